Source: an optimization exercise on an open RTL-to-GDS flow (aim: small area, a short achievable clock period and few clock cycles per item). Production flows keep margins and buffers that such runs may drop.
The RTL was checked by simulation tests, not by an equivalence proof against the original design.
The runs stand in the order in which they began. Some may have run side by side, so a run need not build on the results above it, and the first need not be the original design.
Not every run is shown, and edits may drop behaviour that the tests do not exercise.
Power figures rest on the tool's default switching activity, not on a simulated workload.

===== flow/design.v =====
`default_nettype none
package aalu_pkg;
    localparam int DATA_W   = 32;
    localparam int ACTION_W = 3;
    localparam int USER_W   = 4;
    localparam logic [ACTION_W-1:0] ACT_ADD = 3'd0;
    localparam logic [ACTION_W-1:0] ACT_SUB = 3'd1;
    localparam logic [ACTION_W-1:0] ACT_MUL = 3'd2;
    localparam logic [ACTION_W-1:0] ACT_DIV = 3'd3;
    localparam logic [ACTION_W-1:0] ACT_POW = 3'd4;
    localparam logic [ACTION_W-1:0] ACT_MOD = 3'd5;
    localparam logic [2:0] ST_IDLE     = 3'd0;
    localparam logic [2:0] ST_MUL      = 3'd1;
    localparam logic [2:0] ST_DIV      = 3'd2;
    localparam logic [2:0] ST_POW      = 3'd3;
    localparam logic [2:0] ST_POW_WAIT = 3'd4;
    localparam logic [2:0] ST_DONE     = 3'd5;
endpackage
`default_nettype wire
`default_nettype none
module aalu_mul
#(
    parameter int WIDTH = aalu_pkg::DATA_W
) (
    input  wire logic             aclk,
    input  wire logic             aresetn,
    input  wire logic             start,
    input  wire logic [WIDTH-1:0] mcand,
    input  wire logic [WIDTH-1:0] mplier,
    output logic                  done,
    output logic      [WIDTH-1:0] product
);
    localparam int CNT_W = (WIDTH > 1) ? $clog2(WIDTH) : 1;
    localparam logic [CNT_W-1:0] LAST = CNT_W'(WIDTH - 1);
    logic [WIDTH-1:0] mcand_reg, mcand_next;
    logic [WIDTH-1:0] mplier_reg, mplier_next;
    logic [WIDTH-1:0] prod_reg, prod_next;
    logic [CNT_W-1:0] cnt_reg, cnt_next;
    logic             run_reg, run_next;
    logic             done_reg, done_next;
    always_comb begin
        mcand_next  = mcand_reg;
        mplier_next = mplier_reg;
        prod_next   = prod_reg;
        cnt_next    = cnt_reg;
        run_next    = run_reg;
        done_next   = 1'b0;
        if (start) begin
            mcand_next  = mcand;
            mplier_next = mplier;
            prod_next   = '0;
            cnt_next    = '0;
            run_next    = 1'b1;
        end else if (run_reg) begin
            if (mplier_reg[0]) begin
                prod_next = prod_reg + mcand_reg;
            end
            mcand_next  = mcand_reg << 1;
            mplier_next = mplier_reg >> 1;
            cnt_next    = cnt_reg + CNT_W'(1);
            if (cnt_reg == LAST) begin
                run_next  = 1'b0;
                done_next = 1'b1;
            end
        end
    end
    always_ff @(posedge aclk) begin
        if (!aresetn) begin
            run_reg  <= 1'b0;
            done_reg <= 1'b0;
        end else begin
            run_reg  <= run_next;
            done_reg <= done_next;
        end
        mcand_reg  <= mcand_next;
        mplier_reg <= mplier_next;
        prod_reg   <= prod_next;
        cnt_reg    <= cnt_next;
    end
    assign done    = done_reg;
    assign product = prod_reg;
endmodule
`default_nettype wire
`default_nettype none
module aalu_div
#(
    parameter int WIDTH = aalu_pkg::DATA_W
) (
    input  wire logic             aclk,
    input  wire logic             aresetn,
    input  wire logic             start,
    input  wire logic [WIDTH-1:0] dividend,
    input  wire logic [WIDTH-1:0] divisor,
    output logic                  done,
    output logic      [WIDTH-1:0] quotient,
    output logic      [WIDTH-1:0] remainder
);
    localparam int CNT_W = (WIDTH > 1) ? $clog2(WIDTH) : 1;
    localparam logic [CNT_W-1:0] LAST = CNT_W'(WIDTH - 1);
    logic [WIDTH-1:0] quo_reg, quo_next;
    logic [WIDTH-1:0] rem_reg, rem_next;
    logic [WIDTH-1:0] dsr_reg, dsr_next;
    logic [CNT_W-1:0] cnt_reg, cnt_next;
    logic             neg_q_reg, neg_q_next;
    logic             neg_r_reg, neg_r_next;
    logic             run_reg, run_next;
    logic             done_reg, done_next;
    logic [WIDTH:0]   shifted;
    logic [WIDTH:0]   diff;
    assign shifted = {rem_reg, quo_reg[WIDTH-1]};
    assign diff    = shifted - {1'b0, dsr_reg};
    always_comb begin
        quo_next   = quo_reg;
        rem_next   = rem_reg;
        dsr_next   = dsr_reg;
        cnt_next   = cnt_reg;
        neg_q_next = neg_q_reg;
        neg_r_next = neg_r_reg;
        run_next   = run_reg;
        done_next  = 1'b0;
        if (start) begin
            quo_next   = dividend[WIDTH-1] ? (~dividend + WIDTH'(1)) : dividend;
            dsr_next   = divisor[WIDTH-1] ? (~divisor + WIDTH'(1)) : divisor;
            rem_next   = '0;
            cnt_next   = '0;
            neg_q_next = dividend[WIDTH-1] ^ divisor[WIDTH-1];
            neg_r_next = dividend[WIDTH-1];
            run_next   = 1'b1;
        end else if (run_reg) begin
            if (!diff[WIDTH]) begin
                rem_next = diff[WIDTH-1:0];
                quo_next = {quo_reg[WIDTH-2:0], 1'b1};
            end else begin
                rem_next = shifted[WIDTH-1:0];
                quo_next = {quo_reg[WIDTH-2:0], 1'b0};
            end
            cnt_next = cnt_reg + CNT_W'(1);
            if (cnt_reg == LAST) begin
                run_next  = 1'b0;
                done_next = 1'b1;
            end
        end
    end
    always_ff @(posedge aclk) begin
        if (!aresetn) begin
            run_reg  <= 1'b0;
            done_reg <= 1'b0;
        end else begin
            run_reg  <= run_next;
            done_reg <= done_next;
        end
        quo_reg   <= quo_next;
        rem_reg   <= rem_next;
        dsr_reg   <= dsr_next;
        cnt_reg   <= cnt_next;
        neg_q_reg <= neg_q_next;
        neg_r_reg <= neg_r_next;
    end
    assign done      = done_reg;
    assign quotient  = neg_q_reg ? (~quo_reg + WIDTH'(1)) : quo_reg;
    assign remainder = neg_r_reg ? (~rem_reg + WIDTH'(1)) : rem_reg;
endmodule
`default_nettype wire
`default_nettype none
module accumulator_alu
(
    input  wire logic                    aclk,
    input  wire logic                    aresetn,
    input  wire logic                    s_tvalid,
    output logic                         s_tready,
    input  wire logic [63:0]         s_tdata,   
    input  wire logic [3:0]          s_tuser,   
    output logic                         m_tvalid,
    input  wire logic                    m_tready,
    output logic      [31:0]         m_tdata,   
    output logic      [0:0]              m_tuser    
);
    logic [2:0]        state_reg, state_next;
    logic [aalu_pkg::ACTION_W-1:0] act_reg, act_next;
    logic [aalu_pkg::ACTION_W-1:0] in_act;
    logic [aalu_pkg::DATA_W-1:0] acc_reg, acc_next;
    logic [aalu_pkg::DATA_W-1:0] res_reg, res_next;
    logic              err_reg, err_next;
    logic [aalu_pkg::DATA_W-1:0] pacc_reg, pacc_next;
    logic [aalu_pkg::DATA_W-1:0] psq_reg, psq_next;
    logic [aalu_pkg::DATA_W-2:0] pexp_reg, pexp_next;
    logic              mval_reg, mval_next;
    logic [aalu_pkg::DATA_W-1:0] mdata_reg, mdata_next;
    logic              merr_reg, merr_next;
    logic [aalu_pkg::DATA_W-1:0] op_a, op_b;
    logic              mul_start, div_start;
    logic [aalu_pkg::DATA_W-1:0] mul0_a, mul0_b;
    logic              mul0_done, mul1_done;
    logic [aalu_pkg::DATA_W-1:0] mul0_p, mul1_p;
    logic              div_done;
    logic [aalu_pkg::DATA_W-1:0] div_q, div_r;
    assign in_act = s_tuser[aalu_pkg::ACTION_W-1:0];
    assign op_a   = s_tuser[aalu_pkg::ACTION_W] ? acc_reg : s_tdata[aalu_pkg::DATA_W-1:0];
    assign op_b   = s_tdata[2*aalu_pkg::DATA_W-1:aalu_pkg::DATA_W];
    aalu_mul #(.WIDTH(aalu_pkg::DATA_W)) u_mul0 (
        .aclk    (aclk),
        .aresetn (aresetn),
        .start   (mul_start),
        .mcand   (mul0_a),
        .mplier  (mul0_b),
        .done    (mul0_done),
        .product (mul0_p)
    );
    aalu_mul #(.WIDTH(aalu_pkg::DATA_W)) u_mul1 (
        .aclk    (aclk),
        .aresetn (aresetn),
        .start   (mul_start),
        .mcand   (psq_reg),
        .mplier  (psq_reg),
        .done    (mul1_done),
        .product (mul1_p)
    );
    aalu_div #(.WIDTH(aalu_pkg::DATA_W)) u_div (
        .aclk      (aclk),
        .aresetn   (aresetn),
        .start     (div_start),
        .dividend  (op_a),
        .divisor   (op_b),
        .done      (div_done),
        .quotient  (div_q),
        .remainder (div_r)
    );
    always_comb begin
        state_next = state_reg;
        act_next   = act_reg;
        acc_next   = acc_reg;
        res_next   = res_reg;
        err_next   = err_reg;
        pacc_next  = pacc_reg;
        psq_next   = psq_reg;
        pexp_next  = pexp_reg;
        mval_next  = mval_reg && !m_tready;
        mdata_next = mdata_reg;
        merr_next  = merr_reg;
        mul_start  = 1'b0;
        div_start  = 1'b0;
        mul0_a     = pacc_reg;
        mul0_b     = psq_reg;
        s_tready   = 1'b0;
        case (state_reg)
            aalu_pkg::ST_IDLE: begin
                s_tready = 1'b1;
                if (s_tvalid) begin
                    act_next = in_act;
                    err_next = 1'b0;
                    case (in_act)
                        aalu_pkg::ACT_ADD: begin
                            res_next   = op_a + op_b;
                            state_next = aalu_pkg::ST_DONE;
                        end
                        aalu_pkg::ACT_SUB: begin
                            res_next   = op_a - op_b;
                            state_next = aalu_pkg::ST_DONE;
                        end
                        aalu_pkg::ACT_MUL: begin
                            mul0_a     = op_a;
                            mul0_b     = op_b;
                            mul_start  = 1'b1;
                            state_next = aalu_pkg::ST_MUL;
                        end
                        aalu_pkg::ACT_DIV, aalu_pkg::ACT_MOD: begin
                            if (op_b == '0) begin
                                res_next   = acc_reg;
                                err_next   = 1'b1;
                                state_next = aalu_pkg::ST_DONE;
                            end else begin
                                div_start  = 1'b1;
                                state_next = aalu_pkg::ST_DIV;
                            end
                        end
                        aalu_pkg::ACT_POW: begin
                            if (op_b[aalu_pkg::DATA_W-1]) begin
                                res_next   = aalu_pkg::DATA_W'(1);
                                state_next = aalu_pkg::ST_DONE;
                            end else begin
                                pacc_next  = aalu_pkg::DATA_W'(1);
                                psq_next   = op_a;
                                pexp_next  = op_b[aalu_pkg::DATA_W-2:0];
                                state_next = aalu_pkg::ST_POW;
                            end
                        end
                        default: begin
                            res_next   = acc_reg;
                            state_next = aalu_pkg::ST_DONE;
                        end
                    endcase
                end
            end
            aalu_pkg::ST_MUL: begin
                if (mul0_done) begin
                    res_next   = mul0_p;
                    state_next = aalu_pkg::ST_DONE;
                end
            end
            aalu_pkg::ST_DIV: begin
                if (div_done) begin
                    res_next   = (act_reg == aalu_pkg::ACT_MOD) ? div_r : div_q;
                    state_next = aalu_pkg::ST_DONE;
                end
            end
            aalu_pkg::ST_POW: begin
                if (pexp_reg == '0) begin
                    res_next   = pacc_reg;
                    state_next = aalu_pkg::ST_DONE;
                end else begin
                    mul_start  = 1'b1;
                    state_next = aalu_pkg::ST_POW_WAIT;
                end
            end
            aalu_pkg::ST_POW_WAIT: begin
                if (mul0_done && mul1_done) begin
                    if (pexp_reg[0]) begin
                        pacc_next = mul0_p;
                    end
                    psq_next   = mul1_p;
                    pexp_next  = pexp_reg >> 1;
                    state_next = aalu_pkg::ST_POW;
                end
            end
            aalu_pkg::ST_DONE: begin
                if (!mval_reg || m_tready) begin
                    mval_next  = 1'b1;
                    mdata_next = res_reg;
                    merr_next  = err_reg;
                    acc_next   = res_reg;
                    state_next = aalu_pkg::ST_IDLE;
                end
            end
            default: begin
                state_next = aalu_pkg::ST_IDLE;
            end
        endcase
    end
    always_ff @(posedge aclk) begin
        if (!aresetn) begin
            state_reg <= aalu_pkg::ST_IDLE;
            acc_reg   <= '0;
            mval_reg  <= 1'b0;
        end else begin
            state_reg <= state_next;
            acc_reg   <= acc_next;
            mval_reg  <= mval_next;
        end
        act_reg   <= act_next;
        res_reg   <= res_next;
        err_reg   <= err_next;
        pacc_reg  <= pacc_next;
        psq_reg   <= psq_next;
        pexp_reg  <= pexp_next;
        mdata_reg <= mdata_next;
        merr_reg  <= merr_next;
    end
    assign m_tvalid   = mval_reg;
    assign m_tdata    = mdata_reg;
    assign m_tuser[0] = merr_reg;
endmodule
`default_nettype wire

===== flow/run.sh =====
#!/bin/bash
# synth_recipe.tcl (not shown) runs the flow's synth.tcl, then flattens the netlist and writes it again
# the make line also repeats each setting of config.mk as NAME=value (left out here)
make -C /OpenROAD-flow-scripts/flow DESIGN_CONFIG=/design/flow/config.mk WORK_HOME=/design/flow/orfs CLKGATE_MAP_FILE= SYNTH_SCRIPT=/design/flow/synth_recipe.tcl finish

===== flow/config.mk =====
export PLATFORM = sky130hd
export DESIGN_NAME = accumulator_alu
export DESIGN_NICKNAME = accumulator_alu
export VERILOG_FILES = /design/flow/design.v
export SDC_FILE = /design/flow/constraint.sdc
export NUM_CORES = 4
export LEC_CHECK = 0
export CAP_MARGIN = 20
export CORE_MARGIN = 2
export CORE_UTILIZATION = 40
export SLEW_MARGIN = 20

===== flow/constraint.sdc =====
create_clock -name core_clock -period 5.5 [get_ports {aclk}]
set_input_delay 1.1000 -clock core_clock [delete_from_list [all_inputs] [get_ports {aclk}]]
set_output_delay 1.1000 -clock core_clock [all_outputs]
set_load 0.01 [all_outputs]

==> results of run 1 <==
==> worst max-delay path by stage <==
stage                      startpoint          end  slack, ns  depth (start not counted)
after global routing      s_tdata[41]  res_reg[24]       0.08                         17
final                     s_tdata[41]  res_reg[24]       0.37                         17
after detailed placement  s_tdata[41]  res_reg[29]      -0.34                         20
after floorplan            s_tuser[3]  res_reg[22]       0.01                         18
after CTS                 s_tdata[41]  res_reg[24]       0.32                         17
after global placement    s_tdata[41]  res_reg[22]      -0.31                         17
==> per-stage QoR <==
| step | total power [mW] | util [%] | hold WS, ns |
|---|---|---|---|
| after global placement | 13.3 | 44.6 | 0.445 |
| after global routing | 18.5 | 47.2 | 0.461 |
| after detailed placement | 13.4 | 44.6 | 0.442 |
| after CTS | 17.5 | 47.2 | 0.457 |
| after floorplan | 10.9 | - | 0.400 |
| final | 17.5 | 47.2 | 0.460 |
==> critical path, delay by kind of cell <==
kind,cells,cell delay (ns)
xor+xnor,2,0.34
buf+inv,2,0.64
fa+ha+maj,1,0.26
compound gates,8,1.73
simple gates,4,1.41
==> logic make-up after synthesis <==
family          after synthesis  synth area share, %
simple gates               1241                 17.6
flops                       511                 44.3
mux                         116                 3.73
fa+ha+maj                   139                 5.68
compound gates              893                 17.8
buf+inv                     307                 3.79
xor+xnor                    254                 7.14
==> power groups by stage <==
stage               registers [mW]  logic (mW)  clock network [mW]
floorplan                     5.88        5.05                   0
global placement              6.18        7.11                   0
detailed placement            6.19        7.16                   0
CTS                           6.12        7.21                4.15
global route                  6.22        8.00                4.29
finish                        6.13        7.30                4.09
==> synth_stat cells, drive strengths merged (5+ instances only) <==
cell / count
o41ai: 22
nor4: 21
buf: 23
xor2: 101
a221oi: 24
o21bai: 12
ha: 135
xnor2: 153
nand4: 21
or2: 12
a21boi: 44
a21o: 72
or4: 19
a31oi: 18
nor3: 46
a211oi: 18
nand3: 56
and2: 19
and3: 51
dfxtp: 153
o31a: 6
o21a: 20
o21ai: 254
or3: 23
nor3b: 5
a311oi: 10
nand2b: 23
and4: 7
a21oi: 284
nor2: 246
a211o: 8
mux2i: 115
clkbuf: 173
nand2: 658
nor2b: 21
o211ai: 15
o31ai: 40
edfxtp: 358
inv: 111
a22oi: 5
==> what timing repair did <==
item	CTS	global route
gates resized for setup	0	4
setup endpoints to repair	0	4
hold buffers	0	0
setup buffers	0	0
==> cell type report <==
type                            instances  area, sq um  share of cell area, %
Antenna cell                            3         7.51                 0.0206
Clock buffer                           84         1700                   4.66
Clock inverter                         30          328                  0.898
Inverter                              111          417                   1.14
Multi-Input combinational cell       2643        16300                   44.6
Sequential cell                       511        13800                   37.8
Tap cell                             1040         1300                   3.56
Timing Repair Buffer                  311         2670                   7.31
==> routing by layer <==
| metal | GRT usage (%) | wire (um) |
|---|---|---|
| met5 | 0 | 22 |
| met4 | 11.4 | 5080 |
| met3 | 4.08 | 7460 |
| met2 | 42.3 | 49600 |
| met1 | 34.2 | 45000 |
==> key figures, run 1 <==
Clock network
  • Clk slew on worst S/H paths: 0.06 ns
  • Clock Tree Root: clkbuf_16
  • Longest Clk Path Bufs: 3
  • CTS tree: done
  • Num Clock Sinks: 511
  • Worst-skew pair later-pin latency: 0.66 ns
  • H-tree levels: 2
  • TritonCTS Buffers: 60

Worst setup path
  • Sequence of cells on the critical path: clkdlybuf4s50_1 > or4_4 > or3_4 > or3_1 > nand2_1 > xor2_1 > ha_1 > a21oi_1 > o21bai_1 > a2111oi_1 > o21ai_0 > o41ai_2 > buf_4 > o21ai_0 > a31oi_1 > xor2_1 > a21oi_1
  • Worst Path Required: 5.85 ns
  • Reg2Reg Setup Slack: 1.31 ns
  • Worst reg2reg path depth: 15
  • Slowest cell delay on critical path: 0.60 ns
  • CP max FO: 3
  • Worst Path Class, Setup: input port to register
  • FF-to-FF End: u_div.rem_reg[20]
  • Crit Reg-Reg Startpoint: u_div.quo_reg[31]
  • Worst Setup Start Kind: input port
  • WP data arrival: 5.48 ns
  • Slowest CP cell: or4_4
  • Crit end category: register

Synth
  • Post-synth EDFFs: 358
  • Ys async rst share: 0%
  • Cells after synthesis: 3461
  • Synthesized cell area: 0.0312 sq mm
  • Post-synth cell types: 85
  • Yosys top cell by area: edfxtp_1
  • Flops & latches, synth: 511
  • Average cell area after synthesis: 9.01 sq um
  • Synth area leaders: edfxtp_1 34%, dfxtp_1 9.8%, nand2_1 7.9%
  • Yosys warns: 3
  • Top FF cell, synth: edfxtp_1
  • Register area share after synthesis: 44.3%
  • Yosys top cell area share: 34.5%
  • Mapped Nets: 3672

Power
  • Lkg Pwr: 15.3 nW
  • Power density over the cells: 480 mW/mm^2
  • Psw: 7.05 mW
  • Max VDD drop: 0.000283 V
  • Comb pwr share: 41.7%
  • Internal power: 10.5 mW
  • Clock power share: 23.4%
  • Switching Share: 40.2%
  • Flop pwr share: 35.0%

STA
  • Final Hold Viols: 0
  • Peak Freq: 195 MHz
  • Crit share post-route: 93.2%
  • Clk_skew: 0.0721 ns
  • Fin crit period: 5.13 ns
  • Final setup fails: 0
  • Slew HR: 24.3%
  • Worst Tran Pin Value: 1.14 ns
  • Worst Slack Setup Final: 0.374 ns
  • Max Slew Vio Count: 0
  • RSZ-0062 raised after global routing: false
  • Final setup TNS: 0 ns

Die
  • IO Pins: 107
  • Core area: 0.0773 sq mm
  • Cell Rows: 102
  • Die H: 283 um
  • Starting Density: 40.3%
  • Die width: 283 um
  • Die footprint: 0.0802 sq mm

Detailed routing
  • Via count: 26768
  • Final WL: 107000 um
  • Avg WL per Cell: 22.6 um
  • Post-route ant nets: 0
  • Vias per inst: 5.66
  • # DRC: 0
  • First DRT Iteration DRCs: 2553
  • Initial DRT Pass Iterations: 6

Place
  • HPWL Detailed: 80100 um
  • Setup Slack @ Placement: -0.343 ns
  • Placed inst area: 0.0345 sq mm
  • IO Port Bufs: 106
  • GP Congestion: 0.975
  • Placed cells: 4616

Finish
  • Most common cell after layout, fill and taps aside: nand2_1
  • Most frequent cells in the layout: 653 x nand2_1, 358 x edfxtp_1, 284 x a21oi_1, 242 x nor2_1, 237 x o21ai_0
  • Fin area: 0.0365 sq mm
  • # fillers: 7421
  • Nets: 3849
  • Final non-filler cell total: 4733
  • Area added between synthesis and finish: 17.2%
  • Share of layout cells above drive strength 1: 9.76%

GRT
  • Vias in the first global route: 25172
  • GR Overflow Total: 0
  • Antenna violations before repair: 6
  • Gr usage total: 26.0%
  • First-pass GRT wire length: 159000 um
  • Largest net degree at the start of global routing: 143

Hold path
  • Cell depth of the worst hold path: 0
  • Hold path endpoint: mdata_reg[0]
  • Hold Path Class: register to register
  • Origin of the worst min-delay path: res_reg[0]

Outcome
  • Status: finished clean

Flow run
  • Max Cap Viol: 0
Testbench counts, summed over its fixed seeds: cycles 100,124, items 2,400.
==> run 2, diff against run 1 <==
==> flow/design.v (replaced) <==
`default_nettype none
package aalu_pkg;
    localparam int DATA_W   = 32;
    localparam int ACTION_W = 3;
    localparam int USER_W   = 4;
    localparam logic [ACTION_W-1:0] ACT_ADD = 3'd0;
    localparam logic [ACTION_W-1:0] ACT_SUB = 3'd1;
    localparam logic [ACTION_W-1:0] ACT_MUL = 3'd2;
    localparam logic [ACTION_W-1:0] ACT_DIV = 3'd3;
    localparam logic [ACTION_W-1:0] ACT_POW = 3'd4;
    localparam logic [ACTION_W-1:0] ACT_MOD = 3'd5;
    localparam int DIG_W = 8;
    localparam logic [2:0] ST_IDLE  = 3'd0;   
    localparam logic [2:0] ST_MD    = 3'd1;   
    localparam logic [2:0] ST_CPA   = 3'd2;   
    localparam logic [2:0] ST_FIN   = 3'd3;   
    localparam logic [2:0] ST_DNEG  = 3'd4;   
    localparam logic [2:0] ST_DIT   = 3'd5;   
    localparam logic [2:0] ST_DFIN  = 3'd6;   
    localparam logic [2:0] ST_DSHL  = 3'd7;   
    localparam logic [1:0] PH_MUL = 2'd0;     
    localparam logic [1:0] PH_SQ  = 2'd1;     
    localparam logic [1:0] PH_PM  = 2'd2;     
endpackage
`default_nettype wire
`default_nettype none
module aalu_mul
#(
    parameter int WIDTH = aalu_pkg::DATA_W
) (
    input  wire logic [WIDTH-1:0] s_in,
    input  wire logic [WIDTH-1:0] c_in,
    input  wire logic [WIDTH-1:0] mcand,
    input  wire logic [8:0]       chunk,
    output logic      [WIDTH-1:0] s_out,
    output logic      [WIDTH-1:0] c_out
);
    logic [WIDTH-1:0] pp [4];
    logic [3:0]       neg;
    logic [WIDTH-1:0] row_s, row_c;
    genvar i;
    generate
        for (i = 0; i < 4; i++) begin : g_booth
            logic b2, b1, b0, one, two;
            logic [WIDTH-1:0] mag;
            assign b2     = chunk[2*i+2];
            assign b1     = chunk[2*i+1];
            assign b0     = chunk[2*i];
            assign one    = b1 ^ b0;
            assign two    = (b2 & !b1 & !b0) | (!b2 & b1 & b0);
            assign neg[i] = b2 & !(b1 & b0);
            assign mag    = ({WIDTH{one}} & mcand) | ({WIDTH{two}} & {mcand[WIDTH-2:0], 1'b0});
            assign pp[i]  = (mag ^ {WIDTH{neg[i]}}) << (2 * i);
        end
    endgenerate
    assign row_s = {s_in[WIDTH-9:0], 1'b0, neg[3], 1'b0, neg[2], 1'b0, neg[1], 1'b0, neg[0]};
    assign row_c = {c_in[WIDTH-9:0], 8'b0};
    function automatic logic [WIDTH-1:0] fa_s(input logic [WIDTH-1:0] a, b, c);
        fa_s = a ^ b ^ c;
    endfunction
    function automatic logic [WIDTH-1:0] fa_c(input logic [WIDTH-1:0] a, b, c);
        fa_c = ((a & b) | (a & c) | (b & c)) << 1;
    endfunction
    logic [WIDTH-1:0] l1 [4];
    logic [WIDTH-1:0] l2 [3];
    assign l1[0] = fa_s(pp[0], pp[1], pp[2]);
    assign l1[1] = fa_c(pp[0], pp[1], pp[2]);
    assign l1[2] = fa_s(pp[3], row_s, row_c);
    assign l1[3] = fa_c(pp[3], row_s, row_c);
    assign l2[0] = fa_s(l1[0], l1[1], l1[2]);
    assign l2[1] = fa_c(l1[0], l1[1], l1[2]);
    assign l2[2] = l1[3];
    assign s_out = fa_s(l2[0], l2[1], l2[2]);
    assign c_out = fa_c(l2[0], l2[1], l2[2]);
endmodule
`default_nettype wire
`default_nettype none
module aalu_len
(
    input  wire logic [31:0] value,
    output logic      [4:0]  msb,
    output logic             nz
);
    logic [7:0] nib_nz;
    logic [1:0] nib_pos [8];
    logic [2:0] grp;
    always_comb begin
        for (int j = 0; j < 8; j++) begin
            nib_nz[j]     = value[4*j +: 4] != 4'd0;
            nib_pos[j][1] = value[4*j+3] | value[4*j+2];
            nib_pos[j][0] = value[4*j+3] | (!value[4*j+2] & value[4*j+1]);
        end
        grp[2] = |nib_nz[7:4];
        grp[1] = grp[2] ? |nib_nz[7:6] : |nib_nz[3:2];
        grp[0] = grp[2] ? (grp[1] ? nib_nz[7] : nib_nz[5])
                        : (grp[1] ? nib_nz[3] : nib_nz[1]);
        msb = {grp, nib_pos[grp]};
        nz  = |nib_nz;
    end
endmodule
`default_nettype wire
`default_nettype none
module accumulator_alu
(
    input  wire logic                    aclk,
    input  wire logic                    aresetn,
    input  wire logic                    s_tvalid,
    output logic                         s_tready,
    input  wire logic [63:0]         s_tdata,   
    input  wire logic [3:0]          s_tuser,   
    output logic                         m_tvalid,
    input  wire logic                    m_tready,
    output logic      [31:0]         m_tdata,   
    output logic      [0:0]              m_tuser    
);
    localparam int W = aalu_pkg::DATA_W;
    logic [2:0]   state_reg, state_next;
    logic [W-1:0] acc_reg, acc_next;
    logic         mval_reg, mval_next;
    logic         merr_reg, merr_next;
    logic [W-1:0] m_reg, m_next;       
    logic [W-1:0] r_reg, r_next;       
    logic [W-1:0] s_reg, s_next;       
    logic [W-1:0] c_reg, c_next;       
    logic [1:0]   dcnt_reg, dcnt_next;   
    logic [4:0]   ecnt_reg, ecnt_next;
    logic [1:0]   ph_reg, ph_next;
    logic         bz_reg, bz_next;
    logic [4:0]   msbs_reg, msbs_next;   
    logic [4:0]   msbm_reg, msbm_next;   
    logic         nzs_reg, nzs_next;     
    logic         dmod_reg, dmod_next;   
    logic         dneg_reg, dneg_next;   
    logic [2:0]   act;
    logic [W-1:0] op_a, op_b;
    logic         out_free;
    logic         simple;
    logic         take;
    logic [W-1:0] take_val;
    logic         take_err;
    assign act      = s_tuser[2:0];
    assign op_a     = s_tuser[3] ? acc_reg : s_tdata[W-1:0];
    assign op_b     = s_tdata[2*W-1:W];
    assign out_free = !mval_reg || m_tready;
    assign simple   = (act == aalu_pkg::ACT_ADD) || (act == aalu_pkg::ACT_SUB)
                   || (act[2:1] == 2'b11)
                   || ((act == aalu_pkg::ACT_POW) && op_b[W-1]);
    logic [W-1:0] port_sum;
    assign port_sum = op_a + (op_b ^ {W{act[0]}}) + W'(act[0]);
    logic [W-1:0] cs_s, cs_c;
    aalu_mul #(.WIDTH(W)) u_mul (
        .s_in  (s_reg),
        .c_in  (c_reg),
        .mcand (r_reg),
        .chunk (m_reg[W-1:W-9]),
        .s_out (cs_s),
        .c_out (cs_c)
    );
    function automatic logic [1:0] top_chunk(input logic [W-1:0] x);
        top_chunk = 2'd0;
        for (int i = 1; i < 4; i++)
            if (x[8*i-2 +: 8] != '0) top_chunk = 2'(i);
        if (x[W-2] || x[W-1]) top_chunk = 2'd3;
    endfunction
    function automatic logic [W-1:0] align(input logic [W-1:0] x, input logic [1:0] t);
        align = x << (8 * (3 - t));
    endfunction
    logic [W-1:0] cs_or;
    logic [1:0]   top_a, top_b, top_cs;
    assign cs_or  = s_reg | c_reg;
    assign top_a  = top_chunk(op_a);
    assign top_b  = top_chunk(op_b);
    assign top_cs = top_chunk({cs_or[W-2:0], 1'b0} | {cs_or[W-1], {(W-1){1'b0}}});
    logic [W-1:0] mag_s, mag_m;
    logic [4:0]   msb_s, msb_m, msb_b;
    logic         nz_s, nz_m, nz_b;
    logic [4:0]   shamt;
    logic [W-1:0] div_val;
    assign mag_s = s_reg[W-1] ? (~s_reg + W'(1)) : s_reg;
    assign mag_m = m_reg[W-1] ? (~m_reg + W'(1)) : m_reg;
    aalu_len u_len_s (.value(mag_s), .msb(msb_s), .nz(nz_s));
    aalu_len u_len_m (.value(mag_m), .msb(msb_m), .nz(nz_m));
    aalu_len u_len_b (.value({1'b0, op_b[W-2:0]}), .msb(msb_b), .nz(nz_b));
    assign shamt   = msbs_reg - msbm_reg;
    assign div_val = dmod_reg ? s_reg : r_reg;
    logic [W-1:0] add_x, add_y;
    logic         add_ci;
    logic [W:0]   add_sum;
    always_comb begin
        case (state_reg)
            aalu_pkg::ST_DIT: begin
                add_x  = s_reg;
                add_y  = ~m_reg;
                add_ci = 1'b1;
            end
            aalu_pkg::ST_DFIN: begin
                add_x  = '0;
                add_y  = div_val ^ {W{dneg_reg}};
                add_ci = dneg_reg;
            end
            default: begin
                add_x  = s_reg;
                add_y  = c_reg;
                add_ci = 1'b0;
            end
        endcase
    end
    assign add_sum = {1'b0, add_x} + {1'b0, add_y} + (W+1)'(add_ci);
    logic pow_last;
    logic to_pm;
    assign pow_last = (ecnt_reg == '0) && ((ph_reg == aalu_pkg::PH_PM) || !op_b[0]);
    assign to_pm    = (ph_reg == aalu_pkg::PH_SQ) && op_b[ecnt_reg];
    always_comb begin
        state_next = state_reg;
        m_next     = m_reg;
        r_next     = r_reg;
        s_next     = s_reg;
        c_next     = c_reg;
        dcnt_next  = dcnt_reg;
        ecnt_next  = ecnt_reg;
        ph_next    = ph_reg;
        bz_next    = bz_reg;
        msbs_next  = msbs_reg;
        msbm_next  = msbm_reg;
        nzs_next   = nzs_reg;
        dmod_next  = dmod_reg;
        dneg_next  = dneg_reg;
        take       = 1'b0;
        take_val   = acc_reg;
        take_err   = 1'b0;
        case (state_reg)
            aalu_pkg::ST_IDLE: begin
                if (simple) begin
                    take = 1'b1;
                    if (act[2:1] == 2'b00)      take_val = port_sum;
                    else if (act[2:1] == 2'b10) take_val = W'(1);
                end else if (s_tvalid) begin
                    case (act)
                        aalu_pkg::ACT_MUL: begin
                            if (top_a < top_b) begin
                                r_next    = op_b;
                                m_next    = align(op_a, top_a);
                                dcnt_next = top_a;
                            end else begin
                                r_next    = op_a;
                                m_next    = align(op_b, top_b);
                                dcnt_next = top_b;
                            end
                            s_next     = '0;
                            c_next     = '0;
                            ph_next    = aalu_pkg::PH_MUL;
                            state_next = aalu_pkg::ST_MD;
                        end
                        aalu_pkg::ACT_POW: begin
                            r_next     = op_a;
                            m_next     = align(op_a, top_a);
                            dcnt_next  = top_a;
                            s_next     = '0;
                            c_next     = '0;
                            ecnt_next  = msb_b - 5'd1;
                            ph_next    = aalu_pkg::PH_SQ;
                            state_next = (msb_b == '0) ? aalu_pkg::ST_FIN : aalu_pkg::ST_MD;
                        end
                        default: begin   
                            s_next     = op_a;
                            m_next     = op_b;
                            bz_next    = (op_b == '0);
                            state_next = aalu_pkg::ST_DNEG;
                        end
                    endcase
                end
            end
            aalu_pkg::ST_MD: begin
                if (r_reg == '0 && ph_reg != aalu_pkg::PH_MUL) begin
                    state_next = aalu_pkg::ST_FIN;
                end else begin
                    s_next    = cs_s;
                    c_next    = cs_c;
                    m_next    = m_reg << 8;
                    dcnt_next = dcnt_reg - 2'd1;
                    if (dcnt_reg == '0) state_next = aalu_pkg::ST_CPA;
                end
            end
            aalu_pkg::ST_CPA: begin
                if (ph_reg == aalu_pkg::PH_MUL || pow_last) begin
                    take     = 1'b1;
                    take_val = add_sum[W-1:0];
                end else begin
                    r_next     = add_sum[W-1:0];
                    s_next     = '0;
                    c_next     = '0;
                    if (to_pm) begin
                        ph_next = aalu_pkg::PH_PM;
                        if (top_cs < top_a) begin
                            r_next    = op_a;
                            m_next    = align(add_sum[W-1:0], top_cs);
                            dcnt_next = top_cs;
                        end else begin
                            m_next    = align(op_a, top_a);
                            dcnt_next = top_a;
                        end
                    end else begin
                        ph_next   = aalu_pkg::PH_SQ;
                        m_next    = align(add_sum[W-1:0], top_cs);
                        dcnt_next = top_cs;
                        ecnt_next = ecnt_reg - 5'd1;
                    end
                    state_next = aalu_pkg::ST_MD;
                end
            end
            aalu_pkg::ST_FIN: begin
                take     = 1'b1;
                take_val = nz_b ? r_reg : W'(1);
            end
            aalu_pkg::ST_DNEG: begin
                s_next     = mag_s;
                m_next     = mag_m;
                msbs_next  = msb_s;
                msbm_next  = msb_m;
                nzs_next   = nz_s;
                dmod_next  = act[2];
                dneg_next  = act[2] ? s_reg[W-1] : (s_reg[W-1] ^ m_reg[W-1]);
                state_next = aalu_pkg::ST_DSHL;
            end
            aalu_pkg::ST_DSHL: begin
                r_next = '0;
                if (bz_reg) begin
                    take     = 1'b1;
                    take_err = 1'b1;
                end else if (!nzs_reg || msbs_reg < msbm_reg) begin
                    take     = 1'b1;
                    take_val = dmod_reg ? op_a : '0;
                end else begin
                    m_next     = m_reg << shamt;
                    ecnt_next  = shamt;
                    state_next = aalu_pkg::ST_DIT;
                end
            end
            aalu_pkg::ST_DIT: begin
                if (add_sum[W]) s_next = add_sum[W-1:0];
                r_next    = {r_reg[W-2:0], add_sum[W]};
                m_next    = m_reg >> 1;
                ecnt_next = ecnt_reg - 5'd1;
                if (ecnt_reg == '0) state_next = aalu_pkg::ST_DFIN;
            end
            aalu_pkg::ST_DFIN: begin
                take     = 1'b1;
                take_val = add_sum[W-1:0];
            end
            default: begin
                state_next = aalu_pkg::ST_IDLE;
            end
        endcase
    end
    assign s_tready = out_free && take;
    always_comb begin
        acc_next  = acc_reg;
        mval_next = mval_reg && !m_tready;
        merr_next = merr_reg;
        if (s_tvalid && s_tready) begin
            acc_next   = take_val;
            mval_next  = 1'b1;
            merr_next  = take_err;
        end
    end
    always_ff @(posedge aclk) begin
        if (!aresetn) begin
            state_reg <= aalu_pkg::ST_IDLE;
            acc_reg   <= '0;
            mval_reg  <= 1'b0;
        end else begin
            state_reg <= (s_tvalid && s_tready) ? aalu_pkg::ST_IDLE : state_next;
            acc_reg   <= acc_next;
            mval_reg  <= mval_next;
        end
        merr_reg  <= merr_next;
        m_reg     <= m_next;
        r_reg     <= r_next;
        s_reg     <= s_next;
        c_reg     <= c_next;
        dcnt_reg  <= dcnt_next;
        ecnt_reg  <= ecnt_next;
        ph_reg    <= ph_next;
        bz_reg    <= bz_next;
        msbs_reg  <= msbs_next;
        msbm_reg  <= msbm_next;
        nzs_reg   <= nzs_next;
        dmod_reg  <= dmod_next;
        dneg_reg  <= dneg_next;
    end
    assign m_tvalid   = mval_reg;
    assign m_tdata    = acc_reg;
    assign m_tuser[0] = merr_reg;
endmodule
`default_nettype wire
--- a/flow/config.mk
+++ b/flow/config.mk
@@ -10,2 +10,3 @@
 export CORE_UTILIZATION = 40
+export SETUP_SLACK_MARGIN = 1.2
 export SLEW_MARGIN = 20
==> key figures, run 2 <==
Outcome
  • Status: finished clean

Finish
  • Most common cell after layout, fill and taps aside: a21oi_1
  • Final non-filler cell total: 4797
  • Most frequent cells in the layout: 331 x a21oi_1, 307 x buf_4, 272 x nand2_1, 248 x nor2_1, 213 x o21ai_0
  • # fillers: 7195
  • Share of layout cells above drive strength 1: 16.1%
  • Nets: 4098
  • Area added between synthesis and finish: 18.1%

GRT
  • Vias in the first global route: 31050
  • Antenna violations before repair: 12
  • First-pass GRT wire length: 233000 um
  • GR Overflow Total: 0
  • Largest net degree at the start of global routing: 63
  • Gr usage total: 43.4%

Worst setup path
  • CP bufs+invs: 3
  • Crit end category: register
  • WP data arrival: 4.80 ns
  • Worst reg2reg path depth: 17
  • CP max FO: 15
  • Slowest CP cell: a222oi_1
  • FF-to-FF End: acc_reg[30]
  • Worst Setup Start Kind: register
  • Crit Reg-Reg Startpoint: dmod_reg
  • Worst Path Required: 5.89 ns
  • Sequence of cells on the critical path: buf_12 > bufbuf_16 > mux2i_1 > xnor2_1 > o22ai_2 > a21oi_1 > ha_1 > nand2_1 > nor2_1 > nand3_1 > a21oi_4 > o21a_1 > o31a_1 > a31oi_2 > buf_4 > a222oi_1 > a31oi_1
  • Largest delay contributor family on the critical path: compound AO/OA/AOI/OAI gates
  • Slowest cell delay on critical path: 0.53 ns
  • Reg2Reg Setup Slack: 1.09 ns
  • Worst Path Class, Setup: register to register

Synth
  • Mapped Nets: 3993
  • Yosys top cell area share: 15.4%
  • Register area share after synthesis: 17.9%
  • Most common cell in the synthesized netlist: a21oi_1
  • Synthesized cell area: 0.0290 sq mm
  • Synth area leaders: edfxtp_1 15%, fa_1 6.9%, a21oi_1 6.0%
  • Post-synth EDFFs: 149
  • Average cell area after synthesis: 7.78 sq um
  • Post-synth cell types: 96
  • Cells after synthesis: 3724
  • Flops & latches, synth: 185
  • Top FF cell, synth: edfxtp_1
  • Synth top cells by count: 348 x a21oi_1, 294 x clkbuf_1, 274 x nand2_1
  • Ys async rst share: 0%
  • Yosys top cell by area: edfxtp_1
  • Yosys warns: 7

STA
  • Max Slew Vio Count: 0
  • Final Hold Viols: 0
  • Fin crit period: 4.41 ns
  • Final setup fails: 0
  • Peak Freq: 227 MHz
  • Final setup TNS: 0 ns
  • Slew HR: 20.5%
  • Worst Tran Pin Value: 1.18 ns
  • Crit share post-route: 80.2%
  • RSZ-0062 raised after global routing: true
  • Clk_skew: 0.0196 ns
  • Worst Slack Setup Final: 1.09 ns

Clock network
  • Clock Tree Root: clkbuf_16
  • Num Clock Sinks: 185
  • H-tree levels: 4
  • Worst-skew pair later-pin latency: 0.53 ns
  • CTS tree: done
  • TritonCTS Buffers: 17
  • Clk slew on worst S/H paths: 0.09 ns
  • Longest Clk Path Bufs: 2
  • Post-CTS Hold Fix Bufs: 0

Die
  • Starting Density: 40.5%
  • Core area: 0.0716 sq mm
  • Cell Rows: 98
  • Die footprint: 0.0746 sq mm
  • IO Pins: 107
  • Die width: 273 um
  • Die H: 273 um

Detailed routing
  • Via count: 34447
  • Post-route ant nets: 0
  • # DRC: 0
  • DRT met1 WL: 62500 um
  • Initial DRT Pass Iterations: 9
  • Routed wl met3: 26200 um
  • Final WL: 167000 um
  • Top sig layer: met5
  • Vias per inst: 7.18
  • Met2 routed wirelength: 64600 um
  • Avg WL per Cell: 34.9 um
  • First DRT Iteration DRCs: 6732

Place
  • IO Port Bufs: 106
  • Setup Slack @ Placement: 0.215 ns
  • Placed cells: 4701
  • HPWL Detailed: 124000 um
  • GP Congestion: 1.09

Hold path
  • Hold Path Class: register to register
  • Origin of the worst min-delay path: acc_reg[6]
  • Cell depth of the worst hold path: 1
  • Hold path endpoint: acc_reg[6]

Flow run
  • Max Cap Viol: 0
## run 2: cell count changes after synthesis, moves of 40 or more
cell	delta
clkbuf_1	+121
a21oi_1	+64
inv_1	+92
o211ai_1	+40
a22oi_1	+143
o22ai_1	+47
a211oi_1	+45
xor2_1	+40
edfxtp_1	-209
dfxtp_1	-117
fa_1	+96
nand2_1	-382
## run 2: worst max-delay path by stage
stage                            start           to  slack [ns]  cells past startpoint
final                         dmod_reg  acc_reg[30]        1.09                     17
after global routing          dmod_reg     r_reg[0]        1.03                     16
after CTS                 state_reg[1]  acc_reg[30]        1.17                     18
after detailed placement    s_tuser[3]  acc_reg[28]        0.21                     13
after global placement      s_tuser[3]  acc_reg[28]        0.27                     13
after floorplan             s_tuser[3]  acc_reg[31]        1.20                     15
## run 2: kinds of logic (layout without fill, tap and decap cells)
| family | Yosys count | in the layout | synth area share (%) |
|---|---|---|---|
| AO/OA/AOI/OAI | 1324 | 1324 | 30.4 |
| AND/OR/NAND/NOR | 968 | 968 | 16.2 |
| buffers and inverters | 557 | 675 | 7.32 |
| XOR/XNOR | 299 | 299 | 9.04 |
| adder cells (fa/ha/maj) | 197 | 197 | 11.1 |
| multiplexers | 194 | 194 | 7.98 |
| flip-flops | 185 | 185 | 17.9 |
| other | 0 | 5 | 0 |
## run 2: layout make-up
type,count,area [sq um],share of cell area [%]
clock buffer,19,433,1.27
antenna,5,12.5,0.0366
timing repair buffer,436,3800,11.1
inverter,207,805,2.35
tap,950,1190,3.47
clock inverter,13,168,0.490
multi-input combinational,2982,22600,66.1
sequential,185,5200,15.2
## run 2: repair_timing
action / in CTS / in global routing
pin swaps: 6 / 31
gates resized for setup: 57 / 136
cloned: 3 / 0
setup endpoints to repair: 111 / 142
setup buffers: 21 / 35
## run 2: through the flow
stage / utilization (%) / hold slack (ns) / area (sq um)
final: 47.8 / 0.545 / 34200
after global routing: 47.8 / 0.548 / 34200
after CTS: 46.5 / 0.531 / 33300
after detailed placement: 44.9 / 0.510 / 32200
after global placement: 44.9 / 0.510 / 32200
after floorplan: - / 0.521 / 29100
## run 2: routing by layer
| metal | GRT usage [%] | vias to the layer above |
|---|---|---|
| met1 | 56.9 | 16458 |
| li1 | - | 14078 |
| met3 | 16.2 | 722 |
| met4 | 27.9 | 16 |
| met5 | 0.257 | - |
| met2 | 59.3 | 3173 |
Testbench counts for the RTL of run 2, summed over its fixed seeds: cycles 14,373, items 2,400.
Power of run 2 is not shown: the default activity estimate is doubtful for this run.
==> run 3, diff against run 2 <==
--- a/flow/design.v
+++ b/flow/design.v
@@ -16,6 +16,5 @@
     localparam logic [2:0] ST_FIN   = 3'd3;   
-    localparam logic [2:0] ST_DNEG  = 3'd4;   
     localparam logic [2:0] ST_DIT   = 3'd5;   
     localparam logic [2:0] ST_DFIN  = 3'd6;   
-    localparam logic [2:0] ST_DSHL  = 3'd7;   
+    localparam logic [2:0] ST_DN    = 3'd7;   
     localparam logic [1:0] PH_MUL = 2'd0;     
@@ -102,2 +101,20 @@
 `default_nettype none
+module aalu_mlen
+(
+    input  wire logic [31:0] value,
+    output logic      [4:0]  msb,
+    output logic             nz
+);
+    logic [31:0] x;
+    logic [4:0]  msb_x;
+    logic        nz_x;
+    logic        low_mask;
+    assign x = value ^ {32{value[31]}};
+    aalu_len u_len (.value(x), .msb(msb_x), .nz(nz_x));
+    assign low_mask = ((x >> 1) & ~x) == '0;
+    assign msb = (value[31] && nz_x && low_mask) ? msb_x + 5'd1 : msb_x;
+    assign nz  = value[31] || nz_x;
+endmodule
+`default_nettype wire
+`default_nettype none
 module accumulator_alu
@@ -133,2 +150,3 @@
     logic         dneg_reg, dneg_next;   
+    logic         msign_reg, msign_next;  
     logic [2:0]   act;
@@ -173,3 +191,15 @@
     assign top_cs = top_chunk({cs_or[W-2:0], 1'b0} | {cs_or[W-1], {(W-1){1'b0}}});
-    logic [W-1:0] mag_s, mag_m;
+    logic pow_last;
+    logic to_pm;
+    assign pow_last = (ecnt_reg == '0) && ((ph_reg == aalu_pkg::PH_PM) || !op_b[0]);
+    assign to_pm    = (ph_reg == aalu_pkg::PH_SQ) && op_b[ecnt_reg];
+    logic         al_sum, al_b;
+    logic [W-1:0] al_src;
+    logic [1:0]   al_t;
+    logic [W-1:0] al_m;
+    assign al_sum = (state_reg == aalu_pkg::ST_CPA) && (!to_pm || top_cs < top_a);
+    assign al_b   = (state_reg != aalu_pkg::ST_CPA) && (act == aalu_pkg::ACT_MUL) && !(top_a < top_b);
+    assign al_src = al_sum ? add_sum[W-1:0] : (al_b ? op_b : op_a);
+    assign al_t   = al_sum ? top_cs : (al_b ? top_b : top_a);
+    assign al_m   = align(al_src, al_t);
     logic [4:0]   msb_s, msb_m, msb_b;
@@ -178,7 +208,5 @@
     logic [W-1:0] div_val;
-    assign mag_s = s_reg[W-1] ? (~s_reg + W'(1)) : s_reg;
-    assign mag_m = m_reg[W-1] ? (~m_reg + W'(1)) : m_reg;
-    aalu_len u_len_s (.value(mag_s), .msb(msb_s), .nz(nz_s));
-    aalu_len u_len_m (.value(mag_m), .msb(msb_m), .nz(nz_m));
-    aalu_len u_len_b (.value({1'b0, op_b[W-2:0]}), .msb(msb_b), .nz(nz_b));
+    aalu_mlen u_len_s (.value(op_a), .msb(msb_s), .nz(nz_s));
+    aalu_mlen u_len_m (.value(op_b), .msb(msb_m), .nz(nz_m));
+    aalu_len  u_len_b (.value({1'b0, op_b[W-2:0]}), .msb(msb_b), .nz(nz_b));
     assign shamt   = msbs_reg - msbm_reg;
@@ -192,4 +220,9 @@
                 add_x  = s_reg;
-                add_y  = ~m_reg;
-                add_ci = 1'b1;
+                add_y  = m_reg ^ {W{!msign_reg}};
+                add_ci = !msign_reg;
+            end
+            aalu_pkg::ST_DN: begin
+                add_x  = '0;
+                add_y  = s_reg ^ {W{s_reg[W-1]}};
+                add_ci = s_reg[W-1];
             end
@@ -208,6 +241,2 @@
     assign add_sum = {1'b0, add_x} + {1'b0, add_y} + (W+1)'(add_ci);
-    logic pow_last;
-    logic to_pm;
-    assign pow_last = (ecnt_reg == '0) && ((ph_reg == aalu_pkg::PH_PM) || !op_b[0]);
-    assign to_pm    = (ph_reg == aalu_pkg::PH_SQ) && op_b[ecnt_reg];
     always_comb begin
@@ -227,2 +256,3 @@
         dneg_next  = dneg_reg;
+        msign_next = msign_reg;
         take       = 1'b0;
@@ -239,11 +269,5 @@
                         aalu_pkg::ACT_MUL: begin
-                            if (top_a < top_b) begin
-                                r_next    = op_b;
-                                m_next    = align(op_a, top_a);
-                                dcnt_next = top_a;
-                            end else begin
-                                r_next    = op_a;
-                                m_next    = align(op_b, top_b);
-                                dcnt_next = top_b;
-                            end
+                            r_next     = al_b ? op_a : op_b;
+                            m_next     = al_m;
+                            dcnt_next  = al_t;
                             s_next     = '0;
@@ -255,4 +279,4 @@
                             r_next     = op_a;
-                            m_next     = align(op_a, top_a);
-                            dcnt_next  = top_a;
+                            m_next     = al_m;
+                            dcnt_next  = al_t;
                             s_next     = '0;
@@ -267,3 +291,9 @@
                             bz_next    = (op_b == '0);
-                            state_next = aalu_pkg::ST_DNEG;
+                            msbs_next  = msb_s;
+                            msbm_next  = msb_m;
+                            nzs_next   = nz_s;
+                            dmod_next  = act[2];
+                            dneg_next  = act[2] ? op_a[W-1] : (op_a[W-1] ^ op_b[W-1]);
+                            msign_next = op_b[W-1];
+                            state_next = aalu_pkg::ST_DN;
                         end
@@ -291,16 +321,10 @@
                     c_next     = '0;
+                    m_next     = al_m;
+                    dcnt_next  = al_t;
                     if (to_pm) begin
                         ph_next = aalu_pkg::PH_PM;
-                        if (top_cs < top_a) begin
-                            r_next    = op_a;
-                            m_next    = align(add_sum[W-1:0], top_cs);
-                            dcnt_next = top_cs;
-                        end else begin
-                            m_next    = align(op_a, top_a);
-                            dcnt_next = top_a;
-                        end
+                        if (!al_sum) r_next = add_sum[W-1:0];
+                        else         r_next = op_a;
                     end else begin
                         ph_next   = aalu_pkg::PH_SQ;
-                        m_next    = align(add_sum[W-1:0], top_cs);
-                        dcnt_next = top_cs;
                         ecnt_next = ecnt_reg - 5'd1;
@@ -314,13 +338,3 @@
             end
-            aalu_pkg::ST_DNEG: begin
-                s_next     = mag_s;
-                m_next     = mag_m;
-                msbs_next  = msb_s;
-                msbm_next  = msb_m;
-                nzs_next   = nz_s;
-                dmod_next  = act[2];
-                dneg_next  = act[2] ? s_reg[W-1] : (s_reg[W-1] ^ m_reg[W-1]);
-                state_next = aalu_pkg::ST_DSHL;
-            end
-            aalu_pkg::ST_DSHL: begin
+            aalu_pkg::ST_DN: begin
                 r_next = '0;
@@ -333,2 +347,3 @@
                 end else begin
+                    s_next     = add_sum[W-1:0];
                     m_next     = m_reg << shamt;
@@ -341,3 +356,3 @@
                 r_next    = {r_reg[W-2:0], add_sum[W]};
-                m_next    = m_reg >> 1;
+                m_next    = {msign_reg, m_reg[W-1:1]};
                 ecnt_next = ecnt_reg - 5'd1;
@@ -389,2 +404,3 @@
         dneg_reg  <= dneg_next;
+        msign_reg <= msign_next;
     end
==> key figures, run 3 <==
Synth
  • Flops & latches, synth: 186
  • Post-synth EDFFs: 150
  • Synthesized cell area: 0.0264 sq mm
  • Yosys top cell by area: edfxtp_1
  • Top FF cell, synth: edfxtp_1
  • Mapped Nets: 3503
  • Cells after synthesis: 3239
  • Register area share after synthesis: 19.8%
  • Post-synthesis xor/xnor area fraction: 10.5%
  • Yosys warns: 7
  • Average cell area after synthesis: 8.16 sq um
  • Yosys top cell area share: 17.1%
  • Post-synthesis mux area share: 8.91%
  • Post-synth cell types: 101
  • Simple-gate area share of the yosys netlist: 14.6%
  • Synth area leaders: edfxtp_1 17%, fa_1 7.6%, xor2_1 7.1%
  • Ys async rst share: 0%
  • Most common cell in the synthesized netlist: nand2_1
  • Compound-cell area share of the yosys netlist: 27.2%
  • Adder-cell area share of the yosys netlist: 12.0%
  • Synth top cells by count: 255 x nand2_1, 233 x o21ai_0, 227 x clkbuf_1
  • Main combinational cell family by area after synthesis: compound AO/OA/AOI/OAI gates

GRT
  • Gr usage total: 38.4%
  • Antenna violations before repair: 0
  • Vias in the first global route: 26436
  • GR Overflow Total: 0
  • Largest net degree at the start of global routing: 77
  • First-pass GRT wire length: 190000 um

Finish
  • Nets: 3666
  • Reg area: 0.00523 sq mm
  • Area added between synthesis and finish: 22.1%
  • # fillers: 6290
  • Multi-input gate area: 0.0207 sq mm
  • Share of layout cells above drive strength 1: 19.8%
  • Most frequent cells in the layout: 280 x buf_4, 254 x nand2_1, 193 x xor2_1, 186 x nor2_1, 182 x a21oi_1
  • Most common cell after layout, fill and taps aside: buf_4

Detailed routing
  • Via count: 28805
  • Avg WL per Cell: 31.2 um
  • Vias per inst: 6.73
  • Final WL: 134000 um
  • # DRC: 0
  • Post-route ant nets: 0
  • Initial DRT Pass Iterations: 10
  • First DRT Iteration DRCs: 4585

Die
  • Starting Density: 40.3%
  • IO Pins: 107
  • Die H: 261 um
  • Cell Rows: 94
  • Die width: 261 um
  • Core area: 0.0655 sq mm
  • Die footprint: 0.0681 sq mm

Worst setup path
  • WP data arrival: 4.88 ns
  • Slowest cell delay on critical path: 0.64 ns
  • Worst reg2reg path depth: 17
  • FF-to-FF End: acc_reg[26]
  • Crit. Startpoint: msign_reg
  • Worst Path Class, Setup: register to register
  • Crit end category: register
  • Critical path depth in cells: 17
  • Setup crit end: acc_reg[26]
  • Reg2Reg Setup Slack: 1.02 ns
  • Largest delay contributor family on the critical path: compound AO/OA/AOI/OAI gates
  • CP bufs+invs: 4
  • Worst Path Required: 5.90 ns
  • Slowest CP cell: a222oi_1
  • Crit Reg-Reg Startpoint: msign_reg
  • Sequence of cells on the critical path: buf_6 > buf_16 > buf_8 > xnor2_4 > a21oi_2 > o22ai_1 > ha_2 > o211ai_1 > o211ai_1 > nand4_1 > a21o_4 > a21boi_4 > buf_6 > a31oi_4 > xnor2_4 > a222oi_1 > a31oi_1
  • Worst Setup Start Kind: register
  • CP max FO: 8

Place
  • IO Port Bufs: 106
  • HPWL Detailed: 98900 um
  • GP Congestion: 1.12

Clock network
  • Longest Clk Path Bufs: 2
  • Post-CTS Hold Fix Bufs: 0
  • Num Clock Sinks: 186
  • H-tree levels: 4
  • Clk slew on worst S/H paths: 0.09 ns
  • TritonCTS Buffers: 17
  • Clock Tree Root: clkbuf_16
  • CTS tree: done
  • Worst-skew pair later-pin latency: 0.54 ns

Hold path
  • Hold Path Class: register to register
  • Origin of the worst min-delay path: acc_reg[0]

STA
  • Max Slew Vio Count: 0
  • Peak Freq: 223 MHz
  • RSZ-0062 raised after global routing: true
  • Final hold slack: 0.530 ns
  • Final Hold Viols: 0
  • Slew HR: 12.2%
  • Crit share post-route: 81.5%
  • Worst Tran Pin Value: 1.30 ns
  • Final setup fails: 0
  • Fin crit period: 4.48 ns
  • Clk_skew: 0.0134 ns
  • Final setup TNS: 0 ns

Outcome
  • Status: finished clean

Flow run
  • Max Cap Viol: 0
==> run 3: repair_timing <==
action / in CTS / in global routing
cloned: 4 / 4
pin swaps: 46 / 71
setup buffers: 40 / 57
setup endpoints to repair: 133 / 139
hold endpoints to repair: 0 / 0
resized for setup: 129 / 178
==> run 3: how the worst min path moves through the flow <==
stage,end,slack [ns],cells after the start
after floorplan,acc_reg[0],0.51,2
after global placement,acc_reg[2],0.51,1
after detailed placement,acc_reg[0],0.51,2
after CTS,acc_reg[0],0.52,2
after global routing,acc_reg[2],0.58,1
final,acc_reg[0],0.53,2
==> run 3: layer usage <==
metal,wire length (um),global-route usage (%),vias to the layer above
met5,0,0,-
met3,16400,9.42,395
met1,51900,51.9,13928
met4,9120,21.7,0
li1,-,-,12287
met2,56100,55.8,2195
==> run 3: worst min-delay path, cell delays in order, from the launching register on <==
cell and delay (ns):
dfxtp_1 0.36, nand2_1 0.06, a21boi_0 0.06
==> run 3: logic make-up after synthesis <==
logic type | Yosys count
muxes | 202
AOI/OAI and AO/OA | 1059
adders and majority gates | 193
buffers and inverters | 476
xor gates and xnor gates | 316
DFF | 186
and+or+nand+nor | 807
==> run 3: stage by stage <==
step | util (%) | setup WS [ns] | cells | cell area (sq um)
3_3_place_gp | 44.9 | 0.170 | 4141 | 29400
5_1_grt | 49.2 | 0.996 | 4279 | 32300
4_1_cts | 47.2 | 1.16 | 4217 | 30900
6_report | 49.3 | 1.02 | 4280 | 32300
3_5_place_dp | 44.9 | 0.222 | 4141 | 29400
2_1_floorplan | - | 0.884 | 3239 | 26700
==> run 3: area by class of cell <==
class / instances / share of cell area, %
Antenna cell: 1 / 0.00776
Clock buffer: 17 / 1.32
Clock inverter: 15 / 0.473
Inverter: 189 / 2.24
Multi-Input combinational cell: 2577 / 64.1
Sequential cell: 186 / 16.2
Tap cell: 864 / 3.35
Timing Repair Buffer: 431 / 12.3
Testbench counts for the RTL of run 3, summed over its fixed seeds: cycles 13,802, items 2,400.
Power of run 3 is left out: the tool's default activity adds up to more than one toggle a clock period on the data nets, which glitch-free logic cannot reach.
==> run 4, diff against run 3 <==
--- a/flow/design.v
+++ b/flow/design.v
@@ -11,3 +11,5 @@
     localparam logic [ACTION_W-1:0] ACT_MOD = 3'd5;
-    localparam int DIG_W = 8;
+    localparam int CHUNK_W = 8;
+    localparam int N_CHUNK = DATA_W / CHUNK_W;
+    localparam int CCNT_W  = (N_CHUNK > 1) ? $clog2(N_CHUNK) : 1;
     localparam logic [2:0] ST_IDLE  = 3'd0;   
@@ -27,3 +29,4 @@
 #(
-    parameter int WIDTH = aalu_pkg::DATA_W
+    parameter int WIDTH = aalu_pkg::DATA_W,
+    parameter int CH    = aalu_pkg::CHUNK_W
 ) (
@@ -32,3 +35,3 @@
     input  wire logic [WIDTH-1:0] mcand,
-    input  wire logic [8:0]       chunk,
+    input  wire logic [CH:0]      chunk,
     output logic      [WIDTH-1:0] s_out,
@@ -36,8 +39,29 @@
 );
-    logic [WIDTH-1:0] pp [4];
-    logic [3:0]       neg;
-    logic [WIDTH-1:0] row_s, row_c;
-    genvar i;
+    localparam int NB = CH / 2;      
+    localparam int NR = NB + 2;      
+    function automatic integer rows_after(input integer lvl);
+        integer n, i;
+        begin
+            n = NR;
+            for (i = 0; i < lvl; i = i + 1)
+                if (n > 2) n = 2 * (n / 3) + (n % 3);
+            rows_after = n;
+        end
+    endfunction
+    function automatic integer levels(input integer dummy);
+        integer l, i;
+        begin
+            l = 0;
+            for (i = 0; i < 16; i = i + 1)
+                if (rows_after(i) > 2) l = i + 1;
+            levels = l;
+        end
+    endfunction
+    localparam int NL = levels(0);
+    logic [WIDTH-1:0] t [NL+1][NR];
+    logic [NB-1:0]    neg;
+    logic [CH-1:0]    negs;
+    genvar i, l, g;
     generate
-        for (i = 0; i < 4; i++) begin : g_booth
+        for (i = 0; i < NB; i++) begin : g_booth
             logic b2, b1, b0, one, two;
@@ -51,24 +75,26 @@
             assign mag    = ({WIDTH{one}} & mcand) | ({WIDTH{two}} & {mcand[WIDTH-2:0], 1'b0});
-            assign pp[i]  = (mag ^ {WIDTH{neg[i]}}) << (2 * i);
+            assign t[0][i] = (mag ^ {WIDTH{neg[i]}}) << (2 * i);
+            assign negs[2*i]   = neg[i];
+            assign negs[2*i+1] = 1'b0;
+        end
+        assign t[0][NB]     = {s_in[WIDTH-CH-1:0], negs};
+        assign t[0][NB + 1] = {c_in[WIDTH-CH-1:0], {CH{1'b0}}};
+        for (l = 0; l < NL; l++) begin : g_lvl
+            localparam int N  = rows_after(l);
+            localparam int NG = N / 3;
+            for (g = 0; g < NG; g++) begin : g_fa
+                assign t[l+1][2*g]   = t[l][3*g] ^ t[l][3*g+1] ^ t[l][3*g+2];
+                assign t[l+1][2*g+1] = ((t[l][3*g] & t[l][3*g+1]) | (t[l][3*g] & t[l][3*g+2])
+                                        | (t[l][3*g+1] & t[l][3*g+2])) << 1;
+            end
+            for (i = 3 * NG; i < N; i++) begin : g_pass
+                assign t[l+1][2*NG + i - 3*NG] = t[l][i];
+            end
+            for (i = rows_after(l+1); i < NR; i++) begin : g_zero
+                assign t[l+1][i] = '0;
+            end
         end
     endgenerate
-    assign row_s = {s_in[WIDTH-9:0], 1'b0, neg[3], 1'b0, neg[2], 1'b0, neg[1], 1'b0, neg[0]};
-    assign row_c = {c_in[WIDTH-9:0], 8'b0};
-    function automatic logic [WIDTH-1:0] fa_s(input logic [WIDTH-1:0] a, b, c);
-        fa_s = a ^ b ^ c;
-    endfunction
-    function automatic logic [WIDTH-1:0] fa_c(input logic [WIDTH-1:0] a, b, c);
-        fa_c = ((a & b) | (a & c) | (b & c)) << 1;
-    endfunction
-    logic [WIDTH-1:0] l1 [4];
-    logic [WIDTH-1:0] l2 [3];
-    assign l1[0] = fa_s(pp[0], pp[1], pp[2]);
-    assign l1[1] = fa_c(pp[0], pp[1], pp[2]);
-    assign l1[2] = fa_s(pp[3], row_s, row_c);
-    assign l1[3] = fa_c(pp[3], row_s, row_c);
-    assign l2[0] = fa_s(l1[0], l1[1], l1[2]);
-    assign l2[1] = fa_c(l1[0], l1[1], l1[2]);
-    assign l2[2] = l1[3];
-    assign s_out = fa_s(l2[0], l2[1], l2[2]);
-    assign c_out = fa_c(l2[0], l2[1], l2[2]);
+    assign s_out = t[NL][0];
+    assign c_out = t[NL][1];
 endmodule
@@ -132,3 +158,6 @@
 );
-    localparam int W = aalu_pkg::DATA_W;
+    localparam int W  = aalu_pkg::DATA_W;
+    localparam int CH = aalu_pkg::CHUNK_W;
+    localparam int NC = aalu_pkg::N_CHUNK;
+    localparam int CW = aalu_pkg::CCNT_W;
     logic [2:0]   state_reg, state_next;
@@ -141,3 +170,3 @@
     logic [W-1:0] c_reg, c_next;       
-    logic [1:0]   dcnt_reg, dcnt_next;   
+    logic [CW-1:0] dcnt_reg, dcnt_next;  
     logic [4:0]   ecnt_reg, ecnt_next;
@@ -147,3 +176,3 @@
     logic [4:0]   msbm_reg, msbm_next;   
-    logic         nzs_reg, nzs_next;     
+    logic         q0_reg, q0_next;       
     logic         dmod_reg, dmod_next;   
@@ -157,2 +186,3 @@
     logic [W-1:0] take_val;
+    logic         take_keep;
     logic         take_err;
@@ -172,3 +202,3 @@
         .mcand (r_reg),
-        .chunk (m_reg[W-1:W-9]),
+        .chunk (m_reg[W-1:W-CH-1]),
         .s_out (cs_s),
@@ -176,13 +206,12 @@
     );
-    function automatic logic [1:0] top_chunk(input logic [W-1:0] x);
-        top_chunk = 2'd0;
-        for (int i = 1; i < 4; i++)
-            if (x[8*i-2 +: 8] != '0) top_chunk = 2'(i);
-        if (x[W-2] || x[W-1]) top_chunk = 2'd3;
+    function automatic logic [CW-1:0] top_chunk(input logic [W-1:0] x);
+        top_chunk = '0;
+        for (int i = 1; i < NC; i++)
+            if ((x >> (CH*i-1)) != '0) top_chunk = CW'(i);
     endfunction
-    function automatic logic [W-1:0] align(input logic [W-1:0] x, input logic [1:0] t);
-        align = x << (8 * (3 - t));
+    function automatic logic [W-1:0] align(input logic [W-1:0] x, input logic [CW-1:0] t);
+        align = x << (CH * (NC - 1 - t));
     endfunction
     logic [W-1:0] cs_or;
-    logic [1:0]   top_a, top_b, top_cs;
+    logic [CW-1:0] top_a, top_b, top_cs;
     assign cs_or  = s_reg | c_reg;
@@ -197,3 +226,3 @@
     logic [W-1:0] al_src;
-    logic [1:0]   al_t;
+    logic [CW-1:0] al_t;
     logic [W-1:0] al_m;
@@ -207,3 +236,2 @@
     logic [4:0]   shamt;
-    logic [W-1:0] div_val;
     aalu_mlen u_len_s (.value(op_a), .msb(msb_s), .nz(nz_s));
@@ -212,3 +240,2 @@
     assign shamt   = msbs_reg - msbm_reg;
-    assign div_val = dmod_reg ? s_reg : r_reg;
     logic [W-1:0] add_x, add_y;
@@ -216,26 +243,20 @@
     logic [W:0]   add_sum;
-    always_comb begin
-        case (state_reg)
-            aalu_pkg::ST_DIT: begin
-                add_x  = s_reg;
-                add_y  = m_reg ^ {W{!msign_reg}};
-                add_ci = !msign_reg;
-            end
-            aalu_pkg::ST_DN: begin
-                add_x  = '0;
-                add_y  = s_reg ^ {W{s_reg[W-1]}};
-                add_ci = s_reg[W-1];
-            end
-            aalu_pkg::ST_DFIN: begin
-                add_x  = '0;
-                add_y  = div_val ^ {W{dneg_reg}};
-                add_ci = dneg_reg;
-            end
-            default: begin
-                add_x  = s_reg;
-                add_y  = c_reg;
-                add_ci = 1'b0;
-            end
-        endcase
-    end
+    logic         st_idle, st_dit, st_dn, st_dfin, st_fin, q0;
+    logic         x_en, x_inv, y_c, y_m, y_r;
+    assign st_idle = (state_reg == aalu_pkg::ST_IDLE);
+    assign st_dit  = (state_reg == aalu_pkg::ST_DIT);
+    assign st_dn   = (state_reg == aalu_pkg::ST_DN);
+    assign st_dfin = (state_reg == aalu_pkg::ST_DFIN);
+    assign st_fin  = (state_reg == aalu_pkg::ST_FIN);
+    assign q0      = q0_reg;
+    assign x_en    = st_dn ? (dmod_reg || !q0) : (st_dfin ? dmod_reg : !(st_idle || st_fin));
+    assign x_inv   = st_dn ? (s_reg[W-1] && !q0) : (st_dfin && dmod_reg && dneg_reg);
+    assign y_c     = !(st_idle || st_dit || st_dn || st_dfin || st_fin);
+    assign y_m     = st_dit;
+    assign y_r     = st_fin || (st_dfin && !dmod_reg);
+    assign add_x   = (s_reg & {W{x_en}}) ^ {W{x_inv}};
+    assign add_y   = (c_reg & {W{y_c}}) | (m_reg & {W{y_m}})
+                   | ((r_reg ^ {W{st_dfin && dneg_reg}}) & {W{y_r}});
+    assign add_ci  = st_idle || (st_dit && !msign_reg) || (st_dn && s_reg[W-1] && !q0)
+                   || (st_dfin && dneg_reg);
     assign add_sum = {1'b0, add_x} + {1'b0, add_y} + (W+1)'(add_ci);
@@ -253,3 +274,3 @@
         msbm_next  = msbm_reg;
-        nzs_next   = nzs_reg;
+        q0_next    = q0_reg;
         dmod_next  = dmod_reg;
@@ -258,3 +279,3 @@
         take       = 1'b0;
-        take_val   = acc_reg;
+        take_keep  = 1'b0;
         take_err   = 1'b0;
@@ -263,5 +284,4 @@
                 if (simple) begin
-                    take = 1'b1;
-                    if (act[2:1] == 2'b00)      take_val = port_sum;
-                    else if (act[2:1] == 2'b10) take_val = W'(1);
+                    take      = 1'b1;
+                    take_keep = (act[2:1] == 2'b11);
                 end else if (s_tvalid) begin
@@ -278,3 +298,3 @@
                         aalu_pkg::ACT_POW: begin
-                            r_next     = op_a;
+                            r_next     = nz_b ? op_a : W'(1);
                             m_next     = al_m;
@@ -293,3 +313,3 @@
                             msbm_next  = msb_m;
-                            nzs_next   = nz_s;
+                            q0_next    = !nz_s || msb_s < msb_m;
                             dmod_next  = act[2];
@@ -308,4 +328,4 @@
                     c_next    = cs_c;
-                    m_next    = m_reg << 8;
-                    dcnt_next = dcnt_reg - 2'd1;
+                    m_next    = m_reg << CH;
+                    dcnt_next = dcnt_reg - CW'(1);
                     if (dcnt_reg == '0) state_next = aalu_pkg::ST_CPA;
@@ -316,3 +336,2 @@
                     take     = 1'b1;
-                    take_val = add_sum[W-1:0];
                 end else begin
@@ -336,3 +355,2 @@
                 take     = 1'b1;
-                take_val = nz_b ? r_reg : W'(1);
             end
@@ -341,10 +359,10 @@
                 if (bz_reg) begin
-                    take     = 1'b1;
-                    take_err = 1'b1;
-                end else if (!nzs_reg || msbs_reg < msbm_reg) begin
-                    take     = 1'b1;
-                    take_val = dmod_reg ? op_a : '0;
+                    take      = 1'b1;
+                    take_keep = 1'b1;
+                    take_err  = 1'b1;
+                end else if (q0) begin
+                    take = 1'b1;
                 end else begin
                     s_next     = add_sum[W-1:0];
-                    m_next     = m_reg << shamt;
+                    m_next     = (m_reg << shamt) ^ {W{!msign_reg}};
                     ecnt_next  = shamt;
@@ -356,3 +374,3 @@
                 r_next    = {r_reg[W-2:0], add_sum[W]};
-                m_next    = {msign_reg, m_reg[W-1:1]};
+                m_next    = {1'b1, m_reg[W-1:1]};
                 ecnt_next = ecnt_reg - 5'd1;
@@ -361,4 +379,3 @@
             aalu_pkg::ST_DFIN: begin
-                take     = 1'b1;
-                take_val = add_sum[W-1:0];
+                take = 1'b1;
             end
@@ -370,2 +387,3 @@
     assign s_tready = out_free && take;
+    assign take_val = (st_idle && act[2:1] == 2'b00) ? port_sum : add_sum[W-1:0];
     always_comb begin
@@ -375,3 +393,3 @@
         if (s_tvalid && s_tready) begin
-            acc_next   = take_val;
+            if (!take_keep) acc_next = take_val;
             mval_next  = 1'b1;
@@ -401,3 +419,3 @@
         msbm_reg  <= msbm_next;
-        nzs_reg   <= nzs_next;
+        q0_reg    <= q0_next;
         dmod_reg  <= dmod_next;
--- a/flow/config.mk
+++ b/flow/config.mk
@@ -10,3 +10,3 @@
 export CORE_UTILIZATION = 40
-export SETUP_SLACK_MARGIN = 1.2
+export SETUP_SLACK_MARGIN = 0.7
 export SLEW_MARGIN = 20
==> key figures, run 4 <==
Place
  • GP Congestion: 1.03
  • Setup Slack @ Placement: -0.00514 ns
  • Placed cells: 4023
  • HPWL Detailed: 96900 um
  • IO Port Bufs: 106

STA
  • Peak Freq: 211 MHz
  • Fin crit period: 4.75 ns
  • Crit share post-route: 86.3%
  • Final setup fails: 0
  • RSZ-0062 raised after global routing: true
  • Max Slew Vio Count: 0
  • Worst Tran Pin Value: 1.14 ns
  • Clk_skew: 0.0174 ns
  • Worst Slack Setup Final: 0.754 ns
  • Final Hold Viols: 0
  • Slew HR: 24.1%

Synth
  • Yosys top cell area share: 17.6%
  • Top FF cell, synth: edfxtp_1
  • Register area share after synthesis: 20.5%
  • Synthesized cell area: 0.0255 sq mm
  • Cells after synthesis: 3076
  • Yosys top cell by area: edfxtp_1
  • Mapped Nets: 3342
  • Average cell area after synthesis: 8.30 sq um
  • Most common cell in the synthesized netlist: nand2_1
  • Synth top cells by count: 240 x nand2_1, 209 x xor2_1, 207 x clkbuf_1
  • Flops & latches, synth: 186
  • Yosys warns: 5
  • Synth area leaders: edfxtp_1 18%, fa_1 7.8%, xor2_1 7.2%
  • Post-synth cell types: 93
  • Post-synth EDFFs: 150
  • Ys async rst share: 0%

Detailed routing
  • Avg WL per Cell: 30.8 um
  • Final WL: 126000 um
  • # DRC: 0
  • Post-route ant nets: 0
  • Vias per inst: 6.60
  • Via count: 27000
  • First DRT Iteration DRCs: 3943
  • Initial DRT Pass Iterations: 10

Worst setup path
  • Sequence of cells on the critical path: clkdlybuf4s50_1 > mux2i_2 > inv_1 > buf_6 > nand2_1 > a22oi_1 > nand4_1 > or4_1 > o22ai_1 > o311a_4 > nand2_2 > xnor2_2 > ha_1 > a21o_1 > a211o_1 > o22ai_2 > a21oi_2 > o31ai_2
  • Crit Reg-Reg Startpoint: dneg_reg
  • WP data arrival: 5.08 ns
  • Slowest cell delay on critical path: 0.54 ns
  • Worst reg2reg path depth: 19
  • CP bufs+invs: 3
  • Largest delay contributor family on the critical path: compound AO/OA/AOI/OAI gates
  • Worst Setup Start Kind: input port
  • Worst Path Required: 5.84 ns
  • CP max FO: 10
  • FF-to-FF End: acc_reg[30]
  • Crit end category: register
  • Worst Path Class, Setup: input port to register
  • Slowest CP cell: or4_1
  • Reg2Reg Setup Slack: 0.76 ns

Clock network
  • Num Clock Sinks: 186
  • H-tree levels: 4
  • TritonCTS Buffers: 17
  • Worst-skew pair later-pin latency: 0.52 ns
  • Longest Clk Path Bufs: 2
  • Clock Tree Root: clkbuf_16
  • Clk slew on worst S/H paths: 0.08 ns
  • Post-CTS Hold Fix Bufs: 0
  • CTS tree: done

GRT
  • GR Overflow Total: 0
  • Largest net degree at the start of global routing: 86
  • Antenna violations before repair: 9
  • Gr usage total: 37.3%
  • Vias in the first global route: 26082
  • First-pass GRT wire length: 181000 um

Finish
  • Area added between synthesis and finish: 18.9%
  • Final non-filler cell total: 4088
  • Nets: 3491
  • Most common cell after layout, fill and taps aside: buf_4
  • # fillers: 6198
  • Share of layout cells above drive strength 1: 17.3%
  • Most frequent cells in the layout: 275 x buf_4, 233 x nand2_1, 207 x xor2_1, 199 x a21oi_1, 188 x nor2_1

Hold path
  • Hold Path Class: register to register
  • Origin of the worst min-delay path: acc_reg[8]
  • Cell depth of the worst hold path: 2
  • Hold path endpoint: acc_reg[8]

Die
  • Core area: 0.0631 sq mm
  • Die width: 257 um
  • Starting Density: 40.5%
  • Cell Rows: 92
  • Die footprint: 0.0659 sq mm
  • Die H: 257 um
  • IO Pins: 107

Flow run
  • Max Cap Viol: 0

Outcome
  • Status: finished clean
[run 4: layout make-up]
type                    instances  area (sq um)  share of cell area (%)
diodes                          4          10.0                  0.0330
clock buffers                  17           425                    1.40
clock inverters                15           158                   0.519
inverters                     186           699                    2.30
multi-input cells            2427         19200                    63.2
flip-flops and latches        186          5230                    17.2
well taps                     846          1060                    3.49
repair buffers                407          3580                    11.8
[run 4: how the worst max path moves through the flow]
stage               slack (ns)          end  cells past startpoint    startpoint
floorplan                 0.67       q0_reg                     20    s_tuser[3]
detailed placement      -0.005       q0_reg                     17    s_tuser[3]
CTS                       0.67  acc_reg[30]                     19  state_reg[2]
global placement          0.01       q0_reg                     17    s_tuser[3]
finish                    0.75       q0_reg                     18   s_tdata[27]
global route              0.62  acc_reg[30]                     21        q0_reg
[run 4: cell families after synthesis]
family	Yosys count	share of synthesized area, %
AND/OR/NAND/NOR	785	14.8
multiplexers	161	8.14
flip-flops	186	20.5
AO/OA/AOI/OAI	969	26.0
adder cells (fa/ha/maj)	194	12.4
buffers and inverters	463	7.17
XOR/XNOR	318	10.9
[run 4: timing repair]
item	4_1_cts	5_1_grt
setup buffers	3	24
endpoints found under the hold margin	0	0
pin swaps	4	36
gates resized for setup	29	119
setup endpoints to repair	73	89
gates cloned	0	2
[run 4: per-stage QoR]
stage	cell area, sq um	TNS [ns]	hold slack, ns	utilization, %
2_1_floorplan	25600	0	0.488	-
3_3_place_gp	28900	0	0.474	45.8
3_5_place_dp	28900	-0.00514	0.505	45.8
4_1_cts	29600	0	0.519	47.0
5_1_grt	30400	0	0.528	48.1
6_report	30400	0	0.519	48.1
[run 4: metal layers]
| metal | routed length (um) | global-route usage, % | vias to the layer above |
|---|---|---|---|
| li1 | - | - | 11640 |
| met1 | 48400 | 47.7 | 13156 |
| met2 | 55900 | 58.0 | 1822 |
| met3 | 13500 | 8.57 | 380 |
| met4 | 8290 | 20.9 | 2 |
| met5 | 11 | 0 | - |
[run 4: worst min-delay path: cells and delay by family (launching register included)]
| kind | cells | cell delay [ns] |
|---|---|---|
| DFF | 1 | 0.34 |
| AOI/OAI and AO/OA | 1 | 0.06 |
| and+or+nand+nor | 1 | 0.06 |
Testbench counts for the RTL of run 4, summed over its fixed seeds: cycles 13,788, items 2,400.
Power of run 4 is not shown: the default activity estimate is doubtful for this run.
==> run 5, diff against run 4 <==
--- a/flow/design.v
+++ b/flow/design.v
@@ -177,2 +177,3 @@
     logic         q0_reg, q0_next;       
+    logic         p1_reg, p1_next;       
     logic         dmod_reg, dmod_next;   
@@ -220,2 +221,4 @@
     assign top_cs = top_chunk({cs_or[W-2:0], 1'b0} | {cs_or[W-1], {(W-1){1'b0}}});
+    logic a_triv;    
+    assign a_triv = (op_a[W-1:1] == '0) || (op_a == {W{1'b1}});
     logic pow_last;
@@ -245,2 +248,3 @@
     logic         x_en, x_inv, y_c, y_m, y_r;
+    logic         dn_neg;
     assign st_idle = (state_reg == aalu_pkg::ST_IDLE);
@@ -251,4 +255,6 @@
     assign q0      = q0_reg;
-    assign x_en    = st_dn ? (dmod_reg || !q0) : (st_dfin ? dmod_reg : !(st_idle || st_fin));
-    assign x_inv   = st_dn ? (s_reg[W-1] && !q0) : (st_dfin && dmod_reg && dneg_reg);
+    assign dn_neg  = !q0 && (p1_reg ? (msign_reg && !dmod_reg) : s_reg[W-1]);
+    assign x_en    = st_dn ? (q0 ? dmod_reg : !(p1_reg && dmod_reg))
+                           : (st_dfin ? dmod_reg : !(st_idle || st_fin));
+    assign x_inv   = st_dn ? dn_neg : (st_dfin && dmod_reg && dneg_reg);
     assign y_c     = !(st_idle || st_dit || st_dn || st_dfin || st_fin);
@@ -259,3 +265,3 @@
                    | ((r_reg ^ {W{st_dfin && dneg_reg}}) & {W{y_r}});
-    assign add_ci  = st_idle || (st_dit && !msign_reg) || (st_dn && s_reg[W-1] && !q0)
+    assign add_ci  = st_idle || (st_dit && !msign_reg) || (st_dn && dn_neg)
                    || (st_dfin && dneg_reg);
@@ -275,2 +281,3 @@
         q0_next    = q0_reg;
+        p1_next    = p1_reg;
         dmod_next  = dmod_reg;
@@ -298,3 +305,5 @@
                         aalu_pkg::ACT_POW: begin
-                            r_next     = nz_b ? op_a : W'(1);
+                            if (!nz_b)                   r_next = W'(1);
+                            else if (a_triv && !op_b[0]) r_next = W'(op_a[0]);
+                            else                         r_next = op_a;
                             m_next     = al_m;
@@ -305,3 +314,3 @@
                             ph_next    = aalu_pkg::PH_SQ;
-                            state_next = (msb_b == '0) ? aalu_pkg::ST_FIN : aalu_pkg::ST_MD;
+                            state_next = (msb_b == '0 || a_triv) ? aalu_pkg::ST_FIN : aalu_pkg::ST_MD;
                         end
@@ -314,2 +323,3 @@
                             q0_next    = !nz_s || msb_s < msb_m;
+                            p1_next    = (op_b == W'(1)) || (op_b == {W{1'b1}});
                             dmod_next  = act[2];
@@ -362,3 +372,3 @@
                     take_err  = 1'b1;
-                end else if (q0) begin
+                end else if (q0 || p1_reg) begin
                     take = 1'b1;
@@ -420,2 +430,3 @@
         q0_reg    <= q0_next;
+        p1_reg    <= p1_next;
         dmod_reg  <= dmod_next;
==> key figures, run 5 <==
GRT
  • Antenna violations before repair: 8
  • Gr usage total: 38.9%
  • GR Overflow Total: 0
  • Vias in the first global route: 27828
  • Largest net degree at the start of global routing: 62
  • First-pass GRT wire length: 198000 um

STA
  • Worst Tran Pin Value: 1.28 ns
  • Peak Freq: 211 MHz
  • Crit share post-route: 86.3%
  • Clk_skew: 0.0173 ns
  • Final setup TNS: 0 ns
  • Final setup fails: 0
  • Final Hold Viols: 0
  • Fin crit period: 4.75 ns
  • Slew HR: 14.2%
  • RSZ-0062 raised after global routing: false
  • Max Slew Vio Count: 0

Flow run
  • Max Cap Viol: 0

Detailed routing
  • Vias per inst: 6.78
  • # DRC: 0
  • First DRT Iteration DRCs: 4446
  • Post-route ant nets: 0
  • Avg WL per Cell: 32.2 um
  • Final WL: 140000 um
  • Initial DRT Pass Iterations: 8
  • Via count: 29321

Worst setup path
  • Worst Setup Start Kind: input port
  • Top cell by count, worst path: buf_4
  • Sequence of cells on the critical path: clkdlybuf4s50_1 > or4_1 > nor3_2 > a32o_2 > nand2_1 > ha_1 > o21ai_2 > o2bb2ai_1 > o31a_1 > buf_4 > o211a_1 > a311oi_1 > buf_4 > a311o_1
  • Largest delay contributor family on the critical path: compound AO/OA/AOI/OAI gates
  • CP bufs+invs: 3
  • Worst Path Required: 5.76 ns
  • CP max FO: 7
  • Slowest cell delay on critical path: 0.57 ns
  • Slowest CP cell: or4_1
  • Crit end category: register
  • WP data arrival: 5.00 ns
  • Worst Path Class, Setup: input port to register

Clock network
  • H-tree levels: 4
  • Num Clock Sinks: 187
  • Clock Tree Root: clkbuf_16
  • CTS tree: done
  • TritonCTS Buffers: 17
  • Longest Clk Path Bufs: 2
  • Clk slew on worst S/H paths: 0.08 ns
  • Worst-skew pair later-pin latency: 0.52 ns

Synth
  • Synth top cells by count: 249 x nand2_1, 212 x nor2_1, 206 x clkbuf_1
  • Top FF cell, synth: edfxtp_1
  • Flops & latches, synth: 187
  • Average cell area after synthesis: 8.36 sq um
  • Cells after synthesis: 3230
  • Ys async rst share: 0%
  • Yosys warns: 5
  • Register area share after synthesis: 19.5%
  • Synthesized cell area: 0.0270 sq mm
  • Mapped Nets: 3498
  • Synth area leaders: edfxtp_1 17%, fa_1 7.4%, xor2_1 5.7%
  • Yosys top cell by area: edfxtp_1
  • Post-synth cell types: 118
  • Post-synth EDFFs: 151
  • Most common cell in the synthesized netlist: nand2_1
  • Yosys top cell area share: 16.8%

Finish
  • Share of layout cells above drive strength 1: 18.0%
  • Most common cell after layout, fill and taps aside: buf_4
  • Most frequent cells in the layout: 322 x buf_4, 246 x nand2_1, 207 x nor2_1, 186 x inv_1, 180 x o21ai_0
  • Nets: 3702
  • Area added between synthesis and finish: 18.7%
  • Post-layout util: 47.8%

Die
  • Cell Rows: 95
  • Core area: 0.0670 sq mm
  • Die H: 264 um
  • IO Pins: 107
  • Die width: 264 um
  • Starting Density: 40.3%
  • Die footprint: 0.0696 sq mm

Place
  • GP Congestion: 1.06
  • HPWL Detailed: 106000 um
  • IO Port Bufs: 106

Outcome
  • Status: finished clean

Hold path
  • Hold Path Class: register to register
-- run 5: metal layers --
layer | up-vias | global-route usage (%) | wire length (um)
met2 | 2218 | 58.2 | 58800
met5 | - | 0 | 13
met3 | 581 | 10.6 | 17200
met4 | 2 | 26.1 | 11500
li1 | 12423 | - | -
met1 | 14097 | 49.0 | 52000
-- run 5: final timing paths --
| check | from | end | slack (ns) | cells past startpoint |
|---|---|---|---|---|
| max | s_tdata[27] | m_reg[28] | 0.75 | 14 |
| min | state_reg[1] | state_reg[1] | 0.56 | 2 |
| max reg2reg | q0_reg | m_reg[31] | 0.85 | 17 |
| min reg2reg | state_reg[1] | state_reg[1] | 0.56 | 2 |
-- run 5: cells by family (layout without fill, tap and decap cells) --
family | count (synthesis) | count (layout) | synth area share (%)
compound gates | 946 | 946 | 24.7
flops | 187 | 187 | 19.5
xor+xnor | 315 | 315 | 10.2
mux | 223 | 223 | 10.2
fa+ha+maj | 196 | 196 | 11.9
other cells | 0 | 7 | 0
buf+inv | 467 | 684 | 6.98
simple gates | 896 | 896 | 16.6
-- run 5: tightest hold or removal path, stage by stage (launching register included) --
cell and delay, ns:
dfxtp_2 0.39, nand2_1 0.07, a21oi_1 0.06
-- run 5: layout make-up --
type,instances,area (sq um)
diodes,7,17.5
inverters,198,743
clock inverters,14,166
repair buffers,454,3900
fillers,6656,35000
clock buffers,18,429
well taps,873,1090
multi-input cells,2576,20400
flip-flops and latches,187,5260
-- run 5: per-stage QoR --
stage	area (sq um)	setup slack, ns	instances	hold slack (ns)
finish	32000	0.752	4327	0.555
detailed placement	30500	0.0369	4246	0.534
global route	32000	0.696	4320	0.562
CTS	31400	0.640	4293	0.550
floorplan	27000	0.411	3230	0.505
global placement	30500	0.140	4246	0.527
-- run 5: repair_timing --
action                     4_1_cts  5_1_grt
hold buffers                     0        0
gates resized for setup         25       98
pin swaps                       17       36
gates cloned                     0        3
setup buffers                   15       24
setup endpoints to repair       76       95
Testbench counts for the RTL of run 5, summed over its fixed seeds: cycles 11,524, items 2,400.
Power of run 5 is left out: the tool's default activity adds up to more than one toggle a clock period on the data nets, which glitch-free logic cannot reach.
==> run 6, diff against run 5 <==
--- a/flow/config.mk
+++ b/flow/config.mk
@@ -9,3 +9,3 @@
 export CORE_MARGIN = 2
-export CORE_UTILIZATION = 40
+export CORE_UTILIZATION = 55
 export SETUP_SLACK_MARGIN = 0.7
==> key figures, run 6 <==
Outcome
  • Status: finished clean

Synth
  • Yosys top cell by area: edfxtp_1
  • Register area share after synthesis: 19.5%
  • Top FF cell, synth: edfxtp_1
  • Post-synth cell types: 118
  • Yosys top cell area share: 16.8%
  • Synth top cells by count: 249 x nand2_1, 212 x nor2_1, 206 x clkbuf_1
  • Flops & latches, synth: 187
  • Synth area leaders: edfxtp_1 17%, fa_1 7.4%, xor2_1 5.7%
  • Cells after synthesis: 3230
  • Ys async rst share: 0%
  • Mapped Nets: 3498
  • Synthesized cell area: 0.0270 sq mm
  • Average cell area after synthesis: 8.36 sq um
  • Yosys warns: 5
  • Most common cell in the synthesized netlist: nand2_1
  • Post-synth EDFFs: 151

Die
  • Cell Rows: 81
  • Die H: 226 um
  • Core area: 0.0486 sq mm
  • Starting Density: 55.5%
  • Die width: 226 um
  • IO Pins: 107
  • Die footprint: 0.0509 sq mm

Clock network
  • Longest Clk Path Bufs: 2
  • H-tree levels: 4
  • TritonCTS Buffers: 17
  • Worst-skew pair later-pin latency: 0.49 ns
  • Clock Tree Root: clkbuf_16
  • CTS tree: done
  • Post-CTS Hold Fix Bufs: 0
  • Clk slew on worst S/H paths: 0.08 ns
  • Num Clock Sinks: 187

Worst setup path
  • Crit end category: register
  • Largest delay contributor family on the critical path: buffers and inverters
  • Slowest cell delay on critical path: 0.77 ns
  • Worst Setup Start Kind: input port
  • Sequence of cells on the critical path: clkdlybuf4s50_1 > buf_4 > inv_1 > o211ai_1 > a2111oi_0 > nand4_1 > nor4_2 > buf_4 > nand4_1 > xnor2_2 > ha_2 > a211o_1 > o22ai_2 > a21oi_2 > o31ai_2
  • Worst Path Required: 5.72 ns
  • Slowest CP cell: clkdlybuf4s50_1
  • Worst Path Class, Setup: input port to register
  • CP max FO: 7
  • CP bufs+invs: 4
  • WP data arrival: 5.10 ns

GRT
  • Met3 GRT Util: 19.0%
  • GRT met1 Usage: 63.9%
  • Met2 usage: 73.7%
  • Vias in the first global route: 28727
  • GRT busiest layer: met2
  • Largest net degree at the start of global routing: 65
  • First-pass GRT wire length: 192000 um
  • Gr usage total: 51.8%
  • Antenna violations before repair: 3
  • GR Overflow Total: 0

Detailed routing
  • Initial DRT Pass Iterations: 12
  • # DRC: 0
  • Via count: 30572
  • First DRT Iteration DRCs: 5983
  • Post-route ant nets: 0
  • Final WL: 135000 um
  • Avg WL per Cell: 33.0 um
  • Vias per inst: 7.47

Place
  • GP Congestion: 1.15
  • HPWL Detailed: 103000 um
  • Placed inst area: 0.0304 sq mm
  • IO Port Bufs: 106

STA
  • Final Hold Viols: 0
  • Final setup fails: 0
  • Peak Freq: 205 MHz
  • Worst Tran Pin Value: 1.12 ns
  • Crit share post-route: 88.8%
  • Final setup TNS: 0 ns
  • RSZ-0062 raised after global routing: true
  • Final hold slack: 0.575 ns
  • Clk_skew: 0.0180 ns
  • Max Slew Vio Count: 0
  • Fin crit period: 4.89 ns
  • Slew HR: 24.6%

Finish
  • # fillers: 4067
  • Fin area: 0.0320 sq mm
  • Area added between synthesis and finish: 18.6%
  • Nets: 3721
  • Share of layout cells above drive strength 1: 19.1%
  • Most frequent cells in the layout: 340 x buf_4, 245 x nand2_1, 207 x nor2_1, 187 x inv_1, 176 x o21ai_0
  • Most common cell after layout, fill and taps aside: buf_4

Flow run
  • Max Cap Viol: 0

Hold path
  • Hold Path Class: register to register
==> run 6: worst paths after layout <==
| check | end | start | cells past startpoint | slack [ns] |
|---|---|---|---|---|
| max reg2reg | m_reg[11] | state_reg[2] | 18 | 0.73 |
| max | q0_reg | s_tdata[32] | 15 | 0.61 |
| min reg2reg | acc_reg[14] | acc_reg[14] | 2 | 0.58 |
| min | acc_reg[14] | acc_reg[14] | 2 | 0.58 |
==> run 6: per-layer routing <==
layer | wire length (um) | up-vias
li1 | - | 12470
met1 | 46400 | 14414
met2 | 54400 | 2889
met3 | 20900 | 799
met4 | 13400 | 0
met5 | 0 | -
==> run 6: through the flow <==
stage	cells	setup slack [ns]	util (%)
4_1_cts	4059	0.695	64.2
3_3_place_gp	4016	0.174	62.5
6_report	4094	0.614	65.8
5_1_grt	4088	0.625	65.8
3_5_place_dp	4016	0.0695	62.5
2_1_floorplan	3230	0.411	-
==> run 6: area by class of cell <==
type	count	area (sq um)	share of cell area, %
flip-flops and latches	187	5260	16.4
multi-input cells	2576	20600	64.2
diodes	6	15.0	0.0469
well taps	622	778	2.43
inverters	198	743	2.32
clock buffers	19	433	1.35
clock inverters	13	164	0.512
repair buffers	473	4060	12.7
==> run 6: cell families (layout without fill, tap and decap cells) <==
| kind of cell | count (synthesis) | count (layout) | share of synthesized area [%] |
|---|---|---|---|
| AO/OA/AOI/OAI | 946 | 946 | 24.7 |
| XOR/XNOR | 315 | 315 | 10.2 |
| adder cells (fa/ha/maj) | 196 | 196 | 11.9 |
| buffers and inverters | 467 | 703 | 6.98 |
| flip-flops | 187 | 187 | 19.5 |
| multiplexers | 223 | 223 | 10.2 |
| other | 0 | 6 | 0 |
| AND/OR/NAND/NOR | 896 | 896 | 16.6 |
==> run 6: repair_timing <==
action / 4_1_cts / 5_1_grt
resized for setup: 45 / 125
endpoints found under the setup margin: 79 / 49
pin swaps: 19 / 51
cloned: 0 / 2
setup buffers: 11 / 27
==> run 6: worst reg2reg max path: stages (launching register included) <==
cell and delay, ns:
dfxtp_4 0.38, inv_1 0.09, buf_4 0.20, nor2_1 0.07, nor2_1 0.18, o22ai_4 0.19
buf_4 0.22, a221o_1 0.31, ha_1 0.40, o21ai_0 0.15, o21ai_1 0.40, and2_1 0.27
nor2b_1 0.26, o21ai_0 0.14, xor2_1 0.16, buf_4 0.20, mux2i_1 0.50, mux2i_1 0.23
o21ai_0 0.27
Power of run 6 is left out for the same reason.
==> run 7, diff against run 6 <==
--- a/flow/design.v
+++ b/flow/design.v
@@ -174,4 +174,2 @@
     logic         bz_reg, bz_next;
-    logic [4:0]   msbs_reg, msbs_next;   
-    logic [4:0]   msbm_reg, msbm_next;   
     logic         q0_reg, q0_next;       
@@ -238,3 +236,3 @@
     logic         nz_s, nz_m, nz_b;
-    logic [4:0]   shamt;
+    logic [5:0]   len_diff;    
     aalu_mlen u_len_s (.value(op_a), .msb(msb_s), .nz(nz_s));
@@ -242,3 +240,3 @@
     aalu_len  u_len_b (.value({1'b0, op_b[W-2:0]}), .msb(msb_b), .nz(nz_b));
-    assign shamt   = msbs_reg - msbm_reg;
+    assign len_diff = {1'b0, msb_s} - {1'b0, msb_m};
     logic [W-1:0] add_x, add_y;
@@ -263,4 +261,3 @@
     assign add_x   = (s_reg & {W{x_en}}) ^ {W{x_inv}};
-    assign add_y   = (c_reg & {W{y_c}}) | (m_reg & {W{y_m}})
-                   | ((r_reg ^ {W{st_dfin && dneg_reg}}) & {W{y_r}});
+    assign add_y   = (c_reg & {W{y_c}}) | (m_reg & {W{y_m}}) | (r_reg & {W{y_r}});
     assign add_ci  = st_idle || (st_dit && !msign_reg) || (st_dn && dn_neg)
@@ -278,4 +275,2 @@
         bz_next    = bz_reg;
-        msbs_next  = msbs_reg;
-        msbm_next  = msbm_reg;
         q0_next    = q0_reg;
@@ -320,5 +315,4 @@
                             bz_next    = (op_b == '0);
-                            msbs_next  = msb_s;
-                            msbm_next  = msb_m;
-                            q0_next    = !nz_s || msb_s < msb_m;
+                            ecnt_next  = len_diff[4:0];
+                            q0_next    = !nz_s || len_diff[5];
                             p1_next    = (op_b == W'(1)) || (op_b == {W{1'b1}});
@@ -367,3 +361,3 @@
             aalu_pkg::ST_DN: begin
-                r_next = '0;
+                r_next = {W{dneg_reg}};
                 if (bz_reg) begin
@@ -376,4 +370,3 @@
                     s_next     = add_sum[W-1:0];
-                    m_next     = (m_reg << shamt) ^ {W{!msign_reg}};
-                    ecnt_next  = shamt;
+                    m_next     = (m_reg << ecnt_reg) ^ {W{!msign_reg}};
                     state_next = aalu_pkg::ST_DIT;
@@ -383,3 +376,3 @@
                 if (add_sum[W]) s_next = add_sum[W-1:0];
-                r_next    = {r_reg[W-2:0], add_sum[W]};
+                r_next    = {r_reg[W-2:0], add_sum[W] ^ dneg_reg};
                 m_next    = {1'b1, m_reg[W-1:1]};
@@ -427,4 +420,2 @@
         bz_reg    <= bz_next;
-        msbs_reg  <= msbs_next;
-        msbm_reg  <= msbm_next;
         q0_reg    <= q0_next;
--- a/flow/config.mk
+++ b/flow/config.mk
@@ -9,3 +9,3 @@
 export CORE_MARGIN = 2
-export CORE_UTILIZATION = 55
+export CORE_UTILIZATION = 40
 export SETUP_SLACK_MARGIN = 0.7
==> key figures, run 7 <==
Outcome
  • Status: finished clean

STA
  • Worst Tran Pin Value: 1.11 ns
  • Clk_skew: 0.0179 ns
  • Final setup TNS: 0 ns
  • Final Hold Viols: 0
  • Slew HR: 26.2%
  • Crit share post-route: 86.7%
  • Peak Freq: 210 MHz
  • RSZ-0062 raised after global routing: true
  • Final setup fails: 0
  • Fin crit period: 4.77 ns
  • Max Slew Vio Count: 0

GRT
  • First-pass GRT wire length: 183000 um
  • Vias in the first global route: 26945
  • Antenna violations before repair: 5
  • Gr usage total: 37.1%
  • Largest net degree at the start of global routing: 59
  • GR Overflow Total: 0

Worst setup path
  • Crit end category: register
  • CP bufs+invs: 4
  • Worst Path Class, Setup: input port to register
  • Slowest cell delay on critical path: 0.45 ns
  • Slowest CP cell: clkdlybuf4s50_1
  • FF-to-FF End: m_reg[28]
  • Crit. Startpoint: s_tdata[11]
  • Worst Setup Start Kind: input port
  • Setup crit end: ecnt_reg[4]
  • Reg2Reg Setup Slack: 0.74 ns
  • WP data arrival: 5.00 ns
  • CP max FO: 3
  • Crit Reg-Reg Startpoint: q0_reg
  • Worst Path Required: 5.73 ns
  • Worst reg2reg path depth: 19
  • Critical path depth in cells: 20
  • Largest delay contributor family on the critical path: compound AO/OA/AOI/OAI gates
  • Sequence of cells on the critical path: clkdlybuf4s50_1 > mux2_2 > buf_4 > mux2i_1 > a2111oi_0 > o2111ai_1 > a21oi_2 > nor2_1 > nor2_4 > xnor2_2 > buf_4 > ha_4 > inv_4 > fa_2 > a21o_1 > a21oi_2 > xor2_1 > nor2_1 > a211oi_1 > a21oi_1

Finish
  • Multi-input gate area: 0.0201 sq mm
  • Nets: 3677
  • Final non-filler cell total: 4282
  • Most frequent cells in the layout: 413 x buf_4, 221 x nand2_1, 204 x inv_1, 184 x a21oi_1, 170 x nor2_1
  • Post-layout util: 50.6%
  • Area added between synthesis and finish: 26.0%
  • Fin area: 0.0324 sq mm
  • Share of layout cells above drive strength 1: 23.1%
  • # fillers: 6075
  • Reg area: 0.00497 sq mm
  • Most common cell after layout, fill and taps aside: buf_4

Synth
  • Post-synth EDFFs: 141
  • Synthesized cell area: 0.0258 sq mm
  • Register area share after synthesis: 19.2%
  • Post-synth cell types: 96
  • Synth area leaders: edfxtp_1 16%, fa_1 7.8%, xor2_1 5.5%
  • Cells after synthesis: 3100
  • Most common cell in the synthesized netlist: nand2_1
  • Yosys top cell area share: 16.4%
  • Synth top cells by count: 224 x nand2_1, 208 x inv_1, 205 x clkbuf_1
  • Yosys top cell by area: edfxtp_1
  • Ys async rst share: 0%
  • Average cell area after synthesis: 8.31 sq um
  • Flops & latches, synth: 177
  • Yosys warns: 5
  • Top FF cell, synth: edfxtp_1
  • Mapped Nets: 3367

Detailed routing
  • Via count: 28386
  • Routed wl met3: 15700 um
  • Top sig layer: met5
  • Post-route ant nets: 0
  • Vias per inst: 6.63
  • First DRT Iteration DRCs: 4606
  • Met2 routed wirelength: 56000 um
  • DRT met1 WL: 48700 um
  • # DRC: 0
  • Avg WL per Cell: 30.1 um
  • Initial DRT Pass Iterations: 11
  • Final WL: 129000 um

Place
  • HPWL Detailed: 96100 um
  • GP Congestion: 1.07
  • Placed inst area: 0.0298 sq mm
  • IO Port Bufs: 106
  • Placed cells: 4152

Clock network
  • Num Clock Sinks: 177
  • TritonCTS Buffers: 17
  • Clock Tree Root: clkbuf_16
  • H-tree levels: 4
  • Worst-skew pair later-pin latency: 0.51 ns
  • Longest Clk Path Bufs: 2
  • Clk slew on worst S/H paths: 0.07 ns
  • CTS tree: done

Hold path
  • Hold Path Class: register to register

Die
  • Core area: 0.0641 sq mm
  • Cell Rows: 93
  • Starting Density: 40.2%
  • Die width: 258 um
  • Die footprint: 0.0664 sq mm
  • IO Pins: 107
  • Die H: 258 um

Flow run
  • Max Cap Viol: 0
-- run 7: changes by cell type after synthesis, moves of 15 or more --
cell / delta
a21o_1: -21
a21oi_1: +50
a221o_1: -19
a221oi_1: +28
a222oi_1: +35
a22oi_1: -21
and2_1: +22
and3_1: -23
inv_1: +20
nand2_1: -25
nor2_1: -27
o21ai_0: -64
xnor2_1: -15
-- run 7: worst min-delay path by stage --
stage	cells after the start	endpoint	start
floorplan	2	mval_reg	mval_reg
global placement	2	acc_reg[13]	acc_reg[13]
detailed placement	2	acc_reg[1]	acc_reg[1]
CTS	2	acc_reg[1]	acc_reg[1]
global route	2	acc_reg[1]	acc_reg[1]
finish	2	acc_reg[1]	acc_reg[1]
-- run 7: cells by family (layout without fill, tap and decap cells) --
family,after synthesis,after routing,share of synthesized area [%]
AO/OA/AOI/OAI,892,892,24.3
other,0,4,0
multiplexers,221,221,10.5
buffers and inverters,495,817,7.69
AND/OR/NAND/NOR,831,832,16.0
flip-flops,177,177,19.2
adder cells (fa/ha/maj),196,196,12.4
XOR/XNOR,288,288,9.79
-- run 7: final cells by class --
type	instances	share of cell area, %
clock inverters	14	0.555
diodes	4	0.0308
multi-input cells	2429	61.9
well taps	855	3.30
repair buffers	560	14.9
inverters	225	2.64
clock buffers	18	1.32
flip-flops and latches	177	15.3
-- run 7: per-layer routing --
layer  up-vias  GRT usage (%)
li1      12151              -
met5         -              0
met3       368           8.99
met4         4           20.5
met2      2021           56.2
met1     13842           48.6
-- run 7: metrics by stage --
step / worst slack (ns) / hold WS [ns]
detailed placement: -0.263 / 0.515
floorplan: 0.117 / 0.514
finish: 0.730 / 0.530
global placement: -0.327 / 0.508
global route: 0.629 / 0.582
CTS: 0.701 / 0.528
-- run 7: what timing repair did --
item	4_1_cts	5_1_grt
pin swaps	53	89
setup buffers	26	62
hold buffers	0	0
setup endpoints to repair	100	58
gates cloned	1	4
resized for setup	141	169
-- run 7: worst register-to-register path, cell delays in order (launching register included) --
cell and delay [ns]:
edfxtp_1 0.47, nand2b_1 0.18, a32o_1 0.30, a21oi_4 0.23, nand2_1 0.09, xor2_1 0.17
fa_2 0.41, inv_1 0.11, fa_1 0.23, nor2b_2 0.07, o31ai_2 0.40, buf_4 0.24
a21o_1 0.16, a21boi_0 0.09, o21ai_0 0.20, a211o_1 0.34, mux2i_1 0.12, buf_4 0.17
mux2i_1 0.29, o221ai_1 0.21
Testbench counts for the RTL of run 7, summed over its fixed seeds: cycles 11,524, items 2,400.
Power of run 7 is left out for the same reason.
==> run 8, diff against run 7 <==
==> flow/flow/run.sh (new file) <==
#!/bin/bash
# The standard layout (standard.sh, all steps to finish), except that the
# input and output ports are buffered with sky130_fd_sc_hd__buf_2 instead of
# the delay buffer (clkdlybuf4s50_1) the resizer picks by default: smaller and
# faster. Everything else, synthesis included, is the standard flow.
set -o pipefail
export BUFFER_PORTS_ARGS="-buffer_cell sky130_fd_sc_hd__buf_2"
echo 'export BUFFER_PORTS_ARGS = -buffer_cell sky130_fd_sc_hd__buf_2' >> config.mk
bash standard.sh > standard.log 2>&1
status=$?
grep -h "input buffers\|output buffers" orfs/logs/*/*/*/3_3_place_gp.log > port_buffers.log 2>&1
exit $status
==> flow/standard.sh (new file) <==
#!/bin/bash
# synth_recipe.tcl (not shown) runs the flow's synth.tcl, then flattens the netlist and writes it again
# the make line also repeats each setting of config.mk as NAME=value (left out here)
make -C /OpenROAD-flow-scripts/flow DESIGN_CONFIG=/design/flow/config.mk WORK_HOME=/design/flow/orfs CLKGATE_MAP_FILE= SYNTH_SCRIPT=/design/flow/synth_recipe.tcl "${@:-finish}"
--- a/flow/config.mk
+++ b/flow/config.mk
@@ -12 +12,2 @@
 export SLEW_MARGIN = 20
+export BUFFER_PORTS_ARGS = -buffer_cell sky130_fd_sc_hd__buf_2
removed: flow/run.sh
==> key figures, run 8 <==
Finish
  • Most frequent cells in the layout: 316 x buf_4, 222 x nand2_1, 205 x inv_1, 190 x a21oi_1, 172 x nor2_1
  • Most common cell after layout, fill and taps aside: buf_4
  • Nets: 3554
  • Area added between synthesis and finish: 17.4%
  • Share of layout cells above drive strength 1: 21.7%

GRT
  • First-pass GRT wire length: 189000 um
  • Largest net degree at the start of global routing: 65
  • Gr usage total: 38.8%
  • GR Overflow Total: 0
  • Vias in the first global route: 26778
  • Antenna violations before repair: 8

STA
  • Final setup fails: 0
  • Peak Freq: 210 MHz
  • Final hold slack: 0.515 ns
  • Final Hold Viols: 0
  • Slew HR: 26.9%
  • Fin crit period: 4.77 ns
  • Crit share post-route: 86.8%
  • RSZ-0062 raised after global routing: true
  • Worst Tran Pin Value: 1.09 ns
  • Max Slew Vio Count: 0
  • Clk_skew: 0.0164 ns

Place
  • GP Congestion: 1.02
  • HPWL Detailed: 99800 um
  • IO Port Bufs: 106

Detailed routing
  • First DRT Iteration DRCs: 4325
  • Via count: 27889
  • Vias per inst: 6.70
  • Avg WL per Cell: 31.7 um
  • Initial DRT Pass Iterations: 10
  • Final WL: 132000 um
  • # DRC: 0
  • Post-route ant nets: 0

Synth
  • Yosys warns: 5
  • Most common cell in the synthesized netlist: nand2_1
  • Post-synth EDFFs: 141
  • Register area share after synthesis: 19.2%
  • Yosys top cell by area: edfxtp_1
  • Yosys top cell area share: 16.4%
  • Synth top cells by count: 224 x nand2_1, 208 x inv_1, 205 x clkbuf_1
  • Synthesized cell area: 0.0258 sq mm
  • Post-synth cell types: 96
  • Synth area leaders: edfxtp_1 16%, fa_1 7.8%, xor2_1 5.5%
  • Flops & latches, synth: 177
  • Mapped Nets: 3367
  • Ys async rst share: 0%
  • Average cell area after synthesis: 8.31 sq um
  • Cells after synthesis: 3100
  • Top FF cell, synth: edfxtp_1

Die
  • Core area: 0.0641 sq mm
  • Die footprint: 0.0664 sq mm
  • IO Pins: 107
  • Cell Rows: 93
  • Starting Density: 40.2%
  • Die H: 258 um
  • Die width: 258 um

Clock network
  • CTS tree: done
  • Clk slew on worst S/H paths: 0.08 ns
  • Longest Clk Path Bufs: 2
  • Num Clock Sinks: 177
  • Clock Tree Root: clkbuf_16
  • TritonCTS Buffers: 17
  • Post-CTS Hold Fix Bufs: 0
  • Worst-skew pair later-pin latency: 0.52 ns
  • H-tree levels: 4

Worst setup path
  • CP max FO: 15
  • WP data arrival: 5.18 ns
  • Worst Path Class, Setup: register to register
  • Worst Path Required: 5.90 ns
  • Slowest cell delay on critical path: 0.47 ns
  • Sequence of cells on the critical path: nand2b_1 > a32o_1 > a21oi_4 > buf_4 > nand2_1 > xor2_1 > ha_1 > o211ai_1 > o211ai_1 > buf_4 > and3b_1 > o211ai_1 > buf_4 > a2111o_1 > nand3_1 > and2_1 > nor4_1 > a311o_1
  • Crit end category: register
  • Worst Setup Start Kind: register
  • Slowest CP cell: edfxtp_1
  • Worst reg2reg path depth: 18

Outcome
  • Status: finished clean

Hold path
  • Hold Path Class: register to register
  • Cell depth of the worst hold path: 2

Flow run
  • Max Cap Viol: 0
[run 8: cell types whose count changed in the layout (fill, tap and decap cells not counted), sizes merged]
cell | before | now
clkdlybuf4s15 | 3 | 0
clkbuf | 28 | 19
diode | 4 | 5
inv | 222 | 217
dlymetal6s2s | 22 | 0
nand2b | 31 | 30
clkinvlp | 4 | 5
clkinv | 10 | 13
buf | 450 | 438
dlygate4sd2 | 12 | 0
clkdlybuf4s50 | 63 | 0
[run 8: area by class of cell]
type	instances	area (sq um)
clock buffers	19	443
multi-input cells	2428	19500
fillers	6293	33900
repair buffers	438	3200
diodes	5	12.5
well taps	855	1070
inverters	225	853
clock inverters	13	161
flip-flops and latches	177	4960
[run 8: kinds of logic (layout without fill, tap and decap cells)]
| logic type | Yosys count | after routing | synth area share, % |
|---|---|---|---|
| compound gates | 892 | 892 | 24.3 |
| simple gates | 831 | 831 | 16.0 |
| buf+inv | 495 | 695 | 7.69 |
| xor+xnor | 288 | 288 | 9.79 |
| mux | 221 | 221 | 10.5 |
| fa+ha+maj | 196 | 196 | 12.4 |
| flops | 177 | 177 | 19.2 |
| other cells | 0 | 5 | 0 |
[run 8: layer usage]
metal  GRT usage (%)  up-vias  wire [um]
met4            20.8        4       8460
li1                -    11915          -
met3            10.5      396      14600
met5           0.285        -         26
met1            50.2    13640      51700
met2            58.9     1934      57000
[run 8: worst paths after layout]
kind / from / end / slack [ns]
worst max register to register: q0_reg / acc_reg[31] / 0.73
worst min-delay path: acc_reg[1] / acc_reg[1] / 0.51
worst min register to register: acc_reg[1] / acc_reg[1] / 0.51
worst max-delay path: q0_reg / acc_reg[31] / 0.73
[run 8: through the flow]
step / worst slack [ns] / setup TNS [ns] / cell area, sq um / cells / utilization, %
3_3_place_gp: -0.00199 / -0.00199 / 28800 / 4094 / 44.9
6_report: 0.727 / 0 / 30200 / 4160 / 47.2
3_5_place_dp: 0.00384 / 0 / 28800 / 4094 / 44.9
5_1_grt: 0.594 / 0 / 30200 / 4155 / 47.2
2_1_floorplan: 0.117 / 0 / 25900 / 3100 / -
4_1_cts: 0.713 / 0 / 29700 / 4140 / 46.4
[run 8: critical path, delay by kind of cell, from the launching register on]
kind	cells	cell delay, ns
DFF	1	0.47
AOI/OAI and AO/OA	7	1.72
buffers and inverters	3	0.68
adders and majority gates	1	0.38
xor gates and xnor gates	1	0.16
and+or+nand+nor	6	1.24
[run 8: repair_timing]
item	CTS	global route
pin swaps	17	34
cloned	2	0
hold endpoints to repair	0	0
setup buffers	12	15
setup endpoints to repair	68	72
gates resized for setup	59	82
Power of run 8 is left out for the same reason.
==> run 9, diff against run 8 <==
--- a/flow/design.v
+++ b/flow/design.v
@@ -174,2 +174,4 @@
     logic         bz_reg, bz_next;
+    logic [4:0]   msbs_reg, msbs_next;   
+    logic [4:0]   msbm_reg, msbm_next;   
     logic         q0_reg, q0_next;       
@@ -236,3 +238,3 @@
     logic         nz_s, nz_m, nz_b;
-    logic [5:0]   len_diff;    
+    logic [4:0]   shamt;
     aalu_mlen u_len_s (.value(op_a), .msb(msb_s), .nz(nz_s));
@@ -240,3 +242,3 @@
     aalu_len  u_len_b (.value({1'b0, op_b[W-2:0]}), .msb(msb_b), .nz(nz_b));
-    assign len_diff = {1'b0, msb_s} - {1'b0, msb_m};
+    assign shamt   = msbs_reg - msbm_reg;
     logic [W-1:0] add_x, add_y;
@@ -261,3 +263,4 @@
     assign add_x   = (s_reg & {W{x_en}}) ^ {W{x_inv}};
-    assign add_y   = (c_reg & {W{y_c}}) | (m_reg & {W{y_m}}) | (r_reg & {W{y_r}});
+    assign add_y   = (c_reg & {W{y_c}}) | (m_reg & {W{y_m}})
+                   | ((r_reg ^ {W{st_dfin && dneg_reg}}) & {W{y_r}});
     assign add_ci  = st_idle || (st_dit && !msign_reg) || (st_dn && dn_neg)
@@ -275,2 +278,4 @@
         bz_next    = bz_reg;
+        msbs_next  = msbs_reg;
+        msbm_next  = msbm_reg;
         q0_next    = q0_reg;
@@ -315,4 +320,5 @@
                             bz_next    = (op_b == '0);
-                            ecnt_next  = len_diff[4:0];
-                            q0_next    = !nz_s || len_diff[5];
+                            msbs_next  = msb_s;
+                            msbm_next  = msb_m;
+                            q0_next    = !nz_s || msb_s < msb_m;
                             p1_next    = (op_b == W'(1)) || (op_b == {W{1'b1}});
@@ -361,3 +367,3 @@
             aalu_pkg::ST_DN: begin
-                r_next = {W{dneg_reg}};
+                r_next = '0;
                 if (bz_reg) begin
@@ -370,3 +376,4 @@
                     s_next     = add_sum[W-1:0];
-                    m_next     = (m_reg << ecnt_reg) ^ {W{!msign_reg}};
+                    m_next     = (m_reg << shamt) ^ {W{!msign_reg}};
+                    ecnt_next  = shamt;
                     state_next = aalu_pkg::ST_DIT;
@@ -376,3 +383,3 @@
                 if (add_sum[W]) s_next = add_sum[W-1:0];
-                r_next    = {r_reg[W-2:0], add_sum[W] ^ dneg_reg};
+                r_next    = {r_reg[W-2:0], add_sum[W]};
                 m_next    = {1'b1, m_reg[W-1:1]};
@@ -420,2 +427,4 @@
         bz_reg    <= bz_next;
+        msbs_reg  <= msbs_next;
+        msbm_reg  <= msbm_next;
         q0_reg    <= q0_next;
==> key figures, run 9 <==
GRT
  • Antenna violations before repair: 6
  • Vias in the first global route: 27302
  • GR Overflow Total: 0
  • First-pass GRT wire length: 201000 um
  • Largest net degree at the start of global routing: 41
  • Gr usage total: 39.8%

Synth
  • Top FF cell, synth: edfxtp_1
  • Yosys top cell area share: 16.8%
  • Post-synth cell types: 118
  • Yosys top cell by area: edfxtp_1
  • Post-synth EDFFs: 151
  • Most common cell in the synthesized netlist: nand2_1
  • Adder-cell area share of the yosys netlist: 11.9%
  • Ys async rst share: 0%
  • Flops & latches, synth: 187
  • Main combinational cell family by area after synthesis: compound AO/OA/AOI/OAI gates
  • Compound-cell area share of the yosys netlist: 24.7%
  • Mapped Nets: 3498
  • Post-synthesis xor/xnor area fraction: 10.2%
  • Yosys warns: 5
  • Post-synthesis mux area share: 10.2%
  • Register area share after synthesis: 19.5%
  • Synth area leaders: edfxtp_1 17%, fa_1 7.4%, xor2_1 5.7%
  • Simple-gate area share of the yosys netlist: 16.6%
  • Synthesized cell area: 0.0270 sq mm
  • Average cell area after synthesis: 8.36 sq um
  • Cells after synthesis: 3230
  • Synth top cells by count: 249 x nand2_1, 212 x nor2_1, 206 x clkbuf_1

Worst setup path
  • Slowest CP cell: or4b_1
  • Worst Path Class, Setup: input port to register
  • WP data arrival: 5.03 ns
  • Crit Reg-Reg Startpoint: dmod_reg
  • Worst Setup Start Kind: input port
  • Reg2Reg Setup Slack: 0.81 ns
  • Sequence of cells on the critical path: buf_4 > buf_4 > or4b_1 > nor3_2 > a32o_2 > nand2_1 > ha_1 > inv_1 > o2111a_2 > buf_4 > o21ai_0 > o21ai_0 > mux2i_1 > mux2_2 > a221o_1
  • Worst reg2reg path depth: 22
  • Slowest cell delay on critical path: 0.48 ns
  • Top cell by count, worst path: buf_4
  • CP bufs+invs: 4
  • CP max FO: 16
  • Largest delay contributor family on the critical path: compound AO/OA/AOI/OAI gates
  • Worst Path Required: 5.78 ns
  • FF-to-FF End: m_reg[27]
  • Crit end category: register

Die
  • Cell Rows: 95
  • Core area: 0.0670 sq mm
  • Starting Density: 40.3%
  • Die width: 264 um
  • Die H: 264 um
  • IO Pins: 107
  • Die footprint: 0.0696 sq mm

STA
  • Max Slew Vio Count: 0
  • Final setup TNS: 0 ns
  • Final setup fails: 0
  • Crit share post-route: 86.4%
  • Slew HR: 21.0%
  • Fin crit period: 4.75 ns
  • Final Hold Viols: 0
  • Worst Tran Pin Value: 1.18 ns
  • Clk_skew: 0.0196 ns
  • Peak Freq: 210 MHz
  • RSZ-0062 raised after global routing: true
  • Final hold slack: 0.535 ns

Finish
  • Nets: 3656
  • Reg area: 0.00526 sq mm
  • Share of layout cells above drive strength 1: 19.1%
  • Area added between synthesis and finish: 14.5%
  • Most common cell after layout, fill and taps aside: buf_4
  • # fillers: 6761
  • Most frequent cells in the layout: 284 x buf_4, 247 x nand2_1, 207 x nor2_1, 187 x inv_1, 180 x o21ai_0
  • Multi-input gate area: 0.0202 sq mm

Hold path
  • Cell depth of the worst hold path: 2
  • Origin of the worst min-delay path: state_reg[1]
  • Hold path endpoint: state_reg[1]
  • Hold Path Class: register to register

Clock network
  • Worst-skew pair later-pin latency: 0.53 ns
  • CTS tree: done
  • Clock Tree Root: clkbuf_16
  • Post-CTS Hold Fix Bufs: 0
  • TritonCTS Buffers: 17
  • H-tree levels: 4
  • Clk slew on worst S/H paths: 0.08 ns
  • Num Clock Sinks: 187
  • Longest Clk Path Bufs: 2

Place
  • IO Port Bufs: 106
  • GP Congestion: 1.04
  • HPWL Detailed: 109000 um

Detailed routing
  • Vias per inst: 6.80
  • Via count: 29073
  • Initial DRT Pass Iterations: 8
  • Avg WL per Cell: 33.4 um
  • # DRC: 0
  • First DRT Iteration DRCs: 4408
  • Post-route ant nets: 0
  • Final WL: 143000 um

Outcome
  • Status: finished clean

Flow run
  • Max Cap Viol: 0
==> run 9: cell types whose count changed after synthesis, moves of 15 or more <==
| cell | delta |
|---|---|
| a221oi_1 | -28 |
| nand2_1 | +25 |
| a21o_1 | +21 |
| and2_1 | -22 |
| and3_1 | +23 |
| a21oi_1 | -50 |
| o21ai_0 | +64 |
| inv_1 | -20 |
| a221o_1 | +19 |
| nor2_1 | +27 |
| a222oi_1 | -35 |
| a22oi_1 | +21 |
| xnor2_1 | +15 |
==> run 9: tightest hold or removal path, cell delays in order (launching register included) <==
cell	delay [ns]
dfxtp_2	0.37
nand2_1	0.07
a21oi_1	0.06
==> run 9: layout make-up <==
class                   count  share of cell area [%]
multi-input cells        2577                    65.4
flip-flops and latches    187                    17.0
repair buffers            407                    9.67
well taps                 873                    3.53
inverters                 198                    2.41
clock buffers              17                    1.38
clock inverters            15                   0.615
diodes                      3                  0.0243
==> run 9: how the worst max path moves through the flow <==
stage,cells past startpoint,to,startpoint
2_1_floorplan,20,q0_reg,s_tuser[3]
3_3_place_gp,18,q0_reg,s_tuser[3]
3_5_place_dp,18,q0_reg,s_tuser[3]
4_1_cts,20,m_reg[27],state_reg[0]
5_1_grt,20,m_reg[20],state_reg[2]
6_report,15,m_reg[22],s_tuser[3]
==> run 9: timing repair <==
| action | 4_1_cts | 5_1_grt |
|---|---|---|
| cloned | 0 | 4 |
| endpoints found under the setup margin | 42 | 79 |
| setup buffers | 1 | 15 |
| resized for setup | 13 | 34 |
| pin swaps | 3 | 9 |
==> run 9: per-layer routing <==
layer,vias up,track usage (%),share of wire (%)
met5,-,0,0.024
met4,6,25.8,7.6
met3,521,11.3,12
met2,2177,58.9,42
met1,14043,50.8,38
li1,12326,-,-
==> run 9: cell families (layout without fill, tap and decap cells) <==
family / Yosys count / after routing
xor gates and xnor gates: 315 / 315
DFF: 187 / 187
muxes: 223 / 223
and+or+nand+nor: 896 / 897
other: 0 / 3
AOI/OAI and AO/OA: 946 / 946
adders and majority gates: 196 / 196
buffers and inverters: 467 / 637
==> run 9: stage by stage <==
stage	setup slack (ns)	cells	util (%)	area, sq um
after floorplan	0.411	3230	-	27000
after global placement	0.0937	4222	44.5	29800
after detailed placement	0.0960	4222	44.5	29900
after CTS	0.733	4255	45.6	30500
after global routing	0.658	4276	46.1	30900
final	0.746	4277	46.1	30900
Testbench counts for the RTL of run 9, summed over its fixed seeds: cycles 11,524, items 2,400.
Power of run 9 is left out for the same reason.
==> run 10, diff against run 9 <==
--- a/flow/design.v
+++ b/flow/design.v
@@ -174,4 +174,2 @@
     logic         bz_reg, bz_next;
-    logic [4:0]   msbs_reg, msbs_next;   
-    logic [4:0]   msbm_reg, msbm_next;   
     logic         q0_reg, q0_next;       
@@ -238,3 +236,3 @@
     logic         nz_s, nz_m, nz_b;
-    logic [4:0]   shamt;
+    logic [5:0]   len_diff;    
     aalu_mlen u_len_s (.value(op_a), .msb(msb_s), .nz(nz_s));
@@ -242,3 +240,3 @@
     aalu_len  u_len_b (.value({1'b0, op_b[W-2:0]}), .msb(msb_b), .nz(nz_b));
-    assign shamt   = msbs_reg - msbm_reg;
+    assign len_diff = {1'b0, msb_s} - {1'b0, msb_m};
     logic [W-1:0] add_x, add_y;
@@ -263,4 +261,3 @@
     assign add_x   = (s_reg & {W{x_en}}) ^ {W{x_inv}};
-    assign add_y   = (c_reg & {W{y_c}}) | (m_reg & {W{y_m}})
-                   | ((r_reg ^ {W{st_dfin && dneg_reg}}) & {W{y_r}});
+    assign add_y   = (c_reg & {W{y_c}}) | (m_reg & {W{y_m}}) | (r_reg & {W{y_r}});
     assign add_ci  = st_idle || (st_dit && !msign_reg) || (st_dn && dn_neg)
@@ -278,4 +275,2 @@
         bz_next    = bz_reg;
-        msbs_next  = msbs_reg;
-        msbm_next  = msbm_reg;
         q0_next    = q0_reg;
@@ -320,5 +315,4 @@
                             bz_next    = (op_b == '0);
-                            msbs_next  = msb_s;
-                            msbm_next  = msb_m;
-                            q0_next    = !nz_s || msb_s < msb_m;
+                            ecnt_next  = len_diff[4:0];
+                            q0_next    = !nz_s || len_diff[5];
                             p1_next    = (op_b == W'(1)) || (op_b == {W{1'b1}});
@@ -367,3 +361,3 @@
             aalu_pkg::ST_DN: begin
-                r_next = '0;
+                r_next = {W{dneg_reg}};
                 if (bz_reg) begin
@@ -376,4 +370,3 @@
                     s_next     = add_sum[W-1:0];
-                    m_next     = (m_reg << shamt) ^ {W{!msign_reg}};
-                    ecnt_next  = shamt;
+                    m_next     = (m_reg << ecnt_reg) ^ {W{!msign_reg}};
                     state_next = aalu_pkg::ST_DIT;
@@ -383,3 +376,3 @@
                 if (add_sum[W]) s_next = add_sum[W-1:0];
-                r_next    = {r_reg[W-2:0], add_sum[W]};
+                r_next    = {r_reg[W-2:0], add_sum[W] ^ dneg_reg};
                 m_next    = {1'b1, m_reg[W-1:1]};
@@ -427,4 +420,2 @@
         bz_reg    <= bz_next;
-        msbs_reg  <= msbs_next;
-        msbm_reg  <= msbm_next;
         q0_reg    <= q0_next;
--- a/flow/config.mk
+++ b/flow/config.mk
@@ -10,3 +10,3 @@
 export CORE_UTILIZATION = 40
-export SETUP_SLACK_MARGIN = 0.7
+export SETUP_SLACK_MARGIN = 0.5
 export SLEW_MARGIN = 20
==> key figures, run 10 <==
Outcome
  • Status: finished clean

Flow run
  • Max Cap Viol: 0

Die
  • Die width: 258 um
  • Cell Rows: 93
  • Die H: 258 um
  • IO Pins: 107
  • Starting Density: 40.2%
  • Die footprint: 0.0664 sq mm
  • Core area: 0.0641 sq mm

Worst setup path
  • CP max FO: 14
  • Crit Reg-Reg Startpoint: s_reg[31]
  • Crit end category: register
  • Worst Setup Start Kind: input port
  • Worst Path Class, Setup: input port to register
  • WP data arrival: 5.12 ns
  • Worst Path Required: 5.70 ns
  • Crit. Startpoint: s_tuser[3]
  • Worst reg2reg path depth: 21

GRT
  • Antenna violations before repair: 3
  • First-pass GRT wire length: 186000 um
  • GR Overflow Total: 0
  • Vias in the first global route: 26339
  • Gr usage total: 38.1%
  • Largest net degree at the start of global routing: 66

Hold path
  • Origin of the worst min-delay path: acc_reg[4]
  • Hold Path Class: register to register
  • Cell depth of the worst hold path: 2

Place
  • HPWL Detailed: 98700 um
  • Placed cells: 4096
  • IO Port Bufs: 106
  • GP Congestion: 1.01

Detailed routing
  • First DRT Iteration DRCs: 4261
  • Post-route ant nets: 0
  • Avg WL per Cell: 31.1 um
  • Initial DRT Pass Iterations: 10
  • Vias per inst: 6.66
  • Via count: 27633
  • # DRC: 0
  • Final WL: 129000 um

Clock network
  • Longest Clk Path Bufs: 2
  • Num Clock Sinks: 177
  • H-tree levels: 4
  • Clk slew on worst S/H paths: 0.08 ns
  • CTS tree: done
  • TritonCTS Buffers: 17
  • Clock Tree Root: clkbuf_16
  • Worst-skew pair later-pin latency: 0.51 ns

Finish
  • Post-layout util: 46.5%
  • Area added between synthesis and finish: 15.7%
  • Multi-input gate area: 0.0192 sq mm
  • Share of layout cells above drive strength 1: 20.0%
  • # fillers: 6380
  • Most frequent cells in the layout: 310 x buf_4, 224 x nand2_1, 207 x inv_1, 193 x a21oi_1, 176 x nor2_1
  • Nets: 3547
  • Most common cell after layout, fill and taps aside: buf_4
  • Reg area: 0.00496 sq mm
  • Final non-filler cell total: 4151

STA
  • Final setup TNS: 0 ns
  • Slew HR: 39.0%
  • Peak Freq: 203 MHz
  • Worst Tran Pin Value: 0.910 ns
  • Fin crit period: 4.92 ns
  • Max Slew Vio Count: 0
  • RSZ-0062 raised after global routing: true
  • Final Hold Viols: 0
  • Final setup fails: 0
  • Crit share post-route: 89.5%
  • Clk_skew: 0.0130 ns
  • Final hold slack: 0.540 ns

Synth
  • Compound-cell area share of the yosys netlist: 24.3%
  • Mapped Nets: 3367
  • Ys async rst share: 0%
  • Synthesized cell area: 0.0258 sq mm
  • Register area share after synthesis: 19.2%
  • Average cell area after synthesis: 8.31 sq um
  • Yosys top cell by area: edfxtp_1
  • Yosys warns: 5
  • Simple-gate area share of the yosys netlist: 16.0%
  • Top FF cell, synth: edfxtp_1
  • Synth top cells by count: 224 x nand2_1, 208 x inv_1, 205 x clkbuf_1
  • Post-synthesis mux area share: 10.5%
  • Main combinational cell family by area after synthesis: compound AO/OA/AOI/OAI gates
  • Post-synth EDFFs: 141
  • Yosys top cell area share: 16.4%
  • Most common cell in the synthesized netlist: nand2_1
  • Post-synth cell types: 96
  • Cells after synthesis: 3100
  • Post-synthesis xor/xnor area fraction: 9.79%
  • Flops & latches, synth: 177
  • Synth area leaders: edfxtp_1 16%, fa_1 7.8%, xor2_1 5.5%
  • Adder-cell area share of the yosys netlist: 12.4%
[run 10: logic make-up after synthesis]
family,count (synthesis)
buffers and inverters,495
xor gates and xnor gates,288
adders and majority gates,196
and+or+nand+nor,831
DFF,177
AOI/OAI and AO/OA,892
muxes,221
[run 10: layer usage]
layer | share of wire (%) | GRT usage (%) | up-vias
li1 | - | - | 11905
met2 | 44 | 57.8 | 1814
met3 | 11 | 8.59 | 326
met4 | 6.4 | 21.5 | 0
met1 | 39 | 50.2 | 13588
met5 | 0 | 0 | -
[run 10: critical path, cell delays in order]
cell and delay, ns:
buf_4 0.12, buf_12 0.14, buf_4 0.12, or4b_1 0.46
nor4_2 0.15, o211ai_1 0.23, a21oi_1 0.35, ha_1 0.31
and2_1 0.20, o31a_4 0.41, nand2b_4 0.17, o21ai_2 0.37
buf_4 0.33, mux2i_1 0.35, o221ai_1 0.28
[run 10: area by class of cell]
type	instances	area share, %
Multi-Input combinational cell	2428	64.6
Timing Repair Buffer	431	10.5
Sequential cell	177	16.7
Antenna cell	4	0.0336
Clock inverter	13	0.344
Inverter	225	2.85
Clock buffer	18	1.44
Tap cell	855	3.59
[run 10: path summary, 6_finish.rpt]
path | end | slack [ns]
worst max-delay path | m_reg[27] | 0.58
worst min-delay path | acc_reg[4] | 0.54
worst max register to register | m_reg[24] | 0.58
worst min register to register | acc_reg[4] | 0.54
[run 10: metrics by stage]
step / instance area, sq um / setup WS [ns]
floorplan: 25900 / 0.117
global placement: 28800 / 0.0563
detailed placement: 28800 / 0.0342
CTS: 29400 / 0.528
global route: 29800 / 0.454
finish: 29800 / 0.579
[run 10: timing repair]
item / in CTS / in global routing
cloned: 0 / 1
gates resized for setup: 11 / 66
setup buffers: 0 / 19
hold buffers: 0 / 0
endpoints found under the hold margin: 0 / 0
setup endpoints to repair: 17 / 51
pin swaps: 0 / 19
Testbench counts for the RTL of run 10, summed over its fixed seeds: cycles 11,524, items 2,400.
Power of run 10 is left out for the same reason.
==> run 11, diff against run 10 <==
--- a/flow/config.mk
+++ b/flow/config.mk
@@ -10,3 +10,4 @@
 export CORE_UTILIZATION = 40
-export SETUP_SLACK_MARGIN = 0.5
+export PLACE_DENSITY = 0.7
+export SETUP_SLACK_MARGIN = 0.7
 export SLEW_MARGIN = 20
==> key figures, run 11 <==
Outcome
  • Status: finished clean

Synth
  • Yosys top cell by area: edfxtp_1
  • Post-synth cell types: 96
  • Top FF cell, synth: edfxtp_1
  • Most common cell in the synthesized netlist: nand2_1
  • Mapped Nets: 3367
  • Post-synth EDFFs: 141
  • Synth area leaders: edfxtp_1 16%, fa_1 7.8%, xor2_1 5.5%
  • Yosys warns: 5
  • Average cell area after synthesis: 8.31 sq um
  • Ys async rst share: 0%
  • Flops & latches, synth: 177
  • Register area share after synthesis: 19.2%
  • Cells after synthesis: 3100
  • Yosys top cell area share: 16.4%
  • Synth top cells by count: 224 x nand2_1, 208 x inv_1, 205 x clkbuf_1
  • Synthesized cell area: 0.0258 sq mm

STA
  • Peak Freq: 211 MHz
  • RSZ-0062 raised after global routing: true
  • Final setup TNS: 0 ns
  • Crit share post-route: 86.1%
  • Fin crit period: 4.73 ns
  • Slew HR: 24.4%
  • Max Slew Vio Count: 0
  • Final setup fails: 0
  • Worst Tran Pin Value: 1.13 ns
  • Clk_skew: 0.0159 ns
  • Final Hold Viols: 0

Hold path
  • Cell depth of the worst hold path: 2
  • Hold Path Class: register to register

Worst setup path
  • Worst Path Required: 5.72 ns
  • Sequence of cells on the critical path: buf_8 > buf_12 > mux2i_4 > clkinv_4 > buf_6 > buf_4 > a2111oi_1 > o2111ai_1 > a21oi_2 > nor2_1 > nor2_1 > buf_4 > xnor2_2 > ha_2 > inv_1 > fa_2 > a21o_1 > a21oi_2 > xor2_1 > nor2_1 > a211oi_1 > a21oi_1
  • Crit end category: register
  • Worst Setup Start Kind: input port
  • WP data arrival: 4.96 ns
  • CP max FO: 14
  • Worst Path Class, Setup: input port to register
  • Worst reg2reg path depth: 19
  • Slowest cell delay on critical path: 0.42 ns
  • Slowest CP cell: a2111oi_1
  • Top cell by count, worst path: nor2_1

Finish
  • Most frequent cells in the layout: 272 x buf_4, 223 x nand2_1, 207 x inv_1, 189 x a21oi_1, 175 x nor2_1
  • Most common cell after layout, fill and taps aside: buf_4
  • Share of layout cells above drive strength 1: 20.5%
  • Area added between synthesis and finish: 16.6%
  • Nets: 3511

Die
  • Die H: 258 um
  • IO Pins: 107
  • Die width: 258 um
  • Die footprint: 0.0664 sq mm
  • Cell Rows: 93
  • Starting Density: 40.2%
  • Core area: 0.0641 sq mm

Clock network
  • TritonCTS Buffers: 17
  • Worst-skew pair later-pin latency: 0.48 ns
  • H-tree levels: 4
  • Clk slew on worst S/H paths: 0.08 ns
  • Post-CTS Hold Fix Bufs: 0
  • Clock Tree Root: clkbuf_16
  • Num Clock Sinks: 177
  • CTS tree: done
  • Longest Clk Path Bufs: 2

Detailed routing
  • Vias per inst: 6.70
  • Via count: 27580
  • First DRT Iteration DRCs: 4531
  • # DRC: 0
  • Initial DRT Pass Iterations: 12
  • Post-route ant nets: 0
  • Avg WL per Cell: 28.8 um
  • Final WL: 118000 um

GRT
  • Largest net degree at the start of global routing: 51
  • Antenna violations before repair: 3
  • First-pass GRT wire length: 172000 um
  • GR Overflow Total: 0
  • Vias in the first global route: 25761
  • Gr usage total: 34.3%

Flow run
  • Max Cap Viol: 0

Place
  • HPWL Detailed: 88200 um
  • IO Port Bufs: 106
  • GP Congestion: 1.07
[run 11: cell counts after synthesis]
No cell type changed its count.
[run 11: timing repair]
item                       CTS  global route
resized for setup           32           118
pin swaps                    2            33
setup endpoints to repair   38            85
setup buffers                1            27
cloned                       1             1
[run 11: metrics by stage]
| stage | std cells | hold WS, ns | cell area [sq um] | worst slack, ns | utilization, % |
|---|---|---|---|---|---|
| global placement | 4050 | 0.509 | 28500 | 0.0418 | 44.4 |
| global route | 4112 | 0.571 | 30000 | 0.601 | 46.8 |
| finish | 4115 | 0.536 | 30000 | 0.765 | 46.8 |
| CTS | 4084 | 0.531 | 29300 | 0.654 | 45.7 |
| detailed placement | 4050 | 0.517 | 28500 | 0.0868 | 44.4 |
| floorplan | 3100 | 0.514 | 25900 | 0.117 | - |
[run 11: final cells by class]
cell class                      count  area [sq um]
Clock buffer                       17           425
Antenna cell                        3          7.51
Clock inverter                     15           236
Inverter                          225           852
Fill cell                        6184         34100
Sequential cell                   177          4960
Multi-Input combinational cell   2428         19600
Tap cell                          855          1070
Timing Repair Buffer              395          2880
[run 11: path summary, 6_finish.rpt]
path	from	to	slack, ns
setup reg to reg	q0_reg	m_reg[16]	0.78
setup / recovery	s_tuser[3]	ecnt_reg[4]	0.77
hold reg to reg	acc_reg[1]	acc_reg[1]	0.54
hold / removal	acc_reg[1]	acc_reg[1]	0.54
[run 11: cell families after synthesis]
logic type	count (synthesis)	share of synthesized area, %
mux	221	10.5
flops	177	19.2
buf+inv	495	7.69
xor+xnor	288	9.79
simple gates	831	16.0
compound gates	892	24.3
fa+ha+maj	196	12.4
[run 11: worst max-delay path: cells and delay by family]
| family | cells | cell delay [ns] |
|---|---|---|
| and+or+nand+nor | 3 | 0.23 |
| buffers and inverters | 7 | 0.96 |
| xor gates and xnor gates | 2 | 0.26 |
| AOI/OAI and AO/OA | 7 | 1.54 |
| adders and majority gates | 2 | 0.56 |
| muxes | 1 | 0.28 |
[run 11: metal layers]
| layer | track usage, % | up-vias | share of wire [%] |
|---|---|---|---|
| met5 | 0 | - | 0.011 |
| met4 | 24.4 | 2 | 8.6 |
| met3 | 7.76 | 470 | 12 |
| met2 | 51.5 | 2104 | 43 |
| met1 | 43.7 | 13178 | 36 |
| li1 | - | 11826 | - |
Power of run 11 is left out for the same reason.

[separate check: timing with driven ports]
In the flow no input, the clock included, has a driving cell. The finished layouts below were timed again as built, in two steps. Step 1 (the two cells are an assumption about what drives the block):
set clk [get_ports {aclk}]
set_driving_cell -lib_cell sky130_fd_sc_hd__clkbuf_16 $clk
set_driving_cell -lib_cell sky130_fd_sc_hd__buf_2 [delete_from_list [all_inputs] $clk]
Step 2 times the ports against the registers' clock, not the clock port: input delays grow and output delays shrink by t, the midpoint of the rising clock arrivals with the driver on. Three values: ideal ports, drivers, drivers and shift; two values: the first two.
| run | t (ns) | setup WS [ns] | worst register clock-pin slew, ns |
|---|---|---|---|
| run 1 | 0.700 | 0.374 / 0.421 / -0.279 | 0.07 / 0.07 |
| run 2 | 0.589 | 1.090 / 1.090 / 0.655 | 0.09 / 0.09 |
| run 3 | 0.603 | 1.018 / 1.018 / 0.714 | 0.09 / 0.09 |
| run 4 | 0.573 | 0.754 / 0.759 / 0.209 | 0.09 / 0.09 |
| run 5 | 0.574 | 0.752 / 0.791 / 0.217 | 0.09 / 0.09 |
| run 6 | 0.545 | 0.614 / 0.654 / 0.109 | 0.09 / 0.09 |
| run 7 | 0.564 | 0.730 / 0.676 / 0.112 | 0.08 / 0.08 |
| run 8 | 0.575 | 0.727 / 0.727 / 0.219 | 0.08 / 0.08 |
| run 9 | 0.586 | 0.746 / 0.783 / 0.197 | 0.09 / 0.09 |
| run 10 | 0.568 | 0.579 / 0.579 / 0.049 | 0.08 / 0.08 |
| run 11 | 0.532 | 0.765 / 0.769 / 0.237 | 0.08 / 0.08 |
With both steps, setup timing fails in run 1, where it was met with ideal ports. The setup slack of run 1, which loses most, moves by +0.047 ns with the drivers and by -0.653 ns with both steps.
